Source: an optimization exercise on an open RTL-to-GDS flow (aim: small area and a short achievable clock period). Production flows keep margins and buffers that such runs may drop.
In this exercise RTL edits were held to simulation tests only and were not proved equivalent to the original.
Runs are listed by start time; runs that overlapped did not see each other's results, and the first one shown may already differ from the original design.
Not every run is shown, and edits may drop behaviour that the tests do not exercise.
Power is estimated from default activity; no workload was simulated.

==> design/flow/design.v <==
`default_nettype none
`timescale 1ns/1ps
package cpu_pkg;
	typedef enum logic [5:0] {
		OP_RTYPE = 6'h00,
		OP_J     = 6'h02,
		OP_BEQ   = 6'h04,
		OP_ADDI  = 6'h08,
		OP_LW    = 6'h23,
		OP_SW    = 6'h2b
	} opcode_e;
	typedef enum logic [5:0] {
		FN_SLL = 6'h00,
		FN_ADD = 6'h20,
		FN_SUB = 6'h22,
		FN_AND = 6'h24,
		FN_OR  = 6'h25,
		FN_SLT = 6'h2a
	} funct_e;
	typedef enum logic [3:0] {
		ALU_AND = 4'h0,
		ALU_OR  = 4'h1,
		ALU_ADD = 4'h2,
		ALU_SUB = 4'h6,
		ALU_SLT = 4'h7,
		ALU_SLL = 4'h8
	} alu_op_e;
	typedef enum logic [1:0] {
		CLS_ADD   = 2'b00,  
		CLS_SUB   = 2'b01,  
		CLS_FUNCT = 2'b10   
	} alu_class_e;
	typedef struct packed {
		opcode_e     opcode;
		logic [4:0]  rs;
		logic [4:0]  rt;
		logic [4:0]  rd;
		logic [4:0]  shamt;
		logic [5:0]  funct;
	} r_view_t;
	typedef struct packed {
		opcode_e     opcode;
		logic [4:0]  rs;
		logic [4:0]  rt;
		logic [15:0] imm;
	} i_view_t;
	typedef struct packed {
		opcode_e     opcode;
		logic [25:0] target;
	} j_view_t;
	typedef union packed {
		r_view_t r;
		i_view_t i;
		j_view_t j;
	} instr_t;
	typedef struct packed {
		logic       regwrite;
		logic       regdst;     
		logic       memtoreg;
		logic       memread;
		logic       memwrite;
		logic       isbranch;
		logic       isjump;
		logic       alusrc;     
		alu_class_e alu_class;
	} ctrl_t;
	typedef struct packed {
		logic [31:0] pc_next;
		instr_t      instr;
	} if_id_t;
	typedef struct packed {
		ctrl_t       ctrl;
		logic [31:0] pc_next;
		logic [31:0] rs_data;
		logic [31:0] rt_data;
		logic [31:0] imm;
		logic [31:0] jump_target;
		logic [4:0]  rt;
		logic [4:0]  rd;
	} id_ex_t;
	typedef struct packed {
		logic        regwrite;
		logic        memtoreg;
		logic        memread;
		logic        memwrite;
		logic        isbranch;
		logic [31:0] branch_target;
		logic        zero;
		logic [31:0] alu_result;
		logic [31:0] store_data;
		logic [4:0]  dst;
	} ex_mem_t;
	typedef struct packed {
		logic        regwrite;
		logic        memtoreg;
		logic [31:0] load_data;
		logic [31:0] alu_result;
		logic [4:0]  dst;
	} mem_wb_t;
	typedef struct packed {
		logic [4:0]  rd;
		logic [31:0] data;
	} wb_port_t;
	typedef struct packed {
		logic [31:0] addr;
		logic [31:0] data;
	} store_port_t;
endpackage
`default_nettype wire
`default_nettype none
`timescale 1ns/1ps
import cpu_pkg::*;
module fetch_stage (
	input  wire logic                clk,
	input  wire logic                rst_n,
	input  wire logic                prog_we,
	input  wire logic [6-1:0] prog_addr,
	input  wire logic [31:0]         prog_data,
	input  wire logic                jump_taken,
	input  wire logic [31:0]         jump_target,
	input  wire logic                branch_taken,
	input  wire logic [31:0]         branch_target,
	output cpu_pkg::if_id_t                 if_id
);
	logic [31:0] pc;
	logic [31:0] pc_d;
	logic [31:0] pc_plus4;
	logic [31:0] instr;
	logic [31:0] imem [2**6];
	assign pc_plus4 = pc + 32'd4;
	assign instr = imem[pc[6+1:2]];  
	always_comb begin
		if (branch_taken) begin
			pc_d = branch_target;
		end else if (jump_taken) begin
			pc_d = jump_target;
		end else begin
			pc_d = pc_plus4;
		end
	end
	always_ff @(posedge clk) begin
		if (!rst_n) begin
			pc <= 32'h0000_0000;
		end else begin
			pc <= pc_d;
		end
	end
	always_ff @(posedge clk) begin
		if (prog_we) begin
			imem[prog_addr] <= prog_data;
		end
	end
	always_ff @(posedge clk) begin
		if (!rst_n || jump_taken || branch_taken) begin
			if_id <= '0;  
		end else begin
			if_id.pc_next <= pc_plus4;
			if_id.instr <= instr;
		end
	end
endmodule
`default_nettype wire
`default_nettype none
`timescale 1ns/1ps
import cpu_pkg::*;
module decode_stage (
	input  wire logic     clk,
	input  wire logic     rst_n,
	input  wire cpu_pkg::if_id_t   if_id,
	input  wire logic     flush,
	input  wire logic     wb_we,
	input  wire cpu_pkg::wb_port_t wb,
	output cpu_pkg::id_ex_t        id_ex
);
	cpu_pkg::ctrl_t       ctrl;
	logic [31:0] regs [32];
	logic [31:0] rs_data;
	logic [31:0] rt_data;
	logic [31:0] imm;
	logic [31:0] jump_target;
	always_comb begin
		ctrl = '0;
		case (if_id.instr.r.opcode)
			OP_RTYPE: begin
				ctrl.regwrite = 1'b1;
				ctrl.regdst = 1'b1;
				ctrl.alu_class = CLS_FUNCT;
			end
			OP_ADDI: begin
				ctrl.regwrite = 1'b1;
				ctrl.alusrc = 1'b1;
				ctrl.alu_class = CLS_ADD;
			end
			OP_LW: begin
				ctrl.regwrite = 1'b1;
				ctrl.memtoreg = 1'b1;
				ctrl.memread = 1'b1;
				ctrl.alusrc = 1'b1;
				ctrl.alu_class = CLS_ADD;
			end
			OP_SW: begin
				ctrl.memwrite = 1'b1;
				ctrl.alusrc = 1'b1;
				ctrl.alu_class = CLS_ADD;
			end
			OP_BEQ: begin
				ctrl.isbranch = 1'b1;
				ctrl.alu_class = CLS_SUB;
			end
			OP_J: begin
				ctrl.isjump = 1'b1;
			end
			default: begin
				ctrl = '0;  
			end
		endcase
	end
	assign rs_data = (if_id.instr.i.rs == 5'd0) ? 32'd0 : regs[if_id.instr.i.rs];
	assign rt_data = (if_id.instr.i.rt == 5'd0) ? 32'd0 : regs[if_id.instr.i.rt];
	assign imm = {{16{if_id.instr.i.imm[15]}}, if_id.instr.i.imm};
	assign jump_target = {if_id.pc_next[31:28], if_id.instr.j.target, 2'b00};
	always_ff @(posedge clk) begin
		if (wb_we && wb.rd != 5'd0) begin
			regs[wb.rd] <= wb.data;
		end
	end
	always_ff @(posedge clk) begin
		id_ex.pc_next <= if_id.pc_next;
		id_ex.rs_data <= rs_data;
		id_ex.rt_data <= rt_data;
		id_ex.imm <= imm;
		id_ex.jump_target <= jump_target;
		id_ex.rt <= if_id.instr.i.rt;
		id_ex.rd <= if_id.instr.r.rd;
		if (!rst_n || flush) begin
			id_ex.ctrl <= '0;
		end else begin
			id_ex.ctrl <= ctrl;
		end
	end
endmodule
`default_nettype wire
`default_nettype none
`timescale 1ns/1ps
import cpu_pkg::*;
module execute_stage (
	input  wire logic   clk,
	input  wire logic   rst_n,
	input  wire cpu_pkg::id_ex_t id_ex,
	input  wire logic   flush,
	output logic        jump_taken,
	output logic [31:0] jump_target,
	output cpu_pkg::ex_mem_t     ex_mem
);
	cpu_pkg::funct_e      funct;
	cpu_pkg::alu_op_e     alu_op;
	logic [4:0]  shamt;
	logic [31:0] op_b;
	logic [31:0] alu_result;
	logic [4:0]  dst;
	logic [31:0] branch_target;
	assign funct = cpu_pkg::funct_e'(id_ex.imm[5:0]);  
	assign shamt = id_ex.imm[10:6];
	always_comb begin
		case (id_ex.ctrl.alu_class)
			CLS_ADD: alu_op = ALU_ADD;
			CLS_SUB: alu_op = ALU_SUB;
			default: begin
				case (funct)
					FN_ADD: alu_op = ALU_ADD;
					FN_SUB: alu_op = ALU_SUB;
					FN_AND: alu_op = ALU_AND;
					FN_OR: alu_op = ALU_OR;
					FN_SLT: alu_op = ALU_SLT;
					FN_SLL: alu_op = ALU_SLL;
					default: alu_op = ALU_ADD;
				endcase
			end
		endcase
	end
	assign op_b = id_ex.ctrl.alusrc ? id_ex.imm : id_ex.rt_data;
	always_comb begin
		case (alu_op)
			ALU_ADD: alu_result = id_ex.rs_data + op_b;
			ALU_SUB: alu_result = id_ex.rs_data - op_b;
			ALU_AND: alu_result = id_ex.rs_data & op_b;
			ALU_OR: alu_result = id_ex.rs_data | op_b;
			ALU_SLT: alu_result = {31'd0, $signed(id_ex.rs_data) < $signed(op_b)};
			ALU_SLL: alu_result = op_b << shamt;  
			default: alu_result = 32'd0;
		endcase
	end
	assign dst = id_ex.ctrl.regdst ? id_ex.rd : id_ex.rt;
	assign branch_target = id_ex.pc_next + {id_ex.imm[29:0], 2'b00};
	assign jump_taken = id_ex.ctrl.isjump;
	assign jump_target = id_ex.jump_target;
	always_ff @(posedge clk) begin
		ex_mem.branch_target <= branch_target;
		ex_mem.zero <= (alu_result == 32'd0);
		ex_mem.alu_result <= alu_result;
		ex_mem.store_data <= id_ex.rt_data;
		ex_mem.dst <= dst;
		if (!rst_n || flush) begin
			ex_mem.regwrite <= 1'b0;
			ex_mem.memtoreg <= 1'b0;
			ex_mem.memread <= 1'b0;
			ex_mem.memwrite <= 1'b0;
			ex_mem.isbranch <= 1'b0;
		end else begin
			ex_mem.regwrite <= id_ex.ctrl.regwrite;
			ex_mem.memtoreg <= id_ex.ctrl.memtoreg;
			ex_mem.memread <= id_ex.ctrl.memread;
			ex_mem.memwrite <= id_ex.ctrl.memwrite;
			ex_mem.isbranch <= id_ex.ctrl.isbranch;
		end
	end
endmodule
`default_nettype wire
`default_nettype none
`timescale 1ns/1ps
import cpu_pkg::*;
module memory_stage (
	input  wire logic    clk,
	input  wire logic    rst_n,
	input  wire cpu_pkg::ex_mem_t ex_mem,
	output logic         branch_taken,
	output logic [31:0]  branch_target,
	output logic         wb_we,
	output cpu_pkg::wb_port_t     wb,
	output logic         store_valid,
	output cpu_pkg::store_port_t  store
);
	logic [31:0]         dmem [2**6];
	logic [6-1:0] word_addr;
	logic [31:0]         load_data;
	cpu_pkg::mem_wb_t             mem_wb;
	assign word_addr = ex_mem.alu_result[6+1:2];
	assign load_data = ex_mem.memread ? dmem[word_addr] : 32'd0;
	always_ff @(posedge clk) begin
		if (ex_mem.memwrite) begin
			dmem[word_addr] <= ex_mem.store_data;
		end
	end
	assign branch_taken = ex_mem.isbranch && ex_mem.zero;  
	assign branch_target = ex_mem.branch_target;
	assign store_valid = ex_mem.memwrite;
	assign store.addr = ex_mem.alu_result;
	assign store.data = ex_mem.store_data;
	always_ff @(posedge clk) begin
		mem_wb.load_data <= load_data;
		mem_wb.alu_result <= ex_mem.alu_result;
		mem_wb.dst <= ex_mem.dst;
		if (!rst_n) begin
			mem_wb.regwrite <= 1'b0;
			mem_wb.memtoreg <= 1'b0;
		end else begin
			mem_wb.regwrite <= ex_mem.regwrite;
			mem_wb.memtoreg <= ex_mem.memtoreg;
		end
	end
	assign wb_we = mem_wb.regwrite && (mem_wb.dst != 5'd0);
	assign wb.rd = mem_wb.dst;
	assign wb.data = mem_wb.memtoreg ? mem_wb.load_data : mem_wb.alu_result;
endmodule
`default_nettype wire
`default_nettype none
`timescale 1ns/1ps
import cpu_pkg::*;
module cpu (
	input  wire logic                clk,
	input  wire logic                rst_n,
	input  wire logic                prog_we,
	input  wire logic [6-1:0] prog_addr,
	input  wire logic [31:0]         prog_data,
	output logic                     wb_valid,
	output logic [4:0]               wb_rd,
	output logic [31:0]              wb_data,
	output logic                     store_valid,
	output logic [31:0]              store_addr,
	output logic [31:0]              store_data
);
	cpu_pkg::wb_port_t    wb;
	cpu_pkg::store_port_t store;
	assign wb_rd = wb.rd;
	assign wb_data = wb.data;
	assign store_addr = store.addr;
	assign store_data = store.data;
	cpu_pkg::if_id_t      if_id;
	cpu_pkg::id_ex_t      id_ex;
	cpu_pkg::ex_mem_t     ex_mem;
	logic        jump_taken;
	logic [31:0] jump_target;
	logic        branch_taken;
	logic [31:0] branch_target;
	logic        id_flush;
	logic        ex_flush;
	assign id_flush = jump_taken | branch_taken;
	assign ex_flush = branch_taken;  
	fetch_stage fetch_i (
		.clk(clk),
		.rst_n(rst_n),
		.prog_we(prog_we),
		.prog_addr(prog_addr),
		.prog_data(prog_data),
		.jump_taken(jump_taken),
		.jump_target(jump_target),
		.branch_taken(branch_taken),
		.branch_target(branch_target),
		.if_id(if_id)
	);
	decode_stage decode_i (
		.clk(clk),
		.rst_n(rst_n),
		.if_id(if_id),
		.flush(id_flush),
		.wb_we(wb_valid),
		.wb(wb),
		.id_ex(id_ex)
	);
	execute_stage execute_i (
		.clk(clk),
		.rst_n(rst_n),
		.id_ex(id_ex),
		.flush(ex_flush),
		.jump_taken(jump_taken),
		.jump_target(jump_target),
		.ex_mem(ex_mem)
	);
	memory_stage memory_i (
		.clk(clk),
		.rst_n(rst_n),
		.ex_mem(ex_mem),
		.branch_taken(branch_taken),
		.branch_target(branch_target),
		.wb_we(wb_valid),
		.wb(wb),
		.store_valid(store_valid),
		.store(store)
	);
endmodule
`default_nettype wire
==> design/flow/run.sh <==
#!/bin/bash
# synth_recipe.tcl (not shown) runs the flow's synth.tcl, then flattens the netlist and writes it again
# the make line also repeats each setting of config.mk as NAME=value (left out here)
make -C /OpenROAD-flow-scripts/flow DESIGN_CONFIG=/design/flow/config.mk WORK_HOME=/design/flow/orfs CLKGATE_MAP_FILE= SYNTH_SCRIPT=/design/flow/synth_recipe.tcl finish
==> design/flow/config.mk <==
export PLATFORM = sky130hd
export DESIGN_NAME = cpu
export DESIGN_NICKNAME = cpu
export VERILOG_FILES = /design/flow/design.v
export SDC_FILE = /design/flow/constraint.sdc
export NUM_CORES = 4
export LEC_CHECK = 0
export CAP_MARGIN = 20
export CORE_MARGIN = 2
export CORE_UTILIZATION = 40
export SLEW_MARGIN = 20
==> design/flow/constraint.sdc <==
create_clock -name core_clock -period 5.2 [get_ports {clk}]
set_input_delay 1.0400 -clock core_clock [delete_from_list [all_inputs] [get_ports {clk}]]
set_output_delay 1.0400 -clock core_clock [all_outputs]
set_load 0.01 [all_outputs]
==> metrics list, run 1 <==
* Status: no timing/DRC/antenna violations
- RSZ-0062 raised after global routing: no
- GP Congestion: 0.8716
- Data arrival time at the worst-slack endpoint: 5.97 ns
- The clock net in this run drives a total of 5414 sinks.
- The worst hold path belongs to the class reg2reg.
* Cell types with the largest area share after synthesis: sky130_fd_sc_hd__edfxtp_1, sky130_fd_sc_hd__mux4_2, sky130_fd_sc_hd__dfxtp_1, sky130_fd_sc_hd__a22oi_1, sky130_fd_sc_hd__mux2i_1
- Clock Skew: 0.1464 ns
- The worst setup path is launched from a register.
- Clock root buffer: sky130_fd_sc_hd__clkbuf_16
- The critical path is of the reg2reg type.
- The tool flagged a number of max-cap violations equal to 0.
- Worst slew margin relative to its limit: 22.09%
- Count of flip-flops with a built-in enable after synthesis: 5120
- Of the post-synthesis cell area, the dominant cell type holds 71.63%.
- WP data required: 6.21 ns
- Later-pin clock latency in the skew report: 1.14 ns
* Routed wire length per instance: 34.72 um
- Setup TNS after final layout: 0 ns
- TritonCTS built the clock tree.
- Syn_area_per_cell: 19.77 um^2
- OpenSTA, run right after detailed placement, puts the worst setup slack at 0.2780 ns.
* Most area-hungry cell type in the Yosys netlist: sky130_fd_sc_hd__edfxtp_1
- Total count of hold-check failures in the final report: 0
* Leakage: 76.28 nW
- Measured along the y axis, the die boundary spans 736.5 um.
* Die Outline Area: 0.5425 mm^2
- Wire length of the first global-routing pass: 923.0 mm
* Count of nets left with antenna violations after detail routing: 0
- In this design, the stage delay of the slowest critical-path cell is 0.55 ns.
- Relative to the synthesized area, the layout overhead comes to 15.39%.
* Final setup violating endpoints: 0
- Highest Clock Rate: 201.7 MHz
- Cell breakdown of the critical path: buf_4 -> mux2i_1 -> buf_4 -> ha_1 -> buf_4 -> a21oi_1 -> o31ai_1 -> a221oi_1 -> o31ai_1 -> a211o_1 -> a311oi_1 -> o311a_1 -> nand2_1 -> nor4_1 -> nand4_1 -> nor3_2
* Number of search-and-repair iterations in the first detailed-routing pass: 9
- After technology mapping, the gate count stands at 10860.
* Area of the core: 0.5355 mm^2
* CTS Buf Count: 563
- Routed vias: 116800
- The number of setup buffers added after CTS is 0.
- Fraction of final layout cells sized beyond drive strength 1: 26.10%
- The initial utilization of the core area, before any placement, comes to 40.08%.
- The most used flip-flop cell after synthesis is sky130_fd_sc_hd__edfxtp_1.
- Dpl hpwl: 399.8 mm
- The floorplan step set the die width to 736.5 um.
* Final critical-path required period: 4.959 ns
- Final routed wirelength across all metal layers: 664.2 mm
- In this run the deepest clock path goes through 4 buffers.
* Post-synth cell types: 83
- Worst path most repeated cell: sky130_fd_sc_hd__buf_4
- The final layout contains 11630 nets.
* Leftover overflow at the end of global routing: 0
* Worst VDD drop: 460.7 uV
- H-tree levels: 6
* Asr flop ratio synth: 0%
- After synthesis the cells add up to 0.2146 mm^2.
* Total GRT Usage: 23.97%
- Sequential element share of the synthesized area: 74.38%
- Post-route DRC violation count: 0
- The final critical path takes up 95.36% of the cycle.
- Register bit total from synthesis: 5414
- Counting cells, the worst reg-to-reg path comes to 16.
* Number of buffer cells added on primary ports: 143
- Entering global routing, the biggest net connects 84 pins.
* Hold Path Stages: 0
* Ratio of routed vias to standard cells: 6.105
- After clock tree synthesis, the flow added hold-fix buffers numbering 0.
- The detailed router finished its first iteration with 15820 violations.
* Transition at the pin with the smallest max-transition slack: 1.169 ns
- Number of global-route vias before repair: 117400
- The initial antenna violation count was 70.
- Clock-pin slew was measured on the worst setup and hold paths at 0.06 ns.
- For this design the ratio of total power to cell area is 486.7 mW/mm^2.
- Type of element capturing the critical path: register
* Cell with the largest stage delay on the worst path: sky130_fd_sc_hd__mux2i_1
- In this run the core area contains 269 standard-cell rows.
* Smallest setup slack after layout: 0.2415 ns
* YS warnings: 4
* Number of I/O pins: 144
- The number of max-slew violations in the final report was 0.
- Crit path max fanout: 29
placed cells by master (no fill, tap or decap), types with 40 or more instances in the layout:
master / synthesis / layout
sky130_fd_sc_hd__edfxtp_1: 5120 / 5120
sky130_fd_sc_hd__mux4_2: 1243 / 1243
sky130_fd_sc_hd__buf_4: 69 / 577
sky130_fd_sc_hd__clkbuf_16: 0 / 569
sky130_fd_sc_hd__a22oi_1: 528 / 528
sky130_fd_sc_hd__dfxtp_1: 294 / 236
sky130_fd_sc_hd__a221oi_1: 230 / 230
sky130_fd_sc_hd__nor2_1: 386 / 223
sky130_fd_sc_hd__nand2_1: 214 / 213
sky130_fd_sc_hd__a31oi_1: 210 / 210
sky130_fd_sc_hd__mux2i_1: 206 / 206
sky130_fd_sc_hd__a21oi_1: 204 / 204
sky130_fd_sc_hd__a22o_1: 204 / 204
sky130_fd_sc_hd__nor2_4: 0 / 161
sky130_fd_sc_hd__clkbuf_1: 535 / 136
sky130_fd_sc_hd__mux2_2: 125 / 125
sky130_fd_sc_hd__buf_12: 0 / 120
sky130_fd_sc_hd__clkinv_1: 3 / 113
sky130_fd_sc_hd__clkdlybuf4s50_1: 0 / 111
sky130_fd_sc_hd__inv_1: 110 / 110
sky130_fd_sc_hd__ha_1: 110 / 110
sky130_fd_sc_hd__o21ai_0: 93 / 92
sky130_fd_sc_hd__clkinv_2: 0 / 76
sky130_fd_sc_hd__nand3_1: 73 / 72
sky130_fd_sc_hd__nor2b_1: 53 / 48
sky130_fd_sc_hd__a211oi_1: 46 / 43
sky130_fd_sc_hd__o22ai_1: 43 / 43
sky130_fd_sc_hd__o221ai_1: 43 / 43
sky130_fd_sc_hd__nand4_1: 42 / 42
sky130_fd_sc_hd__nor3_1: 44 / 40
sky130_fd_sc_hd__nor4_1: 49 / 40
report_power, final:
group          internal, W  switching (W)
sequential          0.0517        0.00176
clock               0.0217         0.0171
combinational      0.00960         0.0187
timing repair:
action,in CTS,in global routing
setup endpoints to repair,0,1
gates resized for setup,0,1
hold endpoints to repair,0,0
logic make-up after synthesis:
kind of cell	share of synthesized area, %
multiplexers	14.66
AO/OA/AOI/OAI	6.347
adder cells (fa/ha/maj)	0.6692
flip-flops	74.38
other	0.001747
XOR/XNOR	0.1143
buffers and inverters	1.716
AND/OR/NAND/NOR	2.116
per-layer routing:
| metal | up-vias | routed length [um] | track usage [%] |
|---|---|---|---|
| li1 | 47070 | - | - |
| met4 | 34 | 25770 | 8.343 |
| met1 | 62730 | 265900 | 33.50 |
| met5 | - | 222 | 0 |
| met3 | 941 | 61740 | 4.661 |
| met2 | 6031 | 310600 | 37.77 |
per-stage QoR:
stage                     hold WS (ns)  cells  util, %  cell area (um^2)  power [W]
final                           0.3001  19130    46.25            247700     0.1205
after global routing            0.3286  19110    46.24            247600     0.1243
after CTS                       0.3194  19110    46.22            247500     0.1210
after detailed placement        0.3147  18090    42.91            229800    0.08243
after global placement          0.3108  18090    42.90            229700    0.08207
after floorplan                 0.3096  10890        -            214700    0.06830
final cells by class:
cell class	count	area [um^2]
Sequential cell	5414	159800
Multi-Input combinational cell	4570	52810
Antenna cell	26	65.06
Timing Repair Buffer	817	7890
Clock inverter	289	2751
Fill cell	44410	287800
Inverter	113	424.2
Clock buffer	722	14970
Tap cell	7181	8985
sequential cells by signal, indices dropped and copies added (netlist names):
register and flops:
execute_i.ex_mem 80, fetch_i.if_id 38, decode_i.id_ex 99, fetch_i.imem 2048, memory_i.dmem 2048, memory_i.mem_wb 71
decode_i.regs 1024, fetch_i.pc 6
critical path: cells and delay by family (launching register included):
family | cells | cell delay [ns]
buf+inv | 3 | 0.87
simple gates | 4 | 0.68
compound gates | 7 | 1.98
flops | 1 | 0.46
mux | 1 | 0.55
fa+ha+maj | 1 | 0.39
synth_stat cells, drive strengths merged (33+ instances only):
cell type and n:
nor4 49, nand4 42, mux4 1243, o211ai 33
a21oi 204, o221ai 43, nor2b 53, dfxtp 294
nor3 45, o2111ai 38, nor2 386, inv 110
buf 258, nand3 73, a211oi 46, a221oi 230
a31oi 210, clkbuf 535, mux2i 206, edfxtp 5120
o21ai 93, mux2 125, nand2 214, o22ai 43
a22oi 528, a22o 204, ha 110
final timing paths:
kind | start | endpoint | slack (ns)
setup / recovery | decode_i.id_ex[172] | execute_i.ex_mem[69] | 0.24
hold / removal | fetch_i.if_id[7] | decode_i.id_ex[49] | 0.30
setup reg to reg | decode_i.id_ex[172] | execute_i.ex_mem[69] | 0.24
hold reg to reg | fetch_i.if_id[7] | decode_i.id_ex[49] | 0.30
==> run 2: changes to the inputs <==
==> design/flow/design.v (replaced) <==
`default_nettype none
`timescale 1ns/1ps
package cpu_pkg;
	localparam logic [1:0] CL_OTHER = 2'b00;
	localparam logic [1:0] CL_LW    = 2'b01;
	localparam logic [1:0] CL_SW    = 2'b10;
	localparam logic [1:0] CL_ADDI  = 2'b11;
	localparam logic [2:0] SO_ADD = 3'd0;
	localparam logic [2:0] SO_SUB = 3'd1;
	localparam logic [2:0] SO_AND = 3'd2;
	localparam logic [2:0] SO_OR  = 3'd3;
	localparam logic [2:0] SO_SLT = 3'd4;
	localparam logic [2:0] SO_SLL = 3'd5;
	localparam logic [2:0] SO_BEQ = 3'd6;
	localparam logic [2:0] SO_J   = 3'd7;
endpackage
`default_nettype wire
`default_nettype none
`timescale 1ns/1ps
import cpu_pkg::*;
module cpu (
	input  wire logic                clk,
	input  wire logic                rst_n,
	input  wire logic                prog_we,
	input  wire logic [6-1:0] prog_addr,
	input  wire logic [31:0]         prog_data,
	output logic                     wb_valid,
	output logic [4:0]               wb_rd,
	output logic [31:0]              wb_data,
	output logic                     store_valid,
	output logic [31:0]              store_addr,
	output logic [31:0]              store_data
);
	logic [27:0] enc;
	always_comb begin
		enc = '0;  
		case (prog_data[31:26])
			6'h08: enc = {CL_ADDI, prog_data[25:0]};
			6'h2b: enc = {CL_SW, prog_data[25:0]};
			6'h23: enc = {CL_LW, prog_data[25:0]};
			6'h04: enc = {CL_OTHER, prog_data[25:16], prog_data[5:0], 7'd0, SO_BEQ};
			6'h02: enc = {CL_OTHER, 10'd0, prog_data[5:0], 7'd0, SO_J};
			6'h00: begin
				enc[27:6] = {CL_OTHER, prog_data[25:6]};
				case (prog_data[5:0])
					6'h22: enc[2:0] = SO_SUB;
					6'h24: enc[2:0] = SO_AND;
					6'h25: enc[2:0] = SO_OR;
					6'h2a: enc[2:0] = SO_SLT;
					6'h00: enc[2:0] = SO_SLL;
					default: enc[2:0] = SO_ADD;
				endcase
			end
			default: enc = '0;
		endcase
	end
	logic [27:0] imem [2**6];
	always_ff @(posedge clk) begin
		if (prog_we) begin
			imem[prog_addr] <= enc;
		end
	end
	logic [5:0]  pc;
	logic        d_valid;      
	logic [27:0] d_ins;
	logic [5:0]  d_pcn;
	logic        e_we;         
	logic        e_sw;
	logic        e_lw;
	logic        e_beq;
	logic        e_j;
	logic        e_add, e_sub, e_and, e_or, e_slt, e_sll;
	logic [4:0]  e_dst;
	logic [4:0]  e_shamt;
	logic [5:0]  e_tgt;
	logic [31:0] e_a;
	logic [31:0] e_b;
	logic [31:0] e_rt;
	logic        m_we;         
	logic        m_sw;
	logic        m_lw;
	logic        m_br;
	logic [5:0]  m_tgt;
	logic [4:0]  m_dst;
	logic [31:0] m_res;
	logic [31:0] m_rt;
	logic        branch_taken;
	logic        jump_taken;
	assign branch_taken = m_br;
	assign jump_taken = e_j;
	logic [5:0] pc_plus1;
	assign pc_plus1 = pc + 6'd1;
	always_ff @(posedge clk) begin
		if (!rst_n) begin
			pc <= '0;
		end else if (branch_taken) begin
			pc <= m_tgt;
		end else if (jump_taken) begin
			pc <= e_tgt;
		end else begin
			pc <= pc_plus1;
		end
	end
	always_ff @(posedge clk) begin
		d_valid <= rst_n & ~jump_taken & ~branch_taken;
		d_ins <= imem[pc];
		d_pcn <= pc_plus1;
	end
	logic [31:0] regs [1:31];
	logic [31:0] rf [32];
	logic [4:0]  rs, rt, rd;
	logic [31:0] rs_data, rt_data;
	logic [1:0]  cls;
	logic [2:0]  so;
	logic        is_other, is_r, is_addi, is_lw, is_sw, is_beq, is_j;
	logic [4:0]  dst;
	logic [31:0] imm;
	assign rs = d_ins[25:21];
	assign rt = d_ins[20:16];
	assign rd = d_ins[15:11];
	assign cls = d_ins[27:26];
	assign so = d_ins[2:0];
	assign is_other = cls == CL_OTHER;
	assign is_addi = cls == CL_ADDI;
	assign is_lw = cls == CL_LW;
	assign is_sw = cls == CL_SW;
	assign is_r = is_other && so[2:1] != 2'b11;
	assign is_beq = is_other && so == SO_BEQ;
	assign is_j = is_other && so == SO_J;
	assign dst = is_other ? rd : rt;
	assign imm = {{16{d_ins[15]}}, d_ins[15:0]};
	always_comb begin
		rf[0] = 32'd0;
		for (int i = 1; i < 32; i++) rf[i] = regs[i];
	end
	assign rs_data = rf[rs];
	assign rt_data = rf[rt];
	always_ff @(posedge clk) begin
		for (int i = 1; i < 32; i++) begin
			if (wb_valid && wb_rd == 5'(i)) regs[i] <= wb_data;
		end
	end
	logic kill_d;
	assign kill_d = ~rst_n | jump_taken | branch_taken | ~d_valid;
	always_ff @(posedge clk) begin
		e_we <= ~kill_d & (is_r | is_addi | is_lw) & (dst != 5'd0);
		e_sw <= ~kill_d & is_sw;
		e_lw <= ~kill_d & is_lw;
		e_beq <= ~kill_d & is_beq;
		e_j <= ~kill_d & is_j;
		e_add <= ~is_other | so == SO_ADD;
		e_sub <= is_other & so == SO_SUB;
		e_and <= is_other & so == SO_AND;
		e_or <= is_other & so == SO_OR;
		e_slt <= is_other & so == SO_SLT;
		e_sll <= is_other & so == SO_SLL;
		e_dst <= dst;
		e_shamt <= d_ins[10:6];
		e_tgt <= is_j ? d_ins[15:10] : d_pcn + d_ins[15:10];
		e_a <= rs_data;
		e_b <= is_other ? rt_data : imm;
		e_rt <= rt_data;
	end
	logic [31:0] sum, diff, res;
	logic        lt, eq;
	assign sum = e_a + e_b;
	assign diff = e_a - e_b;
	assign lt = (e_a[31] != e_b[31]) ? e_a[31] : diff[31];
	assign eq = e_a == e_b;
	always_comb begin
		res = ({32{e_add}} & sum)
		    | ({32{e_sub}} & diff)
		    | ({32{e_and}} & (e_a & e_b))
		    | ({32{e_or}} & (e_a | e_b))
		    | ({32{e_slt}} & {31'd0, lt})
		    | ({32{e_sll}} & (e_b << e_shamt));
	end
	logic kill_e;
	assign kill_e = ~rst_n | branch_taken;
	always_ff @(posedge clk) begin
		m_we <= ~kill_e & e_we;
		m_sw <= ~kill_e & e_sw;
		m_lw <= ~kill_e & e_lw;
		m_br <= ~kill_e & e_beq & eq;
		m_tgt <= e_tgt;
		m_dst <= e_dst;
		m_res <= res;
		m_rt <= e_rt;
	end
	logic [31:0] dmem [2**6];
	logic [6-1:0] word_addr;
	assign word_addr = m_res[6+1:2];
	always_ff @(posedge clk) begin
		if (m_sw) begin
			dmem[word_addr] <= m_rt;
		end
	end
	assign store_valid = m_sw;
	assign store_addr = m_res;
	assign store_data = m_rt;
	always_ff @(posedge clk) begin
		wb_valid <= rst_n & m_we;
		wb_rd <= m_dst;
		wb_data <= m_lw ? dmem[word_addr] : m_res;
	end
endmodule
`default_nettype wire
==> metrics list, run 2 <==
* Status: no timing/DRC/antenna violations
- The number of violations of the max-capacitance limit was 0 (unchanged).
- The fraction of layout cells with a size suffix above 1 was 19.68% (-6.4 points).
- Clock-pin slew on the worst setup and hold paths: 0.06 ns (about the same)
- The count of final setup violators was 0 (unchanged).
- The sequential area share after synthesis came to 76.65% (+2.3 points).
* Die Span Y: 705.1 um (-4.3%)
- The leakage power total was 66.67 nW (-13%).
* Gate count after technology mapping: 10690 (-1.5%)
- Cell types with the largest area share after synthesis: sky130_fd_sc_hd__edfxtp_1, sky130_fd_sc_hd__mux4_2, sky130_fd_sc_hd__a22oi_1, sky130_fd_sc_hd__dfxtp_1, sky130_fd_sc_hd__a221oi_1
- The fraction of power consumed by sequential logic was 49.2% (+4.9 points).
- Met1 track utilization from global routing: 35.67% (+2.2 points)
- Layer with the highest usage after global routing: met2
* Number of rows created at floorplan: 257 (-4.5%)
- The time the final worst path needs with I/O delays and setup is 5.124 ns (+0.1655 ns).
- H-tree levels: 6 (unchanged)
* Largest net degree at the start of global routing: 103 (+23%)
* Crit path max fanout: 35 (+21%)
* Initial antenna violation count: 76 (+8.6%)
- Pwr Density: 419.3 mW/mm^2 (-14%)
- The count of unresolved DRC violations after routing came to 0 (unchanged).
* Total count of hold-check failures in the final report: 0 (unchanged)
* Worst hold margin: 0.2969 ns (-0.003192 ns)
- Post-synth cell types: 88 (+6.0%)
- Clock tree from TritonCTS: done
- The synthesis warning total was 3 (-1).
- The number of clock sinks seen by CTS came to 5113 (-5.6%).
- Data arrival time at the worst-slack endpoint: 5.96 ns (about the same)
- The number of max-slew violations in the final report came to 0 (unchanged).
- The highest cell delay on the worst timing path came to 1.07 ns (+0.52 ns).
* Cell breakdown of the critical path: and3b_4 -> buf_12 -> buf_4 -> buf_4 -> a22oi_1 -> nand4_1 -> o211ai_1 -> a21oi_1 -> nor4_1 -> a21oi_1
* Number of buffer cells added on primary ports: 143 (unchanged)
* Routed vias: 120600 (+3.3%)
* Maximum count of clock buffers along a single path: 4 (unchanged)
- Number of I/O pins: 144 (unchanged)
- The upper clock frequency limit was 195.2 MHz (-3.2%).
- The commonest cells after synthesis are sky130_fd_sc_hd__edfxtp_1, sky130_fd_sc_hd__a22oi_1, sky130_fd_sc_hd__mux4_2.
- Clock root buffer: sky130_fd_sc_hd__clkbuf_16
- The global-route track usage on met2 was 42.16% (+4.4 points).
- Most common cell after layout, fill and taps aside: sky130_fd_sc_hd__edfxtp_1
- Register containing the most flip-flops in the final layout: dmem
- Count of nets left with antenna violations after detail routing: 0 (unchanged)
* Dpl hpwl: 426.4 mm (+6.6%)
- The wire length after detailed routing is 706.6 mm (+6.4%).
* Area fraction of the dominant cell type after synthesis: 73.79% (+2.2 points)
- Switch share: 25.69% (-5.5 points)
- RSZ-0062 raised after global routing: no
- Setup TNS after final layout: 0 ns (unchanged)
- The number of nets at the end of the flow was 11430 (-1.8%).
* Wire length of the first global-routing pass: 960.2 mm (+4.0%)
- The worst-skew pair later-pin latency was 1.09 ns (-0.05 ns).
- The post-detailed-route via-to-cell ratio is 6.618 (+8.4%).
- For this design, the slowest cell found on the critical path is sky130_fd_sc_hd__and3b_4.
- Post-CTS Setup Repair Bufs: 0 (unchanged)
* Die Outline Area: 0.4972 mm^2 (-8.3%)
* Initial core utilization: 40.15% (+0.068 points)
- Number of global-route vias before repair: 116000 (-1.2%)
* Type of the setup path with the least slack: reg2reg
- The area used by multi-input combinational logic was 0.04445 mm^2 (-16%).
- The floorplan core area was 0.4897 mm^2 (-8.5%).
- Combined area of all synthesized cells: 0.1966 mm^2 (-8.4%)
* Number of fillers in the final layout: 40520 (-8.8%)
- Count of flip-flops with a built-in enable after synthesis: 4832 (-5.6%)
- Worst VDD drop: 424.9 uV (-7.8%)
- Leaving out fill and tap cells, the most frequent cells in the layout are sky130_fd_sc_hd__edfxtp_1, sky130_fd_sc_hd__a22oi_1, sky130_fd_sc_hd__mux4_2.
- Min-delay worst type: reg2reg
- CTS Buf Count: 533 (-5.3%)
- Summed over all instances, the cell type with the most area after synthesis is sky130_fd_sc_hd__edfxtp_1.
- The required time of the critical path was 6.04 ns (-0.17 ns).
* Type of element capturing the critical path: register
* Transition at the pin with the smallest max-transition slack: 1.412 ns (+0.2437 ns)
- The power dissipated by switching net loads was 0.02462 W (-34%).
- The starting DRC count in detailed routing is 22510 (+42%).
* Top Registers: dmem: 2048 flops, imem: 1792 flops, regs: 992 flops
- Number of search-and-repair iterations in the first detailed-routing pass: 12 (+3)
- The wire length per cell after detailed routing was 38.76 um (+12%).
* Worst slew margin relative to its limit: 5.616% (-16 points)
* Internal power: 0.07119 W (-14%)
- Max reg flops: 2048
- The horizontal extent of the die is 705.1 um (-4.3%).
- Met3 track utilization from global routing: 8.758% (+4.1 points)
* Dominant register cell in the synthesized netlist: sky130_fd_sc_hd__edfxtp_1
* Clock Skew: 0.1286 ns (-0.01787 ns)
- Register bit total from synthesis: 5113 (-5.6%)
- The share of the clock period used by the worst path after layout is 98.54% (+3.2 points).
- The number of instances resized during post-cts repair was 0 (unchanged).
- Part of the total power dissipated in the clock network: 40.2% (+8.0 points)
- Total GRT Usage: 27.50% (+3.5 points)
- The post-synthesis average cell area is 18.39 um^2 (-6.9%).
- Area overhead of the layout relative to synthesis: 16.20%
- GP Congestion: 0.9562 (+9.7%)
- The worst setup path is launched from a register.
* Asr flop ratio synth: 0% (unchanged)
* Combinational fraction of design power: 10.7% (-13 points)
- Most frequent cell after synthesis: sky130_fd_sc_hd__edfxtp_1
- Area occupied by registers: 0.1508 mm^2 (-5.6%)
* Cts-stage hold buffer count: 0 (unchanged)
- Leftover overflow at the end of global routing: 0 (unchanged)
## run 2: cell count changes after synthesis, sizes merged, moves of 114 or more
cell / change
mux2i: -162
nand3: +135
a22o: +114
a22oi: +764
edfxtp: -288
nand4: +213
mux4: -635
## run 2: per-stage QoR
step           total power, W  setup slack, ns  util, %  instance area [um^2]  cells
2_1_floorplan         0.05218           0.1203        -                196600  10690
3_3_place_gp          0.05773           0.3681    42.98                210500  17210
3_5_place_dp          0.05788           0.3909    43.02                210700  17220
4_1_cts               0.09583           0.3034    46.62                228300  18180
5_1_grt               0.09799          0.07624    46.64                228400  18200
6_report              0.09581          0.07602    46.66                228500  18230
## run 2: cells by family after synthesis
family | count (synthesis) | synth area share, %
buf+inv | 807 | 1.642
fa+ha+maj | 105 | 0.6834
mux | 667 | 7.274
compound gates | 2624 | 10.21
xor+xnor | 26 | 0.1158
simple gates | 1349 | 3.422
flops | 5113 | 76.65
## run 2: metal layers
layer / up-vias / wire, um / part of all wire [%]
met3: 2227 / 95620 / 14
met2: 9660 / 316700 / 45
li1: 46470 / - / -
met1: 62220 / 252000 / 36
met5: - / 391 / 0.055
met4: 58 / 41940 / 5.9
## run 2: cell type report
type	count	share of cell area [%]
flip-flops and latches	5113	66.00
multi-input cells	4771	19.45
clock buffers	705	6.318
well taps	6475	3.546
repair buffers	739	3.027
clock inverters	258	1.403
inverters	124	0.2037
diodes	43	0.04709
## run 2: power by group through the flow
| stage | Clock (W) | Sequential (W) | Combinational, W |
|---|---|---|---|
| 3_5_place_dp | 0 | 0.0479 | 0.00997 |
| 5_1_grt | 0.0404 | 0.0471 | 0.0105 |
| 6_report | 0.0385 | 0.0471 | 0.0102 |
| 3_3_place_gp | 0 | 0.0479 | 0.00981 |
| 4_1_cts | 0.0388 | 0.0470 | 0.0100 |
| 2_1_floorplan | 0 | 0.0479 | 0.00428 |
## run 2: worst paths after layout
path	startpoint	endpoint	slack (ns)	cells past startpoint
setup / recovery	m_res[3]	wb_data[13]	0.08	10
hold / removal	e_rt[16]	m_rt[16]	0.30	0
setup reg to reg	m_res[3]	wb_data[13]	0.08	10
hold reg to reg	e_rt[16]	m_rt[16]	0.30	0
## run 2: critical path: cells and delay by family, from the launching register on
family	cells	cell delay [ns]
flip-flops	1	0.85
buffers and inverters	3	0.74
AND/OR/NAND/NOR	3	1.50
AO/OA/AOI/OAI	4	1.75
==> run 3: changes to the inputs <==
--- a/design/flow/design.v
+++ b/design/flow/design.v
@@ -69,12 +69,13 @@
 	logic        e_lw;
 	logic        e_beq;
 	logic        e_j;
-	logic        e_add, e_sub, e_and, e_or, e_slt, e_sll;
+	logic        e_arith, e_and, e_or, e_slt, e_sll;
 	logic [4:0]  e_dst;
 	logic [4:0]  e_shamt;
 	logic [5:0]  e_tgt;
-	logic [31:0] e_a;
-	logic [31:0] e_b;
+	logic [31:0] e_a;          
+	logic [31:0] e_p;          
+	logic        e_cin;
 	logic [31:0] e_rt;
 	logic        m_we;         
 	logic        m_sw;
@@ -84,6 +85,7 @@
 	logic [4:0]  m_dst;
 	logic [31:0] m_res;
 	logic [31:0] m_rt;
+	logic [63:0] m_sel;        
 	logic        branch_taken;
 	logic        jump_taken;
 	assign branch_taken = m_br;
@@ -101,21 +103,44 @@
 			pc <= pc_plus1;
 		end
 	end
+	logic [63:0] pc_oh;
+	always_ff @(posedge clk) begin
+		for (int k = 0; k < 64; k++) begin
+			if (!rst_n) begin
+				pc_oh[k] <= k == 0;
+			end else if (branch_taken) begin
+				pc_oh[k] <= m_tgt == 6'(k);
+			end else if (jump_taken) begin
+				pc_oh[k] <= e_tgt == 6'(k);
+			end else begin
+				pc_oh[k] <= pc_oh[(k + 63) % 64];
+			end
+		end
+	end
+	logic [27:0] ins;
+	always_comb begin
+		ins = '0;
+		for (int k = 0; k < 64; k++) ins |= {28{pc_oh[k]}} & imem[k];
+	end
+	logic [31:1] d_rs_oh;
+	logic [31:1] d_rt_oh;
 	always_ff @(posedge clk) begin
 		d_valid <= rst_n & ~jump_taken & ~branch_taken;
-		d_ins <= imem[pc];
+		d_ins <= ins;
 		d_pcn <= pc_plus1;
+		for (int i = 1; i < 32; i++) begin
+			d_rs_oh[i] <= ins[25:21] == 5'(i);
+			d_rt_oh[i] <= ins[20:16] == 5'(i);
+		end
 	end
 	logic [31:0] regs [1:31];
-	logic [31:0] rf [32];
-	logic [4:0]  rs, rt, rd;
+	logic [4:0]  rt, rd;
 	logic [31:0] rs_data, rt_data;
 	logic [1:0]  cls;
 	logic [2:0]  so;
 	logic        is_other, is_r, is_addi, is_lw, is_sw, is_beq, is_j;
 	logic [4:0]  dst;
 	logic [31:0] imm;
-	assign rs = d_ins[25:21];
 	assign rt = d_ins[20:16];
 	assign rd = d_ins[15:11];
 	assign cls = d_ins[27:26];
@@ -130,16 +155,22 @@
 	assign dst = is_other ? rd : rt;
 	assign imm = {{16{d_ins[15]}}, d_ins[15:0]};
 	always_comb begin
-		rf[0] = 32'd0;
-		for (int i = 1; i < 32; i++) rf[i] = regs[i];
-	end
-	assign rs_data = rf[rs];
-	assign rt_data = rf[rt];
+		rs_data = '0;
+		rt_data = '0;
+		for (int i = 1; i < 32; i++) begin
+			rs_data |= {32{d_rs_oh[i]}} & regs[i];
+			rt_data |= {32{d_rt_oh[i]}} & regs[i];
+		end
+	end
 	always_ff @(posedge clk) begin
 		for (int i = 1; i < 32; i++) begin
 			if (wb_valid && wb_rd == 5'(i)) regs[i] <= wb_data;
 		end
 	end
+	logic        inv;
+	logic [31:0] opb;
+	assign inv = is_other && (so == SO_SUB || so == SO_SLT);
+	assign opb = is_other ? (rt_data ^ {32{inv}}) : imm;
 	logic kill_d;
 	assign kill_d = ~rst_n | jump_taken | branch_taken | ~d_valid;
 	always_ff @(posedge clk) begin
@@ -148,8 +179,7 @@
 		e_lw <= ~kill_d & is_lw;
 		e_beq <= ~kill_d & is_beq;
 		e_j <= ~kill_d & is_j;
-		e_add <= ~is_other | so == SO_ADD;
-		e_sub <= is_other & so == SO_SUB;
+		e_arith <= ~is_other | so == SO_ADD | so == SO_SUB;
 		e_and <= is_other & so == SO_AND;
 		e_or <= is_other & so == SO_OR;
 		e_slt <= is_other & so == SO_SLT;
@@ -157,23 +187,44 @@
 		e_dst <= dst;
 		e_shamt <= d_ins[10:6];
 		e_tgt <= is_j ? d_ins[15:10] : d_pcn + d_ins[15:10];
+		e_p <= rs_data ^ opb;
 		e_a <= rs_data;
-		e_b <= is_other ? rt_data : imm;
+		e_cin <= inv;
 		e_rt <= rt_data;
 	end
-	logic [31:0] sum, diff, res;
+	logic [31:0] e_g, c, sum, res;
+	assign e_g = e_a & ~e_p;                            
 	logic        lt, eq;
-	assign sum = e_a + e_b;
-	assign diff = e_a - e_b;
-	assign lt = (e_a[31] != e_b[31]) ? e_a[31] : diff[31];
-	assign eq = e_a == e_b;
-	always_comb begin
-		res = ({32{e_add}} & sum)
-		    | ({32{e_sub}} & diff)
-		    | ({32{e_and}} & (e_a & e_b))
-		    | ({32{e_or}} & (e_a | e_b))
+	always_comb begin
+		logic [31:0] g, p, gn, pn;
+		g = e_g;
+		p = e_p;
+		g[0] = g[0] | (p[0] & e_cin);
+		for (int d = 1; d < 32; d = d * 2) begin
+			gn = g;
+			pn = p;
+			for (int i = d; i < 32; i++) begin
+				gn[i] = g[i] | (p[i] & g[i-d]);
+				pn[i] = p[i] & p[i-d];
+			end
+			g = gn;
+			p = pn;
+		end
+		c = {g[30:0], e_cin};
+	end
+	assign sum = e_p ^ c;                               
+	assign lt = e_p[31] ? ~c[31] : e_g[31];             
+	assign eq = e_p == 32'd0;                           
+	always_comb begin
+		res = ({32{e_arith}} & sum)
+		    | ({32{e_and}} & e_g)
+		    | ({32{e_or}} & (e_a | e_p))
 		    | ({32{e_slt}} & {31'd0, lt})
-		    | ({32{e_sll}} & (e_b << e_shamt));
+		    | ({32{e_sll}} & (e_rt << e_shamt));
+	end
+	logic [63:0] dsel;
+	always_comb begin
+		for (int k = 0; k < 64; k++) dsel[k] = sum[7:2] == 6'(k);
 	end
 	logic kill_e;
 	assign kill_e = ~rst_n | branch_taken;
@@ -186,14 +237,18 @@
 		m_dst <= e_dst;
 		m_res <= res;
 		m_rt <= e_rt;
+		m_sel <= dsel;
 	end
 	logic [31:0] dmem [2**6];
-	logic [6-1:0] word_addr;
-	assign word_addr = m_res[6+1:2];
-	always_ff @(posedge clk) begin
-		if (m_sw) begin
-			dmem[word_addr] <= m_rt;
-		end
+	logic [31:0] ld;
+	always_ff @(posedge clk) begin
+		for (int k = 0; k < 64; k++) begin
+			if (m_sw && m_sel[k]) dmem[k] <= m_rt;
+		end
+	end
+	always_comb begin
+		ld = '0;
+		for (int k = 0; k < 64; k++) ld |= {32{m_sel[k]}} & dmem[k];
 	end
 	assign store_valid = m_sw;
 	assign store_addr = m_res;
@@ -201,7 +256,7 @@
 	always_ff @(posedge clk) begin
 		wb_valid <= rst_n & m_we;
 		wb_rd <= m_dst;
-		wb_data <= m_lw ? dmem[word_addr] : m_res;
+		wb_data <= m_lw ? ld : m_res;
 	end
 endmodule
 `default_nettype wire
--- a/design/flow/config.mk
+++ b/design/flow/config.mk
@@ -5,7 +5,11 @@
 export SDC_FILE = /design/flow/constraint.sdc
 export NUM_CORES = 4
 export LEC_CHECK = 0
+export ABC_CLOCK_PERIOD_IN_PS = 2700
 export CAP_MARGIN = 20
 export CORE_MARGIN = 2
-export CORE_UTILIZATION = 40
+export CORE_UTILIZATION = 50
+export CTS_CLUSTER_DIAMETER = 80
+export CTS_CLUSTER_SIZE = 24
+export SETUP_SLACK_MARGIN = 2.5
 export SLEW_MARGIN = 20
==> metrics list, run 3 <==
- Number of I/O pins: 144 (unchanged)
- The starting DRC count in detailed routing was 32380 (+44%).
* Max-cap violations: 0 (unchanged)
* Cell class contributing the biggest share of worst-path delay: buffers and inverters
- The number of port buffers came to 143 (unchanged).
- The clock slew seen by the registers of the worst setup and hold paths came to 0.10 ns (+0.04 ns).
* Final net count: 11860 (+3.8%)
- Combined area of all synthesized cells: 0.1945 mm^2 (-1.1%)
- Traced cell by cell, the critical path runs through buf_4 -> and2_4 -> buf_4.
- The post-synthesis average cell area was 17.39 um^2 (-5.4%).
- The worst hold path begins at m_dst[0].
* WP data required: 5.82 ns (-0.22 ns)
- The critical path data arrival time was 3.57 ns (-2.39 ns).
- The number of buffers created by CTS was 266 (-50%).
- Routed wire length per instance: 52.95 um (+37%)
- Worst path most repeated cell: sky130_fd_sc_hd__buf_4
- Number of global-route vias before repair: 125300 (+8.1%)
- TritonCTS built the clock tree.
- Sequential element share of the synthesized area: 79.38% (+2.7 points)
- The fraction of layout cells with a size suffix above 1 came to 17.68% (-2.0 points).
- H-tree levels: 5 (-1)
- Startpoint types: register
- Type of the setup path with the least slack: reg2reg
- Share of the core filled with cells: 56.95% (+10 points)
- Setup repair after global routing could not meet its margin everywhere.
* Top Registers: dmem: 2048 flops, imem: 1792 flops, regs: 992 flops
- Total GRT Usage: 45.27% (+18 points)
* Die Outline Area: 0.3941 mm^2 (-21%)
- The count of unresolved DRC violations after routing was 0 (unchanged).
- Ratio of routed vias to standard cells: 7.951 (+20%)
* Worst slew margin relative to its limit: 15.32% (+9.7 points)
- Cell with the largest stage delay on the worst path: sky130_fd_sc_hd__and2_4
- In the post-synthesis netlist, the cell with the most instances is sky130_fd_sc_hd__edfxtp_1.
- The async set-reset flop share out of synthesis came to 0% (unchanged).
- Register containing the most flip-flops in the final layout: dmem
- The commonest cells after synthesis are sky130_fd_sc_hd__edfxtp_1, sky130_fd_sc_hd__a22oi_1, sky130_fd_sc_hd__a221oi_1.
* Dominant register cell in the synthesized netlist: sky130_fd_sc_hd__edfxtp_1
* Count of nets left with antenna violations after detail routing: 0 (unchanged)
- Clock Skew: 0.07832 ns (-0.05026 ns)
- Final critical-path required period: 2.957 ns (-2.167 ns)
- The flip-flop count of the largest register, all copies and words added came to 2048 (unchanged).
- Area of the multi-input gates: 0.03957 mm^2 (-11%)
- Transition at the pin with the smallest max-transition slack: 1.270 ns (-0.1423 ns)
- The number of hold violations in the final report is 0 (unchanged).
* Area of the core: 0.3882 mm^2 (-21%)
- Sinks on Clock Net: 5298 (+3.6%)
- The worst-skew pair later-pin latency was 1.00 ns (-0.09 ns).
- The leakage power total was 66.25 nW (-0.62%).
* Number of fillers in the final layout: 29470 (-27%)
- Most common cell after layout, fill and taps aside: sky130_fd_sc_hd__edfxtp_1
- Largest net degree at the start of global routing: 65 (-37%)
- Area overhead of the layout relative to synthesis: 13.65%
* Dpl cell area: 0.2061 mm^2 (-2.1%)
- Wire length of the first global-routing pass: 1175 mm (+22%)
- The setup slack of the worst register-to-register path came to 2.24 ns (+2.17 ns).
* Die Span Y: 627.8 um (-11%)
- Launching point of the worst reg2reg path: m_sel[29]
* Number of buffer and inverter stages on the critical path: 2 (-1)
- The share of the clock period used by the worst path after layout was 56.86% (-42 points).
- Min-delay worst type: reg2reg
- Cell types with the largest area share after synthesis: sky130_fd_sc_hd__edfxtp_1, sky130_fd_sc_hd__a22oi_1, sky130_fd_sc_hd__dfxtp_1, sky130_fd_sc_hd__a221oi_1, sky130_fd_sc_hd__a22o_1
- YS warnings: 3 (unchanged)
* Number of search-and-repair iterations in the first detailed-routing pass: 14 (+2)
- Register bit total from synthesis: 5298 (+3.6%)
* Final std cell area, no fill: 0.2211 mm^2 (-3.2%)
- Setup TNS after final layout: 0 ns (unchanged)
- Area fraction of the dominant cell type after synthesis: 74.59% (+0.79 points)
- The maximum root-to-sink buffer count was 4 (unchanged).
* Worst slack, placed: 1.019 ns (+0.6285 ns)
- The wire length after detailed routing is 913.6 mm (+29%).
* GP Congestion: 0.9688 (+1.3%)
* Setup crit start: m_sel[29]
* Die X: 627.8 um (-11%)
- Critical Path Max Stage Delay: 0.89 ns (-0.18 ns)
- The register area is 0.1553 mm^2 (+3.0%).
- Total power draw: 0.09498 W (-0.86%)
- The tree is rooted in a sky130_fd_sc_hd__clkbuf_16.
- The initial antenna violation count is 72 (-5.3%).
* Smallest setup slack after layout: 2.243 ns (+2.167 ns)
- Pwr Density: 429.6 mW/mm^2 (+2.5%)
- Status: no timing/DRC/antenna violations
- Most area-hungry cell type in the Yosys netlist: sky130_fd_sc_hd__edfxtp_1
- The half-perimeter wire length of the detailed placement result is 514.0 mm (+21%).
- The highest net fanout along the worst path was 24 (-31%).
* Number of rows created at floorplan: 229 (-11%)
- Leftover overflow at the end of global routing: 0 (unchanged)
- Final max-slew violation count: 0 (unchanged)
* Highest Clock Rate: 338.2 MHz (+73%)
* Post-synth cell types: 92 (+4.5%)
- Type of element capturing the critical path: register
- The largest vdd supply drop was 380.1 uV (-11%).
- Routed vias: 137200 (+14%)
* Final setup violating endpoints: 0 (unchanged)
- The library cells used most frequently in the layout, excluding fill and tap cells, are sky130_fd_sc_hd__edfxtp_1, sky130_fd_sc_hd__a22oi_1, sky130_fd_sc_hd__a22o_1.
- The number of standard cells after synthesis came to 11190 (+4.6%).
- Count of flip-flops with a built-in enable after synthesis: 4832 (unchanged)
* Initial core utilization: 50.11% (+10 points)
* Cts-stage hold buffer count: 0 (unchanged)
run 3: what timing repair did:
action,in CTS,in global routing
cloned,47,10
pin swaps,69,44
gates resized for setup,988,181
setup buffers,220,82
endpoints found under the setup margin,3460,1698
run 3: cell type report:
type | instances | share of cell area (%)
clock inverters | 38 | 0.2411
multi-input cells | 5127 | 17.90
repair buffers | 1080 | 5.236
well taps | 5197 | 2.941
diodes | 74 | 0.08376
inverters | 41 | 0.07017
flip-flops and latches | 5298 | 70.23
clock buffers | 398 | 3.301
run 3: path summary, 6_finish.rpt:
kind             endpoint  cells past startpoint
max          dmem[29][24]                      3
min              wb_rd[0]                      0
max reg2reg  dmem[29][24]                      3
min reg2reg      wb_rd[0]                      0
run 3: layer usage:
metal,GRT usage (%),up-vias,part of all wire [%]
met5,0,-,0.050
met4,32.27,60,9.1
met3,18.70,3998,18
met2,64.59,16000,42
met1,55.70,68740,31
li1,-,48390,-
run 3: cells by family after synthesis:
family          Yosys count  synth area share [%]
buf+inv                 783                 1.616
flops                  5298                 79.38
compound gates         3235                 13.36
simple gates           1700                 4.615
fa+ha+maj                 7               0.04888
mux                      70                0.5570
xor+xnor                 94                0.4232
run 3: where the power goes:
| group | switching [W] | internal [W] |
|---|---|---|
| sequential | 0.00301 | 0.0499 |
| combinational | 0.0123 | 0.00570 |
| clock | 0.0139 | 0.0101 |
run 3: through the flow:
| step | hold slack (ns) | std cells |
|---|---|---|
| final | 0.3338 | 17250 |
| after global routing | 0.3394 | 17190 |
| after CTS | 0.3338 | 17090 |
| after detailed placement | 0.3121 | 16380 |
| after global placement | 0.3142 | 16380 |
| after floorplan | 0.3096 | 11190 |
run 3: worst reg2reg max path, stage by stage, from the launching register on:
cell and delay [ns]:
sky130_fd_sc_hd__dfxtp_2 0.74, sky130_fd_sc_hd__buf_4 0.43, sky130_fd_sc_hd__and2_4 0.89, sky130_fd_sc_hd__buf_4 0.51
==> run 4: changes to the inputs <==
--- a/design/flow/design.v
+++ b/design/flow/design.v
@@ -85,7 +85,13 @@
 	logic [4:0]  m_dst;
 	logic [31:0] m_res;
 	logic [31:0] m_rt;
-	logic [63:0] m_sel;        
+	logic [31:0] m_wd;         
+	logic [31:1] w_oh;         
+	logic [31:0] w_data;       
+	logic [7:0]  m_lo;         
+	logic [7:0]  m_rhi;        
+	logic [7:0]  m_whi;        
+	logic        m_aw;         
 	logic        branch_taken;
 	logic        jump_taken;
 	assign branch_taken = m_br;
@@ -103,34 +109,47 @@
 			pc <= pc_plus1;
 		end
 	end
-	logic [63:0] pc_oh;
-	always_ff @(posedge clk) begin
-		for (int k = 0; k < 64; k++) begin
+	logic [7:0] pc_lo, pc_hi;
+	always_ff @(posedge clk) begin
+		for (int k = 0; k < 8; k++) begin
 			if (!rst_n) begin
-				pc_oh[k] <= k == 0;
+				pc_lo[k] <= k == 0;
+				pc_hi[k] <= k == 0;
 			end else if (branch_taken) begin
-				pc_oh[k] <= m_tgt == 6'(k);
+				pc_lo[k] <= m_tgt[2:0] == 3'(k);
+				pc_hi[k] <= m_tgt[5:3] == 3'(k);
 			end else if (jump_taken) begin
-				pc_oh[k] <= e_tgt == 6'(k);
+				pc_lo[k] <= e_tgt[2:0] == 3'(k);
+				pc_hi[k] <= e_tgt[5:3] == 3'(k);
 			end else begin
-				pc_oh[k] <= pc_oh[(k + 63) % 64];
+				pc_lo[k] <= pc_lo[(k + 7) % 8];
+				pc_hi[k] <= pc_lo[7] ? pc_hi[(k + 7) % 8] : pc_hi[k];
 			end
 		end
 	end
 	logic [27:0] ins;
 	always_comb begin
 		ins = '0;
-		for (int k = 0; k < 64; k++) ins |= {28{pc_oh[k]}} & imem[k];
-	end
-	logic [31:1] d_rs_oh;
-	logic [31:1] d_rt_oh;
+		for (int h = 0; h < 8; h++) begin
+			logic [27:0] grp;
+			grp = '0;
+			for (int l = 0; l < 8; l++) grp |= {28{pc_lo[l]}} & imem[8 * h + l];
+			ins |= {28{pc_hi[h]}} & grp;
+		end
+	end
+	logic [7:0] d_rs_lo, d_rt_lo;
+	logic [3:0] d_rs_hi, d_rt_hi;
 	always_ff @(posedge clk) begin
 		d_valid <= rst_n & ~jump_taken & ~branch_taken;
 		d_ins <= ins;
 		d_pcn <= pc_plus1;
-		for (int i = 1; i < 32; i++) begin
-			d_rs_oh[i] <= ins[25:21] == 5'(i);
-			d_rt_oh[i] <= ins[20:16] == 5'(i);
+		for (int k = 0; k < 8; k++) begin
+			d_rs_lo[k] <= ins[23:21] == 3'(k);
+			d_rt_lo[k] <= ins[18:16] == 3'(k);
+		end
+		for (int k = 0; k < 4; k++) begin
+			d_rs_hi[k] <= ins[25:24] == 2'(k);
+			d_rt_hi[k] <= ins[20:19] == 2'(k);
 		end
 	end
 	logic [31:0] regs [1:31];
@@ -157,14 +176,23 @@
 	always_comb begin
 		rs_data = '0;
 		rt_data = '0;
+		for (int h = 0; h < 4; h++) begin
+			logic [31:0] gs, gt;
+			gs = '0;
+			gt = '0;
+			for (int l = 0; l < 8; l++) begin
+				if (8 * h + l != 0) begin
+					gs |= {32{d_rs_lo[l]}} & regs[8 * h + l];
+					gt |= {32{d_rt_lo[l]}} & regs[8 * h + l];
+				end
+			end
+			rs_data |= {32{d_rs_hi[h]}} & gs;
+			rt_data |= {32{d_rt_hi[h]}} & gt;
+		end
+	end
+	always_ff @(posedge clk) begin
 		for (int i = 1; i < 32; i++) begin
-			rs_data |= {32{d_rs_oh[i]}} & regs[i];
-			rt_data |= {32{d_rt_oh[i]}} & regs[i];
-		end
-	end
-	always_ff @(posedge clk) begin
-		for (int i = 1; i < 32; i++) begin
-			if (wb_valid && wb_rd == 5'(i)) regs[i] <= wb_data;
+			if (w_oh[i]) regs[i] <= w_data;
 		end
 	end
 	logic        inv;
@@ -222,9 +250,12 @@
 		    | ({32{e_slt}} & {31'd0, lt})
 		    | ({32{e_sll}} & (e_rt << e_shamt));
 	end
-	logic [63:0] dsel;
-	always_comb begin
-		for (int k = 0; k < 64; k++) dsel[k] = sum[7:2] == 6'(k);
+	logic [7:0] dlo, dhi;
+	always_comb begin
+		for (int k = 0; k < 8; k++) begin
+			dlo[k] = sum[4:2] == 3'(k);
+			dhi[k] = sum[7:5] == 3'(k);
+		end
 	end
 	logic kill_e;
 	assign kill_e = ~rst_n | branch_taken;
@@ -237,18 +268,27 @@
 		m_dst <= e_dst;
 		m_res <= res;
 		m_rt <= e_rt;
-		m_sel <= dsel;
+		m_wd <= e_rt & {32{e_sw}};
+		m_lo <= dlo;
+		m_rhi <= dhi & {8{e_lw}};
+		m_whi <= dhi & {8{~kill_e & e_sw}};
+		m_aw <= ~kill_e & e_we & ~e_lw;
 	end
 	logic [31:0] dmem [2**6];
 	logic [31:0] ld;
 	always_ff @(posedge clk) begin
 		for (int k = 0; k < 64; k++) begin
-			if (m_sw && m_sel[k]) dmem[k] <= m_rt;
+			if (m_whi[k / 8] && m_lo[k % 8]) dmem[k] <= m_wd;
 		end
 	end
 	always_comb begin
 		ld = '0;
-		for (int k = 0; k < 64; k++) ld |= {32{m_sel[k]}} & dmem[k];
+		for (int h = 0; h < 8; h++) begin
+			logic [31:0] grp;
+			grp = '0;
+			for (int l = 0; l < 8; l++) grp |= {32{m_lo[l]}} & dmem[8 * h + l];
+			ld |= {32{m_rhi[h]}} & grp;
+		end
 	end
 	assign store_valid = m_sw;
 	assign store_addr = m_res;
@@ -256,7 +296,9 @@
 	always_ff @(posedge clk) begin
 		wb_valid <= rst_n & m_we;
 		wb_rd <= m_dst;
-		wb_data <= m_lw ? ld : m_res;
+		wb_data <= ld | (m_res & {32{~m_lw}});
+		w_data <= ld | (m_res & {32{m_aw}});
+		for (int i = 1; i < 32; i++) w_oh[i] <= rst_n & m_we & (m_dst == 5'(i));
 	end
 endmodule
 `default_nettype wire
==> design/flow/flow/run.sh (new file) <==
#!/bin/bash
# The standard layout, with plain buffers (not delay cells) on the ports and
# the resizer free to swap a cell for one of another footprint.
set -euo pipefail
bash standard.sh MATCH_CELL_FOOTPRINT=0 \
	"BUFFER_PORTS_ARGS=-buffer_cell sky130_fd_sc_hd__buf_4" \
	finish > standard.log 2>&1
==> design/flow/standard.sh (new file) <==
#!/bin/bash
# synth_recipe.tcl (not shown) runs the flow's synth.tcl, then flattens the netlist and writes it again
# the make line also repeats each setting of config.mk as NAME=value (left out here)
make -C /OpenROAD-flow-scripts/flow DESIGN_CONFIG=/design/flow/config.mk WORK_HOME=/design/flow/orfs CLKGATE_MAP_FILE= SYNTH_SCRIPT=/design/flow/synth_recipe.tcl "${@:-finish}"
==> design/flow/config.mk (replaced) <==
export PLATFORM = sky130hd
export DESIGN_NAME = cpu
export DESIGN_NICKNAME = cpu
export VERILOG_FILES = /design/flow/design.v
export SDC_FILE = /design/flow/constraint.sdc
export NUM_CORES = 4
export LEC_CHECK = 0
export ABC_CLOCK_PERIOD_IN_PS = 2500
export CAP_MARGIN = 20
export CORE_MARGIN = 2
export CORE_UTILIZATION = 45
export CTS_CLUSTER_DIAMETER = 80
export CTS_CLUSTER_SIZE = 24
export SETUP_SLACK_MARGIN = 2.7
export SLEW_MARGIN = 20
removed: design/flow/run.sh
==> metrics list, run 4 <==
- Clock Skew: 0.1221 ns (+0.04374 ns)
- Most frequent cell after synthesis: sky130_fd_sc_hd__edfxtp_1
* Most common cell after layout, fill and taps aside: sky130_fd_sc_hd__edfxtp_1
- The number of violations of the max-capacitance limit is 0 (unchanged).
- The critical path is of the reg2reg type.
- The number of buffers created by CTS is 265 (-0.38%).
- The area fraction of the dominant cell type after synthesis was 74.40% (-0.19 points).
- The upper clock frequency limit was 374.6 MHz (+11%).
- The wire length per cell after detailed routing came to 38.88 um (-27%).
- WP data required: 6.02 ns (+0.20 ns)
- The highest net fanout along the worst path is 46 (+92%).
* Syn_area_per_cell: 16.85 um^2 (-3.1%)
* Fraction of final layout cells sized beyond drive strength 1: 16.21% (-1.5 points)
* Final max-slew violation count: 0 (unchanged)
- GP Congestion: 0.9329 (-3.7%)
* Post-route DRC violation count: 0 (unchanged)
- The worst slew margin relative to its limit is 20.04% (+4.7 points).
- Number of fillers in the final layout: 34430 (+17%)
* Final setup violating endpoints: 0 (unchanged)
- Register containing the most flip-flops in the final layout: dmem
- Ratio of routed vias to standard cells: 6.955 (-13%)
- Transition at the pin with the smallest max-transition slack: 1.199 ns (-0.07076 ns)
* Combined area of all synthesized cells: 0.1950 mm^2 (+0.25%)
- The clock slew seen by the registers of the worst setup and hold paths is 0.10 ns (about the same).
- Starting DRC count in detailed routing: 22140 (-32%)
- The area growth from synthesis to layout is 12.73%.
- The root buffer cell chosen for the clock tree is sky130_fd_sc_hd__clkbuf_16.
- The number of nets at the end of the flow was 11940 (+0.65%).
- The number of rows created at floorplan is 241 (+5.2%).
- The number of clock sinks seen by CTS was 5268 (-0.57%).
- The global route total overflow came to 0 (unchanged).
- Leakage: 64.22 nW (-3.1%)
- Data arrival time at the worst-slack endpoint: 3.49 ns (-0.08 ns)
* Startpoint types: register
- The flip-flop count of the largest register, all copies and words added is 2048 (unchanged).
* Dpl hpwl: 370.6 mm (-28%)
- TritonCTS built the clock tree.
- The total power after layout came to 0.09110 W (-4.1%).
* YS warnings: 3 (unchanged)
- Final routed wirelength across all metal layers: 690.7 mm (-24%)
* Later-pin clock latency in the skew report: 1.00 ns (about the same)
- Most area-hungry cell type in the Yosys netlist: sky130_fd_sc_hd__edfxtp_1
* Sequential element share of the synthesized area: 78.87% (-0.51 points)
- Count of flip-flops with a built-in enable after synthesis: 4832 (unchanged)
* Asr flop ratio synth: 0% (unchanged)
* Initial antenna violation count: 47 (-35%)
- Top Registers: dmem: 2048 flops, imem: 1792 flops, regs: 992 flops
* Die Span Y: 662.3 um (+5.5%)
- Final critical-path required period: 2.670 ns (-0.2873 ns)
- Routed vias: 123500 (-9.9%)
- Wire length of the first global-routing pass: 926.1 mm (-21%)
* Number of buffer cells added on primary ports: 143 (unchanged)
- The post-synthesis cell type count is 92 (unchanged).
- Yosys attributes the largest share of cell area to sky130_fd_sc_hd__edfxtp_1, sky130_fd_sc_hd__a22oi_1, sky130_fd_sc_hd__dfxtp_1, sky130_fd_sc_hd__nand4_1, sky130_fd_sc_hd__clkbuf_1.
* RSZ-0062 raised after global routing: yes
* Worst VDD drop: 266.1 uV (-30%)
- The number of top-level pins came to 144 (unchanged).
* Ranking of synthesized cells by instance count: sky130_fd_sc_hd__edfxtp_1, sky130_fd_sc_hd__a22oi_1, sky130_fd_sc_hd__nand4_1
- The floorplan core area came to 0.4312 mm^2 (+11%).
- Post-route fraction of the period consumed by the critical path: 51.34% (-5.5 points)
- Total GRT Usage: 29.94% (-15 points)
- Dominant register cell in the synthesized netlist: sky130_fd_sc_hd__edfxtp_1
- Largest net degree at the start of global routing: 93 (+43%)
- The effective utilization at floorplan was 45.23% (-4.9 points).
- The power per standard cell area came to 414.3 mW/mm^2 (-3.6%).
* Maximum count of clock buffers along a single path: 4 (unchanged)
* H-tree levels: 5 (unchanged)
- Count of nets left with antenna violations after detail routing: 0 (unchanged)
- Setup TNS after final layout: 0 ns (unchanged)
- The flow ran to the end and the layout has no timing, DRC or antenna violations.
- The detailed-routing iteration count for the pre-antenna-repair pass came to 9 (-5).
- The post-synthesis sequential element count is 5268 (-0.57%).
* Number of global-route vias before repair: 116000 (-7.5%)
- The number of standard cells after synthesis was 11580 (+3.5%).
* Die Outline Area: 0.4387 mm^2 (+11%)
* Total count of hold-check failures in the final report: 0 (unchanged)
- The worst setup path is captured at a register.
- Min-delay worst type: reg2reg
- Die X: 662.3 um (+5.5%)
- The top cell types in the final layout, fill and taps aside, are sky130_fd_sc_hd__edfxtp_1, sky130_fd_sc_hd__a22oi_1, sky130_fd_sc_hd__nand4_1.
-- run 4: cell count changes in the layout (fill, tap and decap cells not counted), sizes merged, moves of 44 or more --
cell / previous run / this run
a22oi: 1386 / 3169
a221oi: 720 / 9
a22o: 706 / 17
nand4: 356 / 703
nand3: 335 / 88
buf: 970 / 819
nor2: 356 / 217
or4: 95 / 1
nand2: 208 / 281
diode: 74 / 25
a222oi: 108 / 64
and2: 100 / 144
-- run 4: power by group --
part	internal, W	total (W)	leakage, nW	switching, W
registers	0.0479	0.0507	44.0	0.00280
clock network	0.00984	0.0233	3.68	0.0135
logic	0.00606	0.0171	16.5	0.0110
total	0.0638	0.0911	64.2	0.0273
-- run 4: critical path, cell delays in order (launching register included) --
cell and delay, ns:
sky130_fd_sc_hd__dfxtp_4 0.40, sky130_fd_sc_hd__buf_4 0.16, sky130_fd_sc_hd__buf_12 0.18, sky130_fd_sc_hd__a22oi_2 0.20, sky130_fd_sc_hd__nand4_1 0.34, sky130_fd_sc_hd__a22oi_2 0.66
sky130_fd_sc_hd__and4_4 0.39, sky130_fd_sc_hd__o21ai_1 0.07
-- run 4: final cells by class --
type                    count  area, um^2  share of cell area, %
flip-flops and latches   5268      154400                  70.22
multi-input cells        5428       40100                  18.24
repair buffers            855       10250                  4.663
well taps                5710        7144                  3.249
clock buffers             361        7044                  3.204
clock inverters            43       599.3                 0.2726
inverters                  73       276.5                 0.1258
diodes                     25       62.56                0.02845
-- run 4: path summary, 6_finish.rpt --
check / start / cells past startpoint / endpoint / slack (ns)
worst min-delay path: e_dst[0] / 0 / m_dst[0] / 0.34
worst max register to register: m_lo[4] / 7 / wb_data[17] / 2.53
worst max-delay path: m_lo[4] / 7 / wb_data[17] / 2.53
worst min register to register: e_dst[0] / 0 / m_dst[0] / 0.34
-- run 4: repair_timing --
action | in CTS | in global routing
setup endpoints to repair | 2840 | 910
pin swaps | 111 | 146
endpoints found under the hold margin | 0 | 0
hold buffers | 0 | 0
cloned | 20 | 32
setup buffers | 168 | 112
resized for setup | 600 | 243
-- run 4: metal layers --
layer  part of all wire, %  routed length, um  global-route usage [%]
met5                 0.015                103                       0
met1                    36             249200                   40.46
met4                   6.3              43260                   15.56
met2                    45             310200                   45.41
met3                    13              87920                   6.966
-- run 4: through the flow --
stage	utilization (%)	setup WS (ns)	cells	cell area, um^2	hold slack [ns]
2_1_floorplan	-	1.979	11580	195400	0.3096
3_3_place_gp	47.44	0.8487	16980	204600	0.3179
3_5_place_dp	47.52	0.8677	16990	204900	0.3201
4_1_cts	50.28	2.514	17580	216800	0.3466
5_1_grt	50.98	2.565	17750	219800	0.3484
6_report	50.99	2.530	17760	219900	0.3412
-- run 4: cells by family (layout without fill, tap and decap cells) --
kind of cell	after synthesis	in the layout	share of synthesized area, %
flops	5268	5268	78.87
simple gates	1602	1616	4.523
mux	77	77	0.4997
other cells	0	25	0
buf+inv	896	1332	1.770
fa+ha+maj	7	7	0.04875
xor+xnor	99	99	0.4446
compound gates	3626	3629	13.84
==> run 5: changes to the inputs <==
--- a/design/flow/design.v
+++ b/design/flow/design.v
@@ -89,7 +89,7 @@
 	logic [31:1] w_oh;         
 	logic [31:0] w_data;       
 	logic [7:0]  m_lo;         
-	logic [7:0]  m_rhi;        
+	logic [63:0] m_rsel;       
 	logic [7:0]  m_whi;        
 	logic        m_aw;         
 	logic        branch_taken;
@@ -270,7 +270,7 @@
 		m_rt <= e_rt;
 		m_wd <= e_rt & {32{e_sw}};
 		m_lo <= dlo;
-		m_rhi <= dhi & {8{e_lw}};
+		for (int k = 0; k < 64; k++) m_rsel[k] <= dhi[k / 8] & dlo[k % 8] & e_lw;
 		m_whi <= dhi & {8{~kill_e & e_sw}};
 		m_aw <= ~kill_e & e_we & ~e_lw;
 	end
@@ -283,12 +283,7 @@
 	end
 	always_comb begin
 		ld = '0;
-		for (int h = 0; h < 8; h++) begin
-			logic [31:0] grp;
-			grp = '0;
-			for (int l = 0; l < 8; l++) grp |= {32{m_lo[l]}} & dmem[8 * h + l];
-			ld |= {32{m_rhi[h]}} & grp;
-		end
+		for (int k = 0; k < 64; k++) ld |= {32{m_rsel[k]}} & dmem[k];
 	end
 	assign store_valid = m_sw;
 	assign store_addr = m_res;
==> metrics list, run 5 <==
- The run finished with no timing, DRC or antenna violations.
- The final design instance area without fill was 0.2223 mm^2 (+1.1%).
* Clock root buffer: sky130_fd_sc_hd__clkbuf_16
- The total power after layout came to 0.08632 W (-5.2%).
* Ranking of synthesized cells by instance count: sky130_fd_sc_hd__edfxtp_1, sky130_fd_sc_hd__a22oi_1, sky130_fd_sc_hd__clkbuf_1
* Cell with the largest stage delay on the worst path: sky130_fd_sc_hd__dfxtp_4
* Number of fillers in the final layout: 34380 (-0.15%)
- The time the final worst path needs with I/O delays and setup was 2.761 ns (+0.09137 ns).
- In the layout the commonest cells are sky130_fd_sc_hd__edfxtp_1, sky130_fd_sc_hd__a22oi_1, sky130_fd_sc_hd__a22o_1.
* Gate count after technology mapping: 11280 (-2.5%)
- Highest Clock Rate: 362.2 MHz (-3.3%)
* Area of the multi-input gates: 0.04042 mm^2 (+0.81%)
- The wire length per cell after detailed routing came to 45.08 um (+16%).
* Number of I/O pins: 144 (unchanged)
* Wire length of the first global-routing pass: 1037 mm (+12%)
- The number of violations of the max-capacitance limit came to 0 (unchanged).
* Total count of hold-check failures in the final report: 0 (unchanged)
- The flip-flop count of the largest register, all copies and words added was 2048 (unchanged).
- The synthesis warning total was 3 (unchanged).
- The worst-skew pair later-pin latency was 1.01 ns (about the same).
* Clock-pin slew on the worst setup and hold paths: 0.10 ns (about the same)
- The register with the most flip-flops in the final layout is dmem.
- Number of search-and-repair iterations in the first detailed-routing pass: 9 (unchanged)
- Setup TNS after final layout: 0 ns (unchanged)
- Die X: 663.7 um (+0.21%)
- Worst VDD drop: 307.3 uV (+15%)
- Die Outline Area: 0.4405 mm^2 (+0.41%)
- Leakage: 66.60 nW (+3.7%)
- The number of port buffers came to 143 (unchanged).
- The count of unresolved DRC violations after routing came to 0 (unchanged).
- Sorting the synthesized cells by area gives the leading types as sky130_fd_sc_hd__edfxtp_1, sky130_fd_sc_hd__a22oi_1, sky130_fd_sc_hd__dfxtp_1, sky130_fd_sc_hd__a22o_1, sky130_fd_sc_hd__a221oi_1.
- Die Span Y: 663.7 um (+0.21%)
- The count of final setup violators was 0 (unchanged).
- Largest net degree at the start of global routing: 97 (+4.3%)
- Dpl hpwl: 412.9 mm (+11%)
* Maximum count of clock buffers along a single path: 4 (unchanged)
- Transition at the pin with the smallest max-transition slack: 1.387 ns (+0.1873 ns)
* Final net count: 11750 (-1.6%)
- Count of flip-flops with a built-in enable after synthesis: 4832 (unchanged)
- Initial antenna violation count: 52 (+11%)
- Register bit total from synthesis: 5324 (+1.1%)
- The critical path data arrival time came to 3.63 ns (+0.14 ns).
- The number of clock sinks seen by CTS was 5324 (+1.1%).
- Ratio of routed vias to standard cells: 7.369 (+5.9%)
* Clock Skew: 0.07942 ns (-0.04264 ns)
- The worst setup path is launched from a register.
* Post-synth cell types: 88 (-4.3%)
* CTS Buf Count: 269 (+1.5%)
- Routed vias: 130100 (+5.3%)
* Min-delay worst type: reg2reg
- For this run, the leading register cell type out of synthesis is sky130_fd_sc_hd__edfxtp_1.
- Worst slew margin relative to its limit: 7.553% (-12 points)
- Most frequent cell after synthesis: sky130_fd_sc_hd__edfxtp_1
- Final routed wirelength across all metal layers: 795.7 mm (+15%)
- Asr flop ratio synth: 0% (unchanged)
- The global route total overflow was 0 (unchanged).
- The floorplan core area came to 0.4339 mm^2 (+0.63%).
- Dpl cell area: 0.2056 mm^2 (+0.34%)
- Critical Path Max Stage Delay: 0.45 ns (-0.21 ns)
* Total GRT Usage: 34.30% (+4.4 points)
* Most area-hungry cell type in the Yosys netlist: sky130_fd_sc_hd__edfxtp_1
- Top Registers: dmem: 2048 flops, imem: 1792 flops, regs: 992 flops
- The share of the clock period used by the worst path after layout came to 53.10% (+1.8 points).
* Fraction of final layout cells sized beyond drive strength 1: 17.58% (+1.4 points)
* Area overhead of the layout relative to synthesis: 13.52%
* Syn_area_per_cell: 17.36 um^2 (+3.0%)
- Final max-slew violation count: 0 (unchanged)
- The power per standard cell area is 388.3 mW/mm^2 (-6.3%).
- Most common cell after layout, fill and taps aside: sky130_fd_sc_hd__edfxtp_1
- Area occupied by registers: 0.1557 mm^2 (+0.82%)
- The via count of the first global-routing pass was 119700 (+3.2%).
- Clock tree from TritonCTS: done
- The number of H-tree branching levels came to 5 (unchanged).
* Initial core utilization: 45.14% (-0.095 points)
- The area fraction of the dominant cell type after synthesis was 74.09% (-0.31 points).
- Crit path max fanout: 24 (-48%)
* Type of the setup path with the least slack: reg2reg
* WP data required: 6.07 ns (+0.05 ns)
- The final weighted congestion in routability-driven placement came to 0.9543 (+2.3%).
- Type of element capturing the critical path: register
- The final antenna-violating net count came to 0 (unchanged).
- The area of the mapped netlist is 0.1958 mm^2 (+0.42%).
- Sequential element share of the synthesized area: 79.12% (+0.25 points)
- Cell breakdown of the critical path: buf_6 -> buf_16 -> a22oi_1 -> nand4_1 -> a22o_4 -> a221o_1 -> nor2_4 -> inv_2 -> nor3_1
- Number of rows created at floorplan: 242 (+0.41%)
- RSZ-0062 raised after global routing: yes
- Starting DRC count in detailed routing: 25760 (+16%)
run 5: cell types whose count changed in the layout (fill, tap and decap cells not counted), moves of 63 or more:
cell | before | now
sky130_fd_sc_hd__a22oi_1 | 2988 | 1825
sky130_fd_sc_hd__nand2_1 | 246 | 169
sky130_fd_sc_hd__a22o_1 | 8 | 520
sky130_fd_sc_hd__a221oi_1 | 3 | 459
sky130_fd_sc_hd__nand4_1 | 703 | 480
sky130_fd_sc_hd__a41oi_1 | 0 | 95
sky130_fd_sc_hd__or4_4 | 0 | 63
run 5: power breakdown:
group          internal, W  leakage (nW)  switching (W)
sequential          0.0482          45.3        0.00301
combinational      0.00418          17.5        0.00687
clock               0.0103          3.83         0.0138
run 5: metal layers:
layer	global-route usage [%]	part of all wire [%]
met5	0.07596	0.024
met2	51.49	44
met4	20.47	7.6
met3	10.27	15
met1	44.16	33
run 5: cell type report:
class	count	share of cell area [%]
diodes	51	0.05740
clock buffers	398	3.350
clock inverters	39	0.2133
inverters	49	0.09230
multi-input cells	5151	18.18
flip-flops and latches	5324	70.01
well taps	5734	3.227
repair buffers	906	4.866
run 5: worst paths after layout:
path                     end  startpoint  cells after the start  slack, ns
setup reg to reg  d_rs_lo[0]    pc_lo[1]                      9       2.44
hold reg to reg     m_dst[4]    e_dst[4]                      0       0.33
hold / removal      m_dst[4]    e_dst[4]                      0       0.33
setup / recovery  d_rs_lo[0]    pc_lo[1]                      9       2.44
run 5: worst max-delay path: cells and delay by family (launching register included):
family                 cells  cell delay [ns]
AOI/OAI and AO/OA          3             0.83
and+or+nand+nor            3             0.83
DFF                        1             0.45
buffers and inverters      3             0.48
run 5: repair_timing:
item,in CTS,in global routing
hold buffers,0,0
gates cloned,24,23
setup endpoints to repair,1098,1146
pin swaps,91,161
gates resized for setup,804,274
setup buffers,192,122
run 5: cells by family (layout without fill, tap and decap cells):
kind of cell             Yosys count  in the layout  synth area share [%]
AO/OA/AOI/OAI                   3588           3590                 14.40
adder cells (fa/ha/maj)            7              7               0.04855
other                              0             51                     0
flip-flops                      5324           5324                 79.12
XOR/XNOR                         100            100                0.4606
AND/OR/NAND/NOR                 1374           1377                 3.847
buffers and inverters            811           1392                 1.586
multiplexers                      77             77                0.5392
run 5: metrics by stage:
step           hold WS, ns  cells  util, %  setup WS, ns
4_1_cts             0.3341  17450    50.49         2.491
2_1_floorplan       0.3096  11280        -         1.979
6_report            0.3298  17650    51.24         2.439
3_3_place_gp        0.3151  16790    47.37         1.259
3_5_place_dp        0.3143  16800    47.38         1.287
5_1_grt             0.3439  17610    51.21         2.497

-- afterwards: timing with drivers on the ports --
No port has a modelled driver above. Below, the same layouts with a new extraction and two added sets of constraints.
Step 1: set_driving_cell puts a clkbuf_16 on clk and a buf_2 on each other input, an assumption about the parent block.
Step 2 times the ports against the registers' clock, not the clock port: input delays grow and output delays shrink by t, the midpoint of the rising clock arrivals with the driver on.
Three values: no drivers, after step 1, after step 2; two values: the first two.
| run | shift t [ns] | setup slack, ns | worst slew at a driven data input, ns | pins driven straight from the clock port |
|---|---|---|---|---|
| run 1 | 1.191 | 0.241 / 0.241 / 0.241 | 0.12 | 1 |
| run 2 | 1.135 | 0.076 / 0.076 / 0.076 | 0.25 | 1 |
| run 3 | 1.071 | 2.243 / 2.217 / 1.292 | 0.28 | 1 |
| run 4 | 1.047 | 2.530 / 2.499 / 1.662 | 0.08 | 1 |
| run 5 | 1.099 | 2.439 / 2.398 / 1.523 | 0.27 | 1 |
After both steps setup and hold are still met in every run listed. For run 3, which loses most, drivers alone change the setup slack by -0.026 ns; drivers and shift together by -0.951 ns.
